From an optimization exercise on the open Yosys and OpenROAD flow, aimed at a short achievable clock period and low power; shortcuts taken in it are not production practice. Only simulation tests tie the RTL to the original design; equivalence was not proved. Order is by start time. A run may have started before the one above it ended, and the first run may already hold edits. Not every run is shown, and edits may drop behaviour that the tests do not exercise. Power figures rest on the tool's default switching activity, not on a simulated workload.

==> design.v <==
`default_nettype none
package mips_pkg;
	localparam int DATA_W     = 32;
	localparam int REG_ADDR_W = 5;
	typedef enum logic [5:0] {
		OP_SPECIAL = 6'b000000,
		OP_ADDI    = 6'b001000,
		OP_ADDIU   = 6'b001001,
		OP_SLTI    = 6'b001010,
		OP_SLTIU   = 6'b001011,
		OP_ANDI    = 6'b001100,
		OP_ORI     = 6'b001101,
		OP_XORI    = 6'b001110,
		OP_LUI     = 6'b001111
	} opcode_e;
	typedef enum logic [5:0] {
		FN_SLL   = 6'b000000,
		FN_SRL   = 6'b000010,
		FN_SRA   = 6'b000011,
		FN_SLLV  = 6'b000100,
		FN_SRLV  = 6'b000110,
		FN_SRAV  = 6'b000111,
		FN_MFHI  = 6'b010000,
		FN_MTHI  = 6'b010001,
		FN_MFLO  = 6'b010010,
		FN_MTLO  = 6'b010011,
		FN_MULT  = 6'b011000,
		FN_MULTU = 6'b011001,
		FN_ADD   = 6'b100000,
		FN_ADDU  = 6'b100001,
		FN_SUB   = 6'b100010,
		FN_SUBU  = 6'b100011,
		FN_AND   = 6'b100100,
		FN_OR    = 6'b100101,
		FN_XOR   = 6'b100110,
		FN_NOR   = 6'b100111,
		FN_SLT   = 6'b101010,
		FN_SLTU  = 6'b101011
	} funct_e;
	typedef enum logic [3:0] {
		ALU_ADD,
		ALU_SUB,
		ALU_AND,
		ALU_OR,
		ALU_XOR,
		ALU_NOR,
		ALU_SLT,
		ALU_SLTU,
		ALU_SLL,
		ALU_SRL,
		ALU_SRA,
		ALU_LUI
	} alu_op_e;
	typedef enum logic [2:0] {
		HL_NONE,
		HL_MULT,
		HL_MULTU,
		HL_MTHI,
		HL_MTLO
	} hi_lo_op_e;
endpackage
`default_nettype wire
`default_nettype none
module control_unit (
	input  logic [31:0]         instruction,
	output logic                reg_write,
	output logic                reg_dst_rd,
	output logic                alu_src_imm,
	output logic                shift_by_shamt,
	output logic                shift_by_rs,
	output logic                zero_extend,
	output mips_pkg::alu_op_e   alu_op,
	output mips_pkg::hi_lo_op_e hi_lo_op,
	output logic                read_hi,
	output logic                result_from_hi_lo,
	output logic                illegal
);
	mips_pkg::opcode_e               opcode;
	mips_pkg::funct_e                funct;
	logic [mips_pkg::REG_ADDR_W-1:0] rt;
	assign opcode = mips_pkg::opcode_e'(instruction[31:26]);
	assign rt     = instruction[20:16];
	assign funct  = mips_pkg::funct_e'(instruction[5:0]);
	always_comb begin
		reg_write         = 1'b0;
		reg_dst_rd        = 1'b0;
		alu_src_imm       = 1'b0;
		shift_by_shamt    = 1'b0;
		shift_by_rs       = 1'b0;
		zero_extend       = 1'b0;
		alu_op            = mips_pkg::ALU_ADD;
		hi_lo_op          = mips_pkg::HL_NONE;
		read_hi           = 1'b0;
		result_from_hi_lo = 1'b0;
		illegal           = 1'b0;
		case (opcode)
			mips_pkg::OP_SPECIAL: begin
				reg_write      = 1'b1;
				reg_dst_rd     = 1'b1;
				shift_by_shamt = (funct == mips_pkg::FN_SLL || funct == mips_pkg::FN_SRL || funct == mips_pkg::FN_SRA);
				shift_by_rs    = (funct == mips_pkg::FN_SLLV || funct == mips_pkg::FN_SRLV || funct == mips_pkg::FN_SRAV);
				case (funct)
					mips_pkg::FN_SLL, mips_pkg::FN_SLLV: alu_op = mips_pkg::ALU_SLL;
					mips_pkg::FN_SRL, mips_pkg::FN_SRLV: alu_op = mips_pkg::ALU_SRL;
					mips_pkg::FN_SRA, mips_pkg::FN_SRAV: alu_op = mips_pkg::ALU_SRA;
					mips_pkg::FN_ADD, mips_pkg::FN_ADDU: alu_op = mips_pkg::ALU_ADD;  
					mips_pkg::FN_SUB, mips_pkg::FN_SUBU: alu_op = mips_pkg::ALU_SUB;
					mips_pkg::FN_AND:  alu_op = mips_pkg::ALU_AND;
					mips_pkg::FN_OR:   alu_op = mips_pkg::ALU_OR;
					mips_pkg::FN_XOR:  alu_op = mips_pkg::ALU_XOR;
					mips_pkg::FN_NOR:  alu_op = mips_pkg::ALU_NOR;
					mips_pkg::FN_SLT:  alu_op = mips_pkg::ALU_SLT;
					mips_pkg::FN_SLTU: alu_op = mips_pkg::ALU_SLTU;
					mips_pkg::FN_MFHI, mips_pkg::FN_MFLO: begin
						result_from_hi_lo = 1'b1;
						read_hi           = (funct == mips_pkg::FN_MFHI);
						if (rt != '0) begin  
							reg_write = 1'b0;
							illegal   = 1'b1;
						end
					end
					mips_pkg::FN_MTHI, mips_pkg::FN_MTLO: begin
						reg_write = 1'b0;
						if (rt != '0) begin
							illegal = 1'b1;
						end else begin
							hi_lo_op = (funct == mips_pkg::FN_MTHI) ? mips_pkg::HL_MTHI : mips_pkg::HL_MTLO;
						end
					end
					mips_pkg::FN_MULT: begin
						reg_write = 1'b0;
						hi_lo_op  = mips_pkg::HL_MULT;
					end
					mips_pkg::FN_MULTU: begin
						reg_write = 1'b0;
						hi_lo_op  = mips_pkg::HL_MULTU;
					end
					default: begin  
						reg_write = 1'b0;
						illegal   = 1'b1;
					end
				endcase
			end
			mips_pkg::OP_ADDI, mips_pkg::OP_ADDIU: begin
				reg_write   = 1'b1;
				alu_src_imm = 1'b1;
				alu_op      = mips_pkg::ALU_ADD;
			end
			mips_pkg::OP_SLTI: begin
				reg_write   = 1'b1;
				alu_src_imm = 1'b1;
				alu_op      = mips_pkg::ALU_SLT;
			end
			mips_pkg::OP_SLTIU: begin
				reg_write   = 1'b1;
				alu_src_imm = 1'b1;
				alu_op      = mips_pkg::ALU_SLTU;  
			end
			mips_pkg::OP_ANDI, mips_pkg::OP_ORI, mips_pkg::OP_XORI: begin
				reg_write   = 1'b1;
				alu_src_imm = 1'b1;
				zero_extend = 1'b1;
				case (opcode)
					mips_pkg::OP_ANDI: alu_op = mips_pkg::ALU_AND;
					mips_pkg::OP_ORI:  alu_op = mips_pkg::ALU_OR;
					default: alu_op = mips_pkg::ALU_XOR;
				endcase
			end
			mips_pkg::OP_LUI: begin
				reg_write   = 1'b1;
				alu_src_imm = 1'b1;
				alu_op      = mips_pkg::ALU_LUI;
			end
			default: illegal = 1'b1;  
		endcase
	end
endmodule
`default_nettype wire
`default_nettype none
module register_file (
	input  logic                            clk,
	input  logic                            rst,
	input  logic [mips_pkg::REG_ADDR_W-1:0] rs_addr,
	input  logic [mips_pkg::REG_ADDR_W-1:0] rt_addr,
	input  logic                            write_en,
	input  logic [mips_pkg::REG_ADDR_W-1:0] write_addr,
	input  logic [mips_pkg::DATA_W-1:0]     write_data,
	output logic [mips_pkg::DATA_W-1:0]     rs_data,
	output logic [mips_pkg::DATA_W-1:0]     rt_data
);
	localparam int NUM_REGS = 2 ** mips_pkg::REG_ADDR_W;
	logic [mips_pkg::DATA_W-1:0] regs [NUM_REGS];
	always_ff @(posedge clk) begin
		if (rst) begin
			for (int i = 0; i < NUM_REGS; i++) begin
				regs[i] <= '0;
			end
		end else if (write_en && write_addr != '0) begin  
			regs[write_addr] <= write_data;
		end
	end
	assign rs_data = regs[rs_addr];
	assign rt_data = regs[rt_addr];
endmodule
`default_nettype wire
`default_nettype none
module alu (
	input  mips_pkg::alu_op_e               alu_op,
	input  logic [mips_pkg::DATA_W-1:0]     operand_a,
	input  logic [mips_pkg::DATA_W-1:0]     operand_b,
	input  logic [mips_pkg::REG_ADDR_W-1:0] shift_amount,
	output logic [mips_pkg::DATA_W-1:0]     result
);
	localparam int HALF_W = mips_pkg::DATA_W / 2;
	logic less_signed;
	logic less_unsigned;
	assign less_signed   = $signed(operand_a) < $signed(operand_b);
	assign less_unsigned = operand_a < operand_b;
	always_comb begin
		case (alu_op)
			mips_pkg::ALU_ADD:  result = operand_a + operand_b;
			mips_pkg::ALU_SUB:  result = operand_a - operand_b;
			mips_pkg::ALU_AND:  result = operand_a & operand_b;
			mips_pkg::ALU_OR:   result = operand_a | operand_b;
			mips_pkg::ALU_XOR:  result = operand_a ^ operand_b;
			mips_pkg::ALU_NOR:  result = ~(operand_a | operand_b);
			mips_pkg::ALU_SLT:  result = {{(mips_pkg::DATA_W-1){1'b0}}, less_signed};
			mips_pkg::ALU_SLTU: result = {{(mips_pkg::DATA_W-1){1'b0}}, less_unsigned};
			mips_pkg::ALU_SLL:  result = operand_b << shift_amount;  
			mips_pkg::ALU_SRL:  result = operand_b >> shift_amount;
			mips_pkg::ALU_SRA:  result = $unsigned($signed(operand_b) >>> shift_amount);
			mips_pkg::ALU_LUI:  result = {operand_b[HALF_W-1:0], {HALF_W{1'b0}}};
			default:  result = '0;
		endcase
	end
endmodule
`default_nettype wire
`default_nettype none
module hi_lo_unit (
	input  logic                        clk,
	input  logic                        rst,
	input  mips_pkg::hi_lo_op_e         hi_lo_op,
	input  logic                        read_hi,
	input  logic [mips_pkg::DATA_W-1:0] rs_data,
	input  logic [mips_pkg::DATA_W-1:0] rt_data,
	output logic [mips_pkg::DATA_W-1:0] read_data
);
	logic [mips_pkg::DATA_W-1:0]   hi;
	logic [mips_pkg::DATA_W-1:0]   lo;
	logic                is_signed;
	logic [2*mips_pkg::DATA_W-1:0] wide_a;
	logic [2*mips_pkg::DATA_W-1:0] wide_b;
	logic [2*mips_pkg::DATA_W-1:0] product;
	assign is_signed = (hi_lo_op == mips_pkg::HL_MULT);
	assign wide_a    = {{mips_pkg::DATA_W{is_signed & rs_data[mips_pkg::DATA_W-1]}}, rs_data};
	assign wide_b    = {{mips_pkg::DATA_W{is_signed & rt_data[mips_pkg::DATA_W-1]}}, rt_data};
	assign product   = wide_a * wide_b;  
	always_ff @(posedge clk) begin
		if (rst) begin
			hi <= '0;
			lo <= '0;
		end else begin
			case (hi_lo_op)
				mips_pkg::HL_MULT, mips_pkg::HL_MULTU: begin
					hi <= product[2*mips_pkg::DATA_W-1:mips_pkg::DATA_W];
					lo <= product[mips_pkg::DATA_W-1:0];
				end
				mips_pkg::HL_MTHI: hi <= rs_data;
				mips_pkg::HL_MTLO: lo <= rs_data;
				default: begin
				end
			endcase
		end
	end
	assign read_data = read_hi ? hi : lo;  
endmodule
`default_nettype wire
`default_nettype none
module mips_exec_top (
	input  logic                            clk,
	input  logic                            rst,
	input  logic                            instr_valid,
	input  logic [31:0]                     instruction,
	output logic                            wb_valid,
	output logic [mips_pkg::REG_ADDR_W-1:0] wb_reg,
	output logic [mips_pkg::DATA_W-1:0]     wb_data,
	output logic                            illegal
);
	localparam int IMM_W = 16;
	logic [mips_pkg::REG_ADDR_W-1:0] rs_addr, rt_addr, rd_addr, shamt;
	logic [IMM_W-1:0]      imm;
	logic [mips_pkg::REG_ADDR_W-1:0] dest_addr;
	logic [mips_pkg::REG_ADDR_W-1:0] shift_amount;
	logic [mips_pkg::DATA_W-1:0]     rs_data, rt_data;
	logic [mips_pkg::DATA_W-1:0]     imm_ext;
	logic [mips_pkg::DATA_W-1:0]     operand_b;
	logic [mips_pkg::DATA_W-1:0]     alu_result;
	logic [mips_pkg::DATA_W-1:0]     hi_lo_data;
	logic [mips_pkg::DATA_W-1:0]     result;
	logic      reg_write, reg_dst_rd, alu_src_imm;
	logic      shift_by_shamt, shift_by_rs, zero_extend;
	logic      read_hi, result_from_hi_lo, decode_illegal;
	logic      write_en;
	mips_pkg::alu_op_e   alu_op;
	mips_pkg::hi_lo_op_e hi_lo_op;
	mips_pkg::hi_lo_op_e hi_lo_op_gated;
	assign rs_addr = instruction[25:21];
	assign rt_addr = instruction[20:16];
	assign rd_addr = instruction[15:11];
	assign shamt   = instruction[10:6];
	assign imm     = instruction[IMM_W-1:0];
	control_unit u_control (
		.instruction       (instruction),
		.reg_write         (reg_write),
		.reg_dst_rd        (reg_dst_rd),
		.alu_src_imm       (alu_src_imm),
		.shift_by_shamt    (shift_by_shamt),
		.shift_by_rs       (shift_by_rs),
		.zero_extend       (zero_extend),
		.alu_op            (alu_op),
		.hi_lo_op          (hi_lo_op),
		.read_hi           (read_hi),
		.result_from_hi_lo (result_from_hi_lo),
		.illegal           (decode_illegal)
	);
	assign dest_addr = reg_dst_rd ? rd_addr : rt_addr;
	assign imm_ext   = zero_extend ? {{(mips_pkg::DATA_W-IMM_W){1'b0}}, imm}
	                               : {{(mips_pkg::DATA_W-IMM_W){imm[IMM_W-1]}}, imm};
	assign operand_b = alu_src_imm ? imm_ext : rt_data;
	assign shift_amount = shift_by_rs    ? rs_data[mips_pkg::REG_ADDR_W-1:0] :
	                      shift_by_shamt ? shamt : '0;
	assign write_en       = instr_valid & reg_write;
	assign hi_lo_op_gated = instr_valid ? hi_lo_op : mips_pkg::HL_NONE;
	assign result         = result_from_hi_lo ? hi_lo_data : alu_result;
	register_file u_regs (
		.clk        (clk),
		.rst        (rst),
		.rs_addr    (rs_addr),
		.rt_addr    (rt_addr),
		.write_en   (write_en),
		.write_addr (dest_addr),
		.write_data (result),
		.rs_data    (rs_data),
		.rt_data    (rt_data)
	);
	alu u_alu (
		.alu_op       (alu_op),
		.operand_a    (rs_data),
		.operand_b    (operand_b),
		.shift_amount (shift_amount),
		.result       (alu_result)
	);
	hi_lo_unit u_hi_lo (
		.clk       (clk),
		.rst       (rst),
		.hi_lo_op  (hi_lo_op_gated),
		.read_hi   (read_hi),
		.rs_data   (rs_data),
		.rt_data   (rt_data),
		.read_data (hi_lo_data)
	);
	always_ff @(posedge clk) begin
		if (rst) begin
			wb_valid <= 1'b0;
			illegal  <= 1'b0;
		end else begin
			wb_valid <= write_en;
			illegal  <= instr_valid & decode_illegal;
		end
	end
	always_ff @(posedge clk) begin
		wb_reg  <= dest_addr;  
		wb_data <= result;
	end
endmodule
`default_nettype wire
==> run.sh <==
#!/bin/bash
# synth_recipe.tcl (not shown) runs the flow's synth.tcl, then flattens the netlist and writes it again
# the make line also repeats each setting of config.mk as NAME=value (left out here)
make -C /OpenROAD-flow-scripts/flow DESIGN_CONFIG=/design/flow/config.mk WORK_HOME=/design/flow/orfs CLKGATE_MAP_FILE= SYNTH_SCRIPT=/design/flow/synth_recipe.tcl finish
==> config.mk <==
export PLATFORM = sky130hd
export DESIGN_NAME = mips_exec_top
export DESIGN_NICKNAME = mips_exec_top
export VERILOG_FILES = /design/flow/design.v
export SDC_FILE = /design/flow/constraint.sdc
export NUM_CORES = 4
export LEC_CHECK = 0
export CAP_MARGIN = 20
export CORE_MARGIN = 2
export CORE_UTILIZATION = 40
export SLEW_MARGIN = 20
==> constraint.sdc <==
create_clock -name core_clock -period 12.0 [get_ports {clk}]
set_input_delay 2.4000 -clock core_clock [delete_from_list [all_inputs] [get_ports {clk}]]
set_output_delay 2.4000 -clock core_clock [all_outputs]
set_load 0.01 [all_outputs]
==> flow_summary_export.csv, run 1 <==
group,metric,value,unit
status,status,"complete, no violations",
cells_and_area,regMostFlops,"u_regs.regs",
min_path,hp-start,"u_hi_lo.hi[21]",
sta,hold_viol,0,
synth,synth_warnings,5,
placed_design,dpl_cell_area,116000,µm²
drt,drtPass1Iterations,9,
clocking,clockBufferDepth,3,
sta,maxSlewHeadroom,21.0,%
drt,met3_length,50.3,mm
worst_setup_path,crit_path_frequent_cell,"fa_1",
sta,setup_viol,0,
worst_setup_path,critPathRequiredTime,12670,ps
drt,drt_iter0_markers,11900,
synth,synth_area,104000,µm²
cells_and_area,final_area,120000,µm²
clocking,cts_tree,"built",
clocking,cts_hold_buf,0,
clocking,h-tree-depth,3,
cells_and_area,drive_gt1_share,18.5,%
cells_and_area,area_delta_synth_final,15.9,%
drt,drc,0,
worst_setup_path,critPathMaxFanout,19,
clocking,clk_latency,820,ps
grt,grt-ovfl-total,0,
worst_setup_path,reg2reg_depth,31,
die,start_util,40.3,%
min_path,hold_depth,2,
drt,avgViaCountPerCell,6.22,
sta,fmax,0.0849,GHz
worst_setup_path,critPathMaxStageDelay,800,ps
drt,wl_per_cell,33.2,µm
drt,route.vias.total,87200,
cells_and_area,largest_reg_flops,1024,
synth,synth_ff_type,"edfxtp_1",
synth,ys_seq_elements,1127,
die,die_x,513,µm
synth,synth_edf_count,1024,
sta,finalClockSkew,63.4,ps
min_path,min_path_type,"reg -> reg",
synth,async_reset_ff_share,0,%
cells_and_area,final_cell_mix,"1325 x nor2_1, 1236 x inv_1, 1125 x fa_1, 1116 x nand2_1, 1024 x edfxtp_1",
clocking,cts_root_buf,"clkbuf_16",
placed_design,dp_slack,-979,ps
drt,m1WireLength,170,mm
sta,fin_tns_setup,0,ps
sta,setup_ws,225,ps
die,ioPinCount,74,
flow_run,drv_cap,0,
die,die_area,263000,µm²
grt,grt_max_degree,93,
clocking,path_clk_slew,70,ps
placed_design,post-dp-hpwl,346,mm
placed_design,gp_congestion,1.02,
drt,ant_nets,0,
min_path,holdPathEnd,"u_hi_lo.hi[21]",
sta,drv_slew,0,
worst_setup_path,worstPathArrival,12440,ps
grt,first_global_vias,88300,
grt,track_usage,34.9,%
drt,routed_wl,465,mm
die,row_count,186,
synth,syn-instance-count,9964,
worst_setup_path,critPathCaptureType,"flop",
worst_setup_path,worst-r2r-setup-slack,2080,ps
die,die_h,513,µm
synth,syn_area_per_cell,10.4,µm²
worst_setup_path,startpoint_type,"primary input",
cells_and_area,layout.nets,12000,
clocking,clock-sinks,1127,
cells_and_area,fin_cells,14000,
sta,worst_pin_slew,1180,ps
clocking,cts-buffers-inserted,115,
grt,antenna_found_initial,27,
sta,finalCritPeriodShare,98.1,%
synth,yosysSeqAreaShare,31.6,%
drt,topRoutingLayerUsed,"met5",
worst_setup_path,regToRegStartpoint,"u_regs.regs[23][9]",
worst_setup_path,crit_slowest_cell,"nor4_1",
placed_design,dp_cells,13800,
synth,ys_types,96,
worst_setup_path,crit_type,"in -> reg",
worst_setup_path,r2r_end,"u_hi_lo.hi[30]",
sta,fin_crit,11770,ps
cells_and_area,fillers,23800,
drt,wl_met2,206,mm
cells_and_area,mostFrequentLayoutCell,"nor2_1",
grt,grt_pass1_wl,656,mm
die,core_area,257000,µm²
placed_design,io_buffers,73,
## layout make-up
cell class,count,area [µm²],share of cell area [%]
Inverter,1248,4690,3.90
Multi-Input combinational cell,6847,64000,53.2
Antenna cell,7,17.5,0.0146
Clock buffer,149,3160,2.63
Tap cell,3384,4230,3.52
Clock inverter,66,782,0.650
Timing Repair Buffer,1182,10600,8.79
Sequential cell,1127,32800,27.3
## cell usage after synthesis, types with 99 or more instances
| cell type | number | area (µm²) |
|---|---|---|
| nor2_1 | 1333 | 5000 |
| inv_1 | 1239 | 4650 |
| nand2_1 | 1145 | 4300 |
| fa_1 | 1127 | 22600 |
| edfxtp_1 | 1024 | 30700 |
| clkbuf_1 | 535 | 2010 |
| mux2i_1 | 416 | 4160 |
| mux4_2 | 391 | 8810 |
| ha_1 | 308 | 3850 |
| a21oi_1 | 243 | 1220 |
| a22oi_1 | 196 | 1470 |
| o21ai_0 | 146 | 731 |
| nor3_1 | 138 | 691 |
| buf_2 | 136 | 681 |
| nand3_1 | 134 | 671 |
| and2_1 | 110 | 688 |
| dfxtp_1 | 103 | 2060 |
| o22ai_1 | 99 | 619 |
## kinds of logic after synthesis
family                   Yosys count  share of synthesized area, %
buffers and inverters           2021                          7.73
AND/OR/NAND/NOR                 3161                          13.0
AO/OA/AOI/OAI                   1268                          8.41
XOR/XNOR                         101                         0.853
adder cells (fa/ha/maj)         1435                          25.5
multiplexers                     850                          13.0
other                              1                       0.00361
flip-flops                      1127                          31.6
## per-stage QoR
stage,utilization (%),hold WS (ps)
2_1_floorplan,-,449
3_3_place_gp,45.1,463
3_5_place_dp,45.1,489
4_1_cts,46.7,503
5_1_grt,46.7,530
6_report,46.7,509
## worst max path at each step
stage | slack [ps] | endpoint | from
after floorplan | 30 | u_hi_lo.hi[29] | instruction[17]
after global placement | -980 | u_hi_lo.hi[29] | instruction[20]
after detailed placement | -980 | u_hi_lo.hi[30] | instruction[20]
after CTS | 9 | u_hi_lo.hi[30] | instruction[20]
after global routing | -20 | u_hi_lo.hi[30] | instruction[20]
final | 230 | u_hi_lo.hi[30] | instruction[20]
## what timing repair did
action | 4_1_cts | 5_1_grt
endpoints found under the setup margin | 3 | 13
setup buffers | 0 | 2
pin swaps | 0 | 3
resized for setup | 2 | 29
## worst max-delay path, delay by kind of cell
kind	cells	cell delay, ps
buf+inv	13	2430
compound gates	6	1360
mux	1	160
simple gates	8	2010
fa+ha+maj	9	4020
## layer usage
layer	vias to the layer above	global-route usage, %
met5	-	0.201
met4	14	23.2
met3	1605	7.29
met2	6095	53.9
met1	44600	44.3
li1	34900	-
Power of run 1 is left out: the tool's default activity adds up to more than one toggle a clock period on the data nets, which glitch-free logic cannot reach.
==> run 2: changes to the inputs <==
==> design.v (replaced) <==
`default_nettype none
package mips_pkg;
	localparam int DATA_W     = 32;
	localparam int REG_ADDR_W = 5;
	typedef enum logic [5:0] {
		OP_SPECIAL = 6'b000000,
		OP_ADDI    = 6'b001000,
		OP_ADDIU   = 6'b001001,
		OP_SLTI    = 6'b001010,
		OP_SLTIU   = 6'b001011,
		OP_ANDI    = 6'b001100,
		OP_ORI     = 6'b001101,
		OP_XORI    = 6'b001110,
		OP_LUI     = 6'b001111
	} opcode_e;
	typedef enum logic [5:0] {
		FN_SLL   = 6'b000000,
		FN_SRL   = 6'b000010,
		FN_SRA   = 6'b000011,
		FN_SLLV  = 6'b000100,
		FN_SRLV  = 6'b000110,
		FN_SRAV  = 6'b000111,
		FN_MFHI  = 6'b010000,
		FN_MTHI  = 6'b010001,
		FN_MFLO  = 6'b010010,
		FN_MTLO  = 6'b010011,
		FN_MULT  = 6'b011000,
		FN_MULTU = 6'b011001,
		FN_ADD   = 6'b100000,
		FN_ADDU  = 6'b100001,
		FN_SUB   = 6'b100010,
		FN_SUBU  = 6'b100011,
		FN_AND   = 6'b100100,
		FN_OR    = 6'b100101,
		FN_XOR   = 6'b100110,
		FN_NOR   = 6'b100111,
		FN_SLT   = 6'b101010,
		FN_SLTU  = 6'b101011
	} funct_e;
	typedef enum logic [3:0] {
		ALU_ADD,
		ALU_SUB,
		ALU_AND,
		ALU_OR,
		ALU_XOR,
		ALU_NOR,
		ALU_SLT,
		ALU_SLTU,
		ALU_SLL,
		ALU_SRL,
		ALU_SRA,
		ALU_LUI
	} alu_op_e;
	typedef enum logic [2:0] {
		HL_NONE,
		HL_MULT,
		HL_MULTU,
		HL_MTHI,
		HL_MTLO
	} hi_lo_op_e;
endpackage
`default_nettype wire
`default_nettype none
module control_unit (
	input  logic [31:0] instruction,
	output logic        reg_write,    
	output logic        reg_dst_rd,   
	output logic        use_imm,      
	output logic        zero_extend,  
	output logic        lui,          
	output logic        sel_add,      
	output logic        sub,          
	output logic        sel_slt,      
	output logic        sel_sltu,     
	output logic        sel_and,
	output logic        sel_or,
	output logic        sel_xor,
	output logic        sel_nor,
	output logic        sel_passb,    
	output logic        sel_sll,
	output logic        sel_srl,
	output logic        sel_sra,
	output logic        shift_var,    
	output logic        sel_hi,
	output logic        sel_lo,
	output logic        mult,
	output logic        mult_signed,
	output logic        mthi,
	output logic        mtlo,
	output logic        illegal
);
	logic [5:0] op, fn;
	logic       special, rt_zero;
	assign op      = instruction[31:26];
	assign fn      = instruction[5:0];
	assign special = (op == 6'b000000);
	assign rt_zero = (instruction[20:16] == 5'd0);
	always_comb begin
		reg_write   = 1'b0;
		reg_dst_rd  = special;
		use_imm     = 1'b0;
		zero_extend = 1'b0;
		lui         = 1'b0;
		sel_add     = 1'b0;
		sub         = 1'b0;
		sel_slt     = 1'b0;
		sel_sltu    = 1'b0;
		sel_and     = 1'b0;
		sel_or      = 1'b0;
		sel_xor     = 1'b0;
		sel_nor     = 1'b0;
		sel_passb   = 1'b0;
		sel_sll     = 1'b0;
		sel_srl     = 1'b0;
		sel_sra     = 1'b0;
		shift_var   = 1'b0;
		sel_hi      = 1'b0;
		sel_lo      = 1'b0;
		mult        = 1'b0;
		mult_signed = 1'b0;
		mthi        = 1'b0;
		mtlo        = 1'b0;
		illegal     = 1'b0;
		if (special) begin
			reg_write = 1'b1;
			case (fn)
				6'b000000: sel_sll = 1'b1;
				6'b000010: sel_srl = 1'b1;
				6'b000011: sel_sra = 1'b1;
				6'b000100: begin sel_sll = 1'b1; shift_var = 1'b1; end
				6'b000110: begin sel_srl = 1'b1; shift_var = 1'b1; end
				6'b000111: begin sel_sra = 1'b1; shift_var = 1'b1; end
				6'b010000: begin
					if (rt_zero) sel_hi = 1'b1;
					else begin reg_write = 1'b0; illegal = 1'b1; end
				end
				6'b010010: begin
					if (rt_zero) sel_lo = 1'b1;
					else begin reg_write = 1'b0; illegal = 1'b1; end
				end
				6'b010001: begin
					reg_write = 1'b0;
					if (rt_zero) mthi = 1'b1;
					else illegal = 1'b1;
				end
				6'b010011: begin
					reg_write = 1'b0;
					if (rt_zero) mtlo = 1'b1;
					else illegal = 1'b1;
				end
				6'b011000: begin reg_write = 1'b0; mult = 1'b1; mult_signed = 1'b1; end
				6'b011001: begin reg_write = 1'b0; mult = 1'b1; end
				6'b100000, 6'b100001: sel_add = 1'b1;
				6'b100010, 6'b100011: begin sel_add = 1'b1; sub = 1'b1; end
				6'b100100: sel_and = 1'b1;
				6'b100101: sel_or  = 1'b1;
				6'b100110: sel_xor = 1'b1;
				6'b100111: sel_nor = 1'b1;
				6'b101010: begin sel_slt  = 1'b1; sub = 1'b1; end
				6'b101011: begin sel_sltu = 1'b1; sub = 1'b1; end
				default: begin reg_write = 1'b0; illegal = 1'b1; end
			endcase
		end else if (op[5:3] == 3'b001) begin
			reg_write = 1'b1;
			use_imm   = 1'b1;
			case (op[2:0])
				3'b000, 3'b001: sel_add = 1'b1;
				3'b010: begin sel_slt  = 1'b1; sub = 1'b1; end
				3'b011: begin sel_sltu = 1'b1; sub = 1'b1; end
				3'b100: begin sel_and = 1'b1; zero_extend = 1'b1; end
				3'b101: begin sel_or  = 1'b1; zero_extend = 1'b1; end
				3'b110: begin sel_xor = 1'b1; zero_extend = 1'b1; end
				default: begin sel_passb = 1'b1; lui = 1'b1; end
			endcase
		end else begin
			illegal = 1'b1;
		end
	end
endmodule
`default_nettype wire
`default_nettype none
module register_file (
	input  logic        clk,
	input  logic        rst,
	input  logic [4:0]  rs_addr,
	input  logic [4:0]  rt_addr,
	input  logic        write_en,    
	input  logic [4:0]  write_addr,
	input  logic [31:0] write_data,
	output logic [31:0] rs_data,
	output logic [31:0] rt_data
);
	logic [31:0] regs [1:31];
	always_ff @(posedge clk) begin
		for (int i = 1; i < 32; i++) begin
			if (rst) regs[i] <= '0;
			else if (write_en && write_addr == i[4:0]) regs[i] <= write_data;
		end
	end
	always_comb begin
		rs_data = '0;
		rt_data = '0;
		for (int i = 1; i < 32; i++) begin
			rs_data = rs_data | (regs[i] & {32{rs_addr == i[4:0]}});
			rt_data = rt_data | (regs[i] & {32{rt_addr == i[4:0]}});
		end
	end
endmodule
`default_nettype wire
`default_nettype none
module alu (
	input  logic [31:0] a,
	input  logic [31:0] b,
	input  logic [4:0]  sa,           
	input  logic        sel_add,
	input  logic        sub,
	input  logic        sel_slt,
	input  logic        sel_sltu,
	input  logic        sel_and,
	input  logic        sel_or,
	input  logic        sel_xor,
	input  logic        sel_nor,
	input  logic        sel_passb,
	input  logic        sel_sll,
	input  logic        sel_srl,
	input  logic        sel_sra,
	input  logic        shift_var,
	output logic [31:0] result
);
	logic [31:0] bx, sum, logic_r, sh_in, sh_r, sh_out;
	logic [32:0] sum_c;
	logic [4:0]  amt;
	logic        lt_s, lt_u, fill;
	assign bx    = b ^ {32{sub}};
	assign sum_c = {1'b0, a} + {1'b0, bx} + {32'd0, sub};
	assign sum   = sum_c[31:0];
	assign lt_u  = ~sum_c[32];
	assign lt_s  = (a[31] ^ b[31]) ? a[31] : sum[31];
	assign logic_r = ({32{sel_and}}   & (a & b))
	               | ({32{sel_or}}    & (a | b))
	               | ({32{sel_xor}}   & (a ^ b))
	               | ({32{sel_nor}}   & ~(a | b))
	               | ({32{sel_passb}} & b);
	assign amt  = shift_var ? a[4:0] : sa;
	assign fill = sel_sra & b[31];
	always_comb begin
		for (int i = 0; i < 32; i++) sh_in[i] = sel_sll ? b[31-i] : b[i];
	end
	assign sh_r = 32'($signed({fill, sh_in}) >>> amt);
	always_comb begin
		for (int i = 0; i < 32; i++) sh_out[i] = sel_sll ? sh_r[31-i] : sh_r[i];
	end
	assign result = ({32{sel_add}} & sum)
	              | {31'd0, (sel_slt & lt_s) | (sel_sltu & lt_u)}
	              | logic_r
	              | ({32{sel_sll | sel_srl | sel_sra}} & sh_out);
endmodule
`default_nettype wire
`default_nettype none
module hi_lo_unit (
	input  logic        clk,
	input  logic        rst,
	input  logic        mult,
	input  logic        mult_signed,
	input  logic        mthi,
	input  logic        mtlo,
	input  logic [31:0] a,
	input  logic [31:0] b,
	output logic [31:0] hi,
	output logic [31:0] lo
);
	logic [31:0] ma, mb;
	logic [65:0] product;
	assign ma = a & {32{mult}};
	assign mb = b & {32{mult}};
	assign product = 66'($signed({mult_signed & ma[31], ma}) * $signed({mult_signed & mb[31], mb}));
	always_ff @(posedge clk) begin
		if (rst) begin
			hi <= '0;
			lo <= '0;
		end else if (mult) begin
			hi <= product[63:32];
			lo <= product[31:0];
		end else begin
			if (mthi) hi <= a;
			if (mtlo) lo <= a;
		end
	end
endmodule
`default_nettype wire
`default_nettype none
module mips_exec_top (
	input  logic                            clk,
	input  logic                            rst,
	input  logic                            instr_valid,
	input  logic [31:0]                     instruction,
	output logic                            wb_valid,
	output logic [mips_pkg::REG_ADDR_W-1:0] wb_reg,
	output logic [mips_pkg::DATA_W-1:0]     wb_data,
	output logic                            illegal
);
	logic [4:0]  rs_addr, rt_addr, rd_addr, shamt, dest;
	logic [15:0] imm;
	logic [31:0] alu_result, imm_ext, rs_rf, rt_rf, rs_val, rt_val, result, hi, lo;
	logic        issue, byp_rs, byp_rt;
	logic d_reg_write, d_reg_dst_rd, d_use_imm, d_zero_extend, d_lui;
	logic d_sel_add, d_sub, d_sel_slt, d_sel_sltu, d_sel_and, d_sel_or, d_sel_xor;
	logic d_sel_nor, d_sel_passb, d_sel_sll, d_sel_srl, d_sel_sra, d_shift_var;
	logic d_sel_hi, d_sel_lo, d_mult, d_mult_signed, d_mthi, d_mtlo, d_illegal;
	logic [31:0] op_a, op_b;
	logic [4:0]  ex_sa;
	logic        ex_write;  
	logic e_sel_add, e_sub, e_sel_slt, e_sel_sltu, e_sel_and, e_sel_or, e_sel_xor;
	logic e_sel_nor, e_sel_passb, e_sel_sll, e_sel_srl, e_sel_sra, e_shift_var;
	logic e_sel_hi, e_sel_lo, e_mult, e_mult_signed, e_mthi, e_mtlo;
	assign rs_addr = instruction[25:21];
	assign rt_addr = instruction[20:16];
	assign rd_addr = instruction[15:11];
	assign shamt   = instruction[10:6];
	assign imm     = instruction[15:0];
	control_unit u_control (
		.instruction (instruction),
		.reg_write   (d_reg_write),
		.reg_dst_rd  (d_reg_dst_rd),
		.use_imm     (d_use_imm),
		.zero_extend (d_zero_extend),
		.lui         (d_lui),
		.sel_add     (d_sel_add),
		.sub         (d_sub),
		.sel_slt     (d_sel_slt),
		.sel_sltu    (d_sel_sltu),
		.sel_and     (d_sel_and),
		.sel_or      (d_sel_or),
		.sel_xor     (d_sel_xor),
		.sel_nor     (d_sel_nor),
		.sel_passb   (d_sel_passb),
		.sel_sll     (d_sel_sll),
		.sel_srl     (d_sel_srl),
		.sel_sra     (d_sel_sra),
		.shift_var   (d_shift_var),
		.sel_hi      (d_sel_hi),
		.sel_lo      (d_sel_lo),
		.mult        (d_mult),
		.mult_signed (d_mult_signed),
		.mthi        (d_mthi),
		.mtlo        (d_mtlo),
		.illegal     (d_illegal)
	);
	assign issue = instr_valid & ~rst;
	assign dest  = d_reg_dst_rd ? rd_addr : rt_addr;
	register_file u_regs (
		.clk        (clk),
		.rst        (rst),
		.rs_addr    (rs_addr),
		.rt_addr    (rt_addr),
		.write_en   (ex_write),
		.write_addr (wb_reg),
		.write_data (result),
		.rs_data    (rs_rf),
		.rt_data    (rt_rf)
	);
	assign byp_rs = ex_write & (wb_reg == rs_addr);
	assign byp_rt = ex_write & (wb_reg == rt_addr);
	assign rs_val = byp_rs ? result : rs_rf;
	assign rt_val = byp_rt ? result : rt_rf;
	assign imm_ext = d_lui       ? {imm, 16'd0} :
	                 d_zero_extend ? {16'd0, imm} : {{16{imm[15]}}, imm};
	always_ff @(posedge clk) begin
		op_a  <= rs_val;
		op_b  <= d_use_imm ? imm_ext : rt_val;
		ex_sa <= shamt;
		wb_reg <= dest;
	end
	always_ff @(posedge clk) begin
		wb_valid      <= issue & d_reg_write;
		ex_write      <= issue & d_reg_write & (dest != 5'd0);
		illegal       <= issue & d_illegal;
		e_sel_add     <= issue & d_sel_add;
		e_sub         <= issue & d_sub;
		e_sel_slt     <= issue & d_sel_slt;
		e_sel_sltu    <= issue & d_sel_sltu;
		e_sel_and     <= issue & d_sel_and;
		e_sel_or      <= issue & d_sel_or;
		e_sel_xor     <= issue & d_sel_xor;
		e_sel_nor     <= issue & d_sel_nor;
		e_sel_passb   <= issue & d_sel_passb;
		e_sel_sll     <= issue & d_sel_sll;
		e_sel_srl     <= issue & d_sel_srl;
		e_sel_sra     <= issue & d_sel_sra;
		e_shift_var   <= issue & d_shift_var;
		e_sel_hi      <= issue & d_sel_hi;
		e_sel_lo      <= issue & d_sel_lo;
		e_mult        <= issue & d_mult;
		e_mult_signed <= issue & d_mult_signed;
		e_mthi        <= issue & d_mthi;
		e_mtlo        <= issue & d_mtlo;
	end
	alu u_alu (
		.a         (op_a),
		.b         (op_b),
		.sa        (ex_sa),
		.sel_add   (e_sel_add),
		.sub       (e_sub),
		.sel_slt   (e_sel_slt),
		.sel_sltu  (e_sel_sltu),
		.sel_and   (e_sel_and),
		.sel_or    (e_sel_or),
		.sel_xor   (e_sel_xor),
		.sel_nor   (e_sel_nor),
		.sel_passb (e_sel_passb),
		.sel_sll   (e_sel_sll),
		.sel_srl   (e_sel_srl),
		.sel_sra   (e_sel_sra),
		.shift_var (e_shift_var),
		.result    (alu_result)
	);
	hi_lo_unit u_hi_lo (
		.clk         (clk),
		.rst         (rst),
		.mult        (e_mult),
		.mult_signed (e_mult_signed),
		.mthi        (e_mthi),
		.mtlo        (e_mtlo),
		.a           (op_a),
		.b           (op_b),
		.hi          (hi),
		.lo          (lo)
	);
	assign result  = alu_result | ({32{e_sel_hi}} & hi) | ({32{e_sel_lo}} & lo);
	assign wb_data = result;
endmodule
`default_nettype wire
==> flow_summary_export.csv, run 2 <==
group,metric,value,unit
synth,ys_types,90,
power,seqPwrFrac,46.3,%
synth,synth_ff_type,"dfxtp_1",
worst_setup_path,startpoint_type,"flop",
synth,syn_area_per_cell,8.71,µm²
sta,finalCritPeriodShare,86.8,%
clocking,h-tree-depth,3,
placed_design,io_buffers,73,
cells_and_area,drive_gt1_share,7.73,%
status,status,"complete, no violations",
sta,drv_slew,0,
worst_setup_path,critPathRequiredTime,12690,ps
drt,wl_per_cell,35.0,µm
clocking,cts_hold_buf,0,
die,die_x,493,µm
synth,synth_common_cells,"1345 x nor2_1, 1197 x inv_1, 1152 x dfxtp_1",
sta,fin_crit,10420,ps
synth,synthDominantCellAreaShare,24.1,%
grt,grt_pass1_wl,682,mm
power,power_density,79.6,nW/µm²
power,switching_share,25.9,%
sta,fin_tns_setup,0,ps
sta,maxSlewHeadroom,12.8,%
sta,finalClockSkew,51.0,ps
synth,synth_top_area_cell,"dfxtp_1",
synth,synth_warnings,6,
synth,synth_area_leaders,"dfxtp_1 24%, fa_1 24%, a211oi_1 8.0%",
drt,drt_iter0_markers,16000,
grt,antenna_found_initial,36,
worst_setup_path,crit_slowest_cell,"nor2_4",
clocking,cts_tree,"built",
drt,drc,0,
placed_design,post-dp-hpwl,318,mm
drt,ant_nets,0,
die,die_area,244000,µm²
cells_and_area,area_delta_synth_final,8.97,%
clocking,post_cts_buffers,0,
sta,setup_viol,0,
die,die_h,493,µm
synth,synth_area,95800,µm²
sta,fmax,0.0960,GHz
cells_and_area,layout.nets,12000,
worst_setup_path,critPathMaxStageDelay,910,ps
die,row_count,179,
grt,grt_max_degree,229,
clocking,clock-sinks,1152,
worst_setup_path,worstPathArrival,11110,ps
clocking,cts_root_buf,"clkbuf_16",
die,core_area,238000,µm²
worst_setup_path,critPathMaxFanout,29,
min_path,min_path_type,"reg -> reg",
power,comb_power_share,5.5,%
drt,avgViaCountPerCell,6.74,
synth,synth_edf_count,0,
clocking,cts_resized,0,
grt,first_global_vias,90300,
sta,hold_viol,0,
synth,syn-instance-count,11000,
die,start_util,40.3,%
power,p_leak,40.3,nW
sta,worst_pin_slew,1310,ps
synth,ys_seq_elements,1152,
drt,drtPass1Iterations,14,
synth,synth_most_common_cell,"nor2_1",
power,power.internal,6.16,mW
power,clockPowerShare,48.1,%
placed_design,gp_congestion,1.05,
worst_setup_path,crit_type,"reg -> reg",
sta,rsz0062_at_grt,"no",
synth,yosysSeqAreaShare,24.1,%
grt,grt-ovfl-total,0,
worst_setup_path,critPathCaptureType,"flop",
power,p_sw,2.15,mW
die,ioPinCount,74,
drt,routed_wl,483,mm
grt,track_usage,38.8,%
drt,route.vias.total,93000,
clocking,path_clk_slew,70,ps
worst_setup_path,crit_path_frequent_cell,"fa_1",
cells_and_area,mostFrequentLayoutCell,"nor2_1",
clocking,clockBufferDepth,3,
clocking,cts-buffers-inserted,121,
clocking,clk_latency,830,ps
cells_and_area,final_cell_mix,"1243 x nor2_1, 1194 x inv_1, 1129 x dfxtp_1, 1126 x fa_1, 1025 x a211oi_1",
synth,async_reset_ff_share,0,%
power,ir_drop,0.128,mV
cells_and_area,largest_reg_flops,992,
cells_and_area,regMostFlops,"u_regs.regs",
flow_run,drv_cap,0,
cells_and_area,fin_util,43.9,%
==> run 2: cell count changes after synthesis, sizes merged, moves of 95 or more <==
cell and delta:
a211oi +954, a221oi +231, a22o +235, a22oi +239
and2 -98, buf -95, clkbuf +348, dfxtp +1049
edfxtp -1024, mux2i -255, mux4 -352, nand2 -185
nor3 +269
==> run 2: kinds of logic after synthesis <==
logic type,after synthesis,share of synthesized area (%)
DFF,1152,24.1
AOI/OAI and AO/OA,2669,21.4
xor gates and xnor gates,127,1.16
and+or+nand+nor,3159,14.0
muxes,215,2.81
buffers and inverters,2246,9.00
adders and majority gates,1433,27.5
==> run 2: final timing paths <==
path / startpoint / end / slack [ps] / depth (start not counted)
max: op_b[22] / u_hi_lo.hi[29] / 1580 / 26
min: u_regs.regs[20][18] / u_regs.regs[20][18] / 520 / 2
max reg2reg: op_b[22] / u_hi_lo.hi[29] / 1580 / 26
min reg2reg: u_regs.regs[20][18] / u_regs.regs[20][18] / 520 / 2
==> run 2: layout make-up <==
type,instances,area (µm²)
fillers,23100,134000
flip-flops and latches,1152,23100
repair buffers,406,3420
clock buffers,171,3470
clock inverters,52,679
diodes,31,77.6
inverters,1220,4590
multi-input cells,7603,65100
well taps,3167,3960
==> run 2: layer usage <==
| layer | vias up | track usage (%) | part of all wire [%] |
|---|---|---|---|
| met1 | 45300 | 46.8 | 35 |
| met2 | 7785 | 56.5 | 42 |
| met3 | 2605 | 13.0 | 13 |
| met4 | 41 | 30.7 | 10 |
| li1 | 37200 | - | - |
| met5 | - | 0.391 | 0.13 |
==> run 2: worst max-delay path, delay by kind of cell (launching register included) <==
| kind | cells | cell delay [ps] |
|---|---|---|
| AOI/OAI and AO/OA | 5 | 1550 |
| adders and majority gates | 9 | 4470 |
| buffers and inverters | 6 | 820 |
| DFF | 1 | 850 |
| and+or+nand+nor | 6 | 2560 |
==> run 2: per-stage QoR <==
| step | hold WS (ps) | setup slack (ps) | total power, mW | instance area (µm²) | cells |
|---|---|---|---|---|---|
| after floorplan | 482 | 3830 | 4.15 | 95800 | 11000 |
| after global placement | 501 | 2000 | 4.36 | 100000 | 13500 |
| after detailed placement | 506 | 1880 | 4.36 | 100000 | 13500 |
| after CTS | 514 | 1800 | 8.26 | 104000 | 13800 |
| after global routing | 530 | 1280 | 8.46 | 104000 | 13800 |
| final | 517 | 1580 | 8.32 | 104000 | 13800 |
==> run 2: power by group through the flow <==
| stage | registers (mW) | clock network [mW] | logic [mW] |
|---|---|---|---|
| detailed placement | 3.94 | 0 | 0.424 |
| global placement | 3.94 | 0 | 0.425 |
| global route | 3.85 | 4.16 | 0.452 |
| CTS | 3.85 | 3.99 | 0.425 |
| finish | 3.85 | 4.00 | 0.459 |
| floorplan | 3.93 | 0 | 0.219 |
## Run 3: large edit since run 2, in outline
design.v: 432 -> 2784 lines; modules unchanged: 1
  control_unit: edited, 116 -> 114 lines
  alu: edited, 47 -> 60 lines
  hi_lo_unit: edited, 30 -> 74 lines
  mult_tree: new, 2303 lines, shown in part
  mips_exec_top: edited, 140 -> 132 lines
  code outside the modules changed too, not shown
==> module control_unit, changes in run 3 <==
@@ -13,11 +13,10 @@
 	output logic        sel_or,
 	output logic        sel_xor,
 	output logic        sel_nor,
-	output logic        sel_passb,    
 	output logic        sel_sll,
 	output logic        sel_srl,
 	output logic        sel_sra,
-	output logic        shift_var,    
+	output logic        shift_const,  
 	output logic        sel_hi,
 	output logic        sel_lo,
 	output logic        mult,
@@ -46,11 +45,10 @@
 		sel_or      = 1'b0;
 		sel_xor     = 1'b0;
 		sel_nor     = 1'b0;
-		sel_passb   = 1'b0;
 		sel_sll     = 1'b0;
 		sel_srl     = 1'b0;
 		sel_sra     = 1'b0;
-		shift_var   = 1'b0;
+		shift_const = 1'b0;
 		sel_hi      = 1'b0;
 		sel_lo      = 1'b0;
 		mult        = 1'b0;
@@ -61,12 +59,12 @@
 		if (special) begin
 			reg_write = 1'b1;
 			case (fn)
-				6'b000000: sel_sll = 1'b1;
-				6'b000010: sel_srl = 1'b1;
-				6'b000011: sel_sra = 1'b1;
-				6'b000100: begin sel_sll = 1'b1; shift_var = 1'b1; end
-				6'b000110: begin sel_srl = 1'b1; shift_var = 1'b1; end
-				6'b000111: begin sel_sra = 1'b1; shift_var = 1'b1; end
+				6'b000000: begin sel_sll = 1'b1; shift_const = 1'b1; end
+				6'b000010: begin sel_srl = 1'b1; shift_const = 1'b1; end
+				6'b000011: begin sel_sra = 1'b1; shift_const = 1'b1; end
+				6'b000100: sel_sll = 1'b1;
+				6'b000110: sel_srl = 1'b1;
+				6'b000111: sel_sra = 1'b1;
 				6'b010000: begin
 					if (rt_zero) sel_hi = 1'b1;
 					else begin reg_write = 1'b0; illegal = 1'b1; end
@@ -107,7 +105,7 @@
 				3'b100: begin sel_and = 1'b1; zero_extend = 1'b1; end
 				3'b101: begin sel_or  = 1'b1; zero_extend = 1'b1; end
 				3'b110: begin sel_xor = 1'b1; zero_extend = 1'b1; end
-				default: begin sel_passb = 1'b1; lui = 1'b1; end
+				default: begin sel_or = 1'b1; lui = 1'b1; end
 			endcase
 		end else begin
 			illegal = 1'b1;
==> module alu as of run 3 <==
module alu (
	input  logic [31:0] a,
	input  logic [31:0] b,            
	input  logic        sel_add,
	input  logic        sub,
	input  logic        sel_slt,
	input  logic        sel_sltu,
	input  logic        sel_and,
	input  logic        sel_or,
	input  logic        sel_xor,
	input  logic        sel_nor,
	input  logic        sel_sll,
	input  logic        sel_srl,
	input  logic        sel_sra,
	output logic [31:0] result
);
	logic [31:0] sum, logic_r, sh_in, sh_r, sh_out;
	logic [4:0]  amt;
	logic        lt_s, lt_u, fill;
	logic [31:0] g [6];
	logic [31:0] p [6];
	logic [32:0] carry;
	assign g[0] = a & b;
	assign p[0] = a ^ b;
	for (genvar l = 0; l < 5; l++) begin : g_ks
		for (genvar i = 0; i < 32; i++) begin : g_bit
			if (i >= (1 << l)) begin : g_op
				assign g[l+1][i] = g[l][i] | (p[l][i] & g[l][i-(1<<l)]);
				assign p[l+1][i] = p[l][i] & p[l][i-(1<<l)];
			end else begin : g_pass
				assign g[l+1][i] = g[l][i];
				assign p[l+1][i] = p[l][i];
			end
		end
	end
	assign carry[0] = sub;
	for (genvar i = 1; i <= 32; i++) begin : g_carry
		assign carry[i] = g[5][i-1] | (p[5][i-1] & sub);
	end
	assign sum   = p[0] ^ carry[31:0];
	assign lt_u  = ~carry[32];
	assign lt_s  = (a[31] ^ ~b[31]) ? a[31] : sum[31];
	assign logic_r = ({32{sel_and}}   & (a & b))
	               | ({32{sel_or}}    & (a | b))
	               | ({32{sel_xor}}   & (a ^ b))
	               | ({32{sel_nor}}   & ~(a | b));
	assign amt  = a[4:0] & {5{sel_sll | sel_srl | sel_sra}};  
	assign fill = sel_sra & b[31];
	always_comb begin
		for (int i = 0; i < 32; i++) sh_in[i] = sel_sll ? b[31-i] : b[i];
	end
	assign sh_r = 32'($signed({fill, sh_in}) >>> amt);
	always_comb begin
		for (int i = 0; i < 32; i++) sh_out[i] = sel_sll ? sh_r[31-i] : sh_r[i];
	end
	logic [31:0] rest;
	assign rest   = logic_r | ({32{sel_sll | sel_srl | sel_sra}} & sh_out);
	assign result = ({32{sel_add}} & sum)
	              | {rest[31:1], rest[0] | (sel_slt & lt_s) | (sel_sltu & lt_u)};
endmodule
==> module hi_lo_unit as of run 3 <==
module hi_lo_unit (
	input  logic        clk,
	input  logic        rst,
	input  logic        mult,
	input  logic        mult_signed,
	input  logic        mthi,
	input  logic        mtlo,
	input  logic [31:0] a,
	input  logic [31:0] b,
	output logic [31:0] hi,
	output logic [31:0] lo
);
	localparam int NPP = 17;  
	localparam int PPW = 35;  
	logic [34:0]        ax;   
	logic [34:0]        bx;   
	logic [NPP-1:0]     one, two, neg;
	logic [NPP:0]       bl;   
	logic [NPP*PPW-1:0] ppf;
	logic [63:0]        row_s, row_c;
	logic [32:0]        lo_sum;
	logic [31:0]        hi_s, hi_c;
	logic               hi_ci;
	logic [31:0] ma;
	assign ma = a & {32{mult}};
	assign ax = {{3{mult_signed & ma[31]}}, ma};
	assign bx = {{3{mult_signed & b[31]}}, b};
	assign bl[0] = 1'b0;
	for (genvar j = 0; j < NPP; j++) begin : g_booth
		assign bl[j+1] = bx[2*j+1];
		assign one[j]  = mult & (bl[j] ^ bx[2*j]);
		assign two[j]  = mult & ((bx[2*j+1] & ~bx[2*j] & ~bl[j]) | (~bx[2*j+1] & bx[2*j] & bl[j]));
		assign neg[j]  = mult & bx[2*j+1] & ~(bx[2*j] & bl[j]);
		for (genvar i = 0; i < PPW; i++) begin : g_pp
			if (i == PPW - 1) begin : g_sign  
				assign ppf[j*PPW+i] = ~(((one[j] & ax[i]) | (two[j] & ax[i-1])) ^ neg[j]);
			end else if (i == 0) begin : g_lsb
				assign ppf[j*PPW+i] = (one[j] & ax[i]) ^ neg[j];
			end else begin : g_mid
				assign ppf[j*PPW+i] = ((one[j] & ax[i]) | (two[j] & ax[i-1])) ^ neg[j];
			end
		end
	end
	mult_tree u_tree (
		.ppf   (ppf),
		.neg   (neg),
		.row_s (row_s),
		.row_c (row_c)
	);
	assign lo_sum = {1'b0, row_s[31:0]} + {1'b0, row_c[31:0]};
	logic [32:0] hi_sum;
	assign hi_sum = {hi_s, 1'b1} + {hi_c, hi_ci};
	assign hi     = hi_sum[32:1];
	always_ff @(posedge clk) begin
		if (rst) begin
			hi_s  <= '0;
			hi_c  <= '0;
			hi_ci <= 1'b0;
			lo    <= '0;
		end else if (mult) begin
			hi_s  <= row_s[63:32];
			hi_c  <= row_c[63:32];
			hi_ci <= lo_sum[32];
			lo    <= lo_sum[31:0];
		end else begin
			if (mthi) begin
				hi_s  <= a;
				hi_c  <= '0;
				hi_ci <= 1'b0;
			end
			if (mtlo) lo <= a;
		end
	end
endmodule
==> module mult_tree as of run 3, first 137 of 2303 lines <==
module mult_tree (
	input  logic [594:0] ppf,        
	input  logic [16:0] neg,        
	output logic [63:0] row_s,
	output logic [63:0] row_c
);
	logic c2;
	logic c4;
	logic c6;
	logic c8;
	logic c10;
	logic c12;
	logic c14;
	logic c16;
	logic c18;
	logic c20;
	logic c22;
	logic c24;
	logic c26;
	logic c28;
	logic c30;
	logic c32;
	logic c34;
	logic c36;
	logic c38;
	logic c40;
	logic c42;
	logic c44;
	logic c46;
	logic c48;
	logic c50;
	logic c52;
	logic c54;
	logic c56;
	logic c58;
	logic c60;
	logic c62;
	logic c64;
	logic c66;
	logic c68;
	logic c70;
	logic c72;
	logic c74;
	logic c76;
	logic c78;
	logic c80;
	logic c82;
	logic c84;
	logic c86;
	logic c88;
	logic c90;
	logic c92;
	logic c94;
	logic c96;
	logic c98;
	logic c100;
	logic c102;
	logic c104;
	logic c106;
	logic c108;
	logic c110;
	logic c112;
	logic c114;
	logic c116;
	logic c118;
	logic c120;
	logic c122;
	logic c124;
	logic c126;
	logic c128;
	logic c130;
	logic c132;
	logic c134;
	logic c136;
	logic c138;
	logic c140;
	logic c142;
	logic c144;
	logic c146;
	logic c148;
	logic c150;
	logic c152;
	logic c154;
	logic c156;
	logic c158;
	logic c160;
	logic c162;
	logic c164;
	logic c166;
	logic c168;
	logic c170;
	logic c172;
	logic c174;
	logic c176;
	logic c178;
	logic c180;
	logic c182;
	logic c184;
	logic c186;
	logic c188;
	logic c190;
	logic c192;
	logic c194;
	logic c196;
	logic c198;
	logic c200;
	logic c202;
	logic c204;
	logic c206;
	logic c208;
	logic c210;
	logic c212;
	logic c214;
	logic c216;
	logic c218;
	logic c220;
	logic c222;
	logic c224;
	logic c226;
	logic c228;
	logic c230;
	logic c232;
	logic c234;
	logic c236;
	logic c238;
	logic c240;
	logic c242;
	logic c244;
	logic c246;
	logic c248;
	logic c250;
	logic c252;
	logic c254;
	logic c256;
	logic c258;
	logic c260;
	logic c262;
==> module mips_exec_top, changes in run 3 <==
@@ -14,13 +14,12 @@
 	logic        issue, byp_rs, byp_rt;
 	logic d_reg_write, d_reg_dst_rd, d_use_imm, d_zero_extend, d_lui;
 	logic d_sel_add, d_sub, d_sel_slt, d_sel_sltu, d_sel_and, d_sel_or, d_sel_xor;
-	logic d_sel_nor, d_sel_passb, d_sel_sll, d_sel_srl, d_sel_sra, d_shift_var;
+	logic d_sel_nor, d_sel_sll, d_sel_srl, d_sel_sra, d_shift_const;
 	logic d_sel_hi, d_sel_lo, d_mult, d_mult_signed, d_mthi, d_mtlo, d_illegal;
 	logic [31:0] op_a, op_b;
-	logic [4:0]  ex_sa;
 	logic        ex_write;  
 	logic e_sel_add, e_sub, e_sel_slt, e_sel_sltu, e_sel_and, e_sel_or, e_sel_xor;
-	logic e_sel_nor, e_sel_passb, e_sel_sll, e_sel_srl, e_sel_sra, e_shift_var;
+	logic e_sel_nor, e_sel_sll, e_sel_srl, e_sel_sra;
 	logic e_sel_hi, e_sel_lo, e_mult, e_mult_signed, e_mthi, e_mtlo;
 	assign rs_addr = instruction[25:21];
 	assign rt_addr = instruction[20:16];
@@ -42,11 +41,10 @@
 		.sel_or      (d_sel_or),
 		.sel_xor     (d_sel_xor),
 		.sel_nor     (d_sel_nor),
-		.sel_passb   (d_sel_passb),
 		.sel_sll     (d_sel_sll),
 		.sel_srl     (d_sel_srl),
 		.sel_sra     (d_sel_sra),
-		.shift_var   (d_shift_var),
+		.shift_const (d_shift_const),
 		.sel_hi      (d_sel_hi),
 		.sel_lo      (d_sel_lo),
 		.mult        (d_mult),
@@ -75,9 +73,8 @@
 	assign imm_ext = d_lui       ? {imm, 16'd0} :
 	                 d_zero_extend ? {16'd0, imm} : {{16{imm[15]}}, imm};
 	always_ff @(posedge clk) begin
-		op_a  <= rs_val;
-		op_b  <= d_use_imm ? imm_ext : rt_val;
-		ex_sa <= shamt;
+		op_a   <= d_shift_const ? {27'd0, shamt} : d_lui ? 32'd0 : rs_val;
+		op_b   <= (d_use_imm ? imm_ext : rt_val) ^ {32{d_sub}};
 		wb_reg <= dest;
 	end
 	always_ff @(posedge clk) begin
@@ -92,11 +89,9 @@
 		e_sel_or      <= issue & d_sel_or;
 		e_sel_xor     <= issue & d_sel_xor;
 		e_sel_nor     <= issue & d_sel_nor;
-		e_sel_passb   <= issue & d_sel_passb;
 		e_sel_sll     <= issue & d_sel_sll;
 		e_sel_srl     <= issue & d_sel_srl;
 		e_sel_sra     <= issue & d_sel_sra;
-		e_shift_var   <= issue & d_shift_var;
 		e_sel_hi      <= issue & d_sel_hi;
 		e_sel_lo      <= issue & d_sel_lo;
 		e_mult        <= issue & d_mult;
@@ -107,7 +102,6 @@
 	alu u_alu (
 		.a         (op_a),
 		.b         (op_b),
-		.sa        (ex_sa),
 		.sel_add   (e_sel_add),
 		.sub       (e_sub),
 		.sel_slt   (e_sel_slt),
@@ -116,11 +110,9 @@
 		.sel_or    (e_sel_or),
 		.sel_xor   (e_sel_xor),
 		.sel_nor   (e_sel_nor),
-		.sel_passb (e_sel_passb),
 		.sel_sll   (e_sel_sll),
 		.sel_srl   (e_sel_srl),
 		.sel_sra   (e_sel_sra),
-		.shift_var (e_shift_var),
 		.result    (alu_result)
 	);
 	hi_lo_unit u_hi_lo (
removed: run.sh
==> flow/run.sh (new file) <==
#!/bin/bash
# The standard layout (standard.sh, unchanged synthesis) with three changes:
#  - after floorplanning every register gets the 4x drive of its cell type,
#    which spends less energy per clock edge;
#  - the clock tree has a clkbuf_16 root and trunk and clkbuf_8 leaf buffers
#    driving clusters of up to 16 registers;
#  - timing repair aims at a setup margin of 6 ns.
set -euo pipefail
export RESULTS=$PWD/orfs/results/sky130hd/mips_exec_top/base
CTS="-sink_clustering_enable -repair_clock_nets -root_buf sky130_fd_sc_hd__clkbuf_16 -tree_buf sky130_fd_sc_hd__clkbuf_16 -sink_clustering_buffer sky130_fd_sc_hd__clkbuf_8 -buf_list sky130_fd_sc_hd__clkbuf_8 -sink_clustering_size 16 -sink_clustering_max_diameter 50"
bash standard.sh synth > synth.log 2>&1
bash standard.sh floorplan > floorplan.log 2>&1
openroad -no_init -exit flow/swap_flops.tcl > swap_flops.log 2>&1
bash standard.sh "CTS_ARGS=$CTS" SETUP_SLACK_MARGIN=6 finish > finish.log 2>&1
==> flow/swap_flops.tcl (new file) <==
# Give every register the 4x drive of its cell type: same function, and
# dfxtp_4 spends less energy per clock edge than dfxtp_1.
read_liberty $::env(FLOW_HOME)/platforms/sky130hd/lib/sky130_fd_sc_hd__tt_025C_1v80.lib
set odb $::env(RESULTS)/2_floorplan.odb
read_db $odb
set n 0
foreach inst [get_cells *] {
  set ref [get_property $inst ref_name]
  if {$ref == "sky130_fd_sc_hd__dfxtp_1" || $ref == "sky130_fd_sc_hd__dfxtp_2"} {
    replace_cell $inst sky130_fd_sc_hd__dfxtp_4
    incr n
  }
}
puts "replaced $n registers"
write_db $odb
==> standard.sh (new file) <==
#!/bin/bash
# synth_recipe.tcl (not shown) runs the flow's synth.tcl, then flattens the netlist and writes it again
# the make line also repeats each setting of config.mk as NAME=value (left out here)
make -C /OpenROAD-flow-scripts/flow DESIGN_CONFIG=/design/flow/config.mk WORK_HOME=/design/flow/orfs CLKGATE_MAP_FILE= SYNTH_SCRIPT=/design/flow/synth_recipe.tcl "${@:-finish}"
--- a/config.mk
+++ b/config.mk
@@ -8,4 +8,5 @@
 export CAP_MARGIN = 20
 export CORE_MARGIN = 2
 export CORE_UTILIZATION = 40
+export SETUP_SLACK_MARGIN = 5
 export SLEW_MARGIN = 20
==> flow_summary_export.csv, run 3 <==
group,metric,value,unit
die,core_area,214000,µm²
grt,grt-ovfl-total,0,
synth,syn-instance-count,10200,
die,ioPinCount,74,
worst_setup_path,startpoint_type,"flop",
sta,finalCritPeriodShare,60.0,%
grt,first_global_vias,86300,
sta,drv_slew,0,
clocking,h-tree-depth,4,
placed_design,post-dp-hpwl,291,mm
synth,synth_top_area_cell,"dfxtp_1",
die,start_util,40.1,%
clocking,path_clk_slew,80,ps
worst_setup_path,worst-r2r-setup-slack,5930,ps
cells_and_area,fin_cells,13000,
grt,grt_pass1_wl,678,mm
drt,drc,0,
sta,fin_crit,7210,ps
sta,holdWs,527,ps
cells_and_area,area_delta_synth_final,22.2,%
power,p_leak,36.7,nW
sta,fin_tns_setup,0,ps
sta,hold_viol,0,
cells_and_area,fillers,20000,
clocking,cts_tree,"built",
clocking,cts_root_buf,"clkbuf_16",
placed_design,dp_cells,12300,
min_path,min_path_type,"reg -> reg",
die,row_count,170,
synth,synth_area_leaders,"dfxtp_1 27%, fa_1 11%, a211oi_1 9.4%",
synth,yosysSeqAreaShare,27.4,%
clocking,clock-sinks,1178,
min_path,hold_depth,2,
worst_setup_path,reg2reg_depth,22,
die,die_area,219000,µm²
sta,maxSlewHeadroom,10.8,%
flow_run,drv_cap,0,
min_path,hp-start,"u_regs.regs[29][7]",
sta,fmax,0.139,GHz
cells_and_area,drive_gt1_share,27.1,%
synth,synth_area,86000,µm²
synth,async_reset_ff_share,0,%
min_path,holdPathEnd,"u_regs.regs[29][7]",
drt,drt_iter0_markers,18200,
drt,ant_nets,0,
worst_setup_path,worstPathArrival,4810,ps
synth,synth_most_common_cell,"nor2_1",
synth,ys_seq_elements,1178,
cells_and_area,mostFrequentLayoutCell,"nor2_1",
sta,rsz0062_at_grt,"yes",
placed_design,gp_congestion,1.03,
drt,routed_wl,499,mm
sta,finalClockSkew,91.7,ps
worst_setup_path,r2r_end,"u_hi_lo.lo[31]",
worst_setup_path,critPathCaptureType,"primary output",
worst_setup_path,critPathRequiredTime,9600,ps
cells_and_area,multi_input_area,59400,µm²
drt,route.vias.total,93000,
synth,synth_warnings,8,
worst_setup_path,regToRegStartpoint,"op_b[1]",
clocking,clk_latency,850,ps
cells_and_area,layout.nets,10700,
die,die_x,468,µm
sta,setup_viol,0,
power,power_density,75.7,nW/µm²
synth,synthDominantCellAreaShare,27.4,%
placed_design,io_buffers,73,
drt,wl_per_cell,38.5,µm
cells_and_area,seq_area,28000,µm²
synth,synth_edf_count,0,
cells_and_area,largest_reg_flops,992,
cells_and_area,regMostFlops,"u_regs.regs",
drt,avgViaCountPerCell,7.18,
synth,ys_types,96,
drt,drtPass1Iterations,12,
status,status,"complete, no violations",
power,ir_drop,0.143,mV
worst_setup_path,critPathMaxFanout,3,
synth,syn_area_per_cell,8.43,µm²
grt,antenna_found_initial,42,
synth,synth_common_cells,"1341 x nor2_1, 1178 x dfxtp_1, 1079 x a211oi_1",
die,die_h,468,µm
clocking,cts-buffers-inserted,142,
worst_setup_path,crit_type,"reg -> out",
grt,track_usage,43.4,%
grt,grt_max_degree,219,
clocking,clockBufferDepth,3,
cells_and_area,final_cell_mix,"1237 x nor2_1, 1178 x dfxtp_4, 1055 x a211oi_1, 988 x a22oi_1, 509 x inv_1",
synth,synth_ff_type,"dfxtp_1",
sta,worst_pin_slew,1330,ps
run 3: final cells by class:
cell class                 instances  share of cell area [%]
multi-input combinational       7366                    56.5
clock buffer                     142                    2.04
sequential                      1178                    26.6
clock inverter                   112                    1.26
antenna                           31                  0.0738
timing repair buffer             749                    8.03
inverter                         537                    2.05
tap                             2838                    3.38
run 3: metrics by stage:
| step | setup slack, ps | area, µm² | utilization (%) | power, mW |
|---|---|---|---|---|
| finish | 4790 | 105000 | 49.1 | 7.96 |
| global route | 4740 | 105000 | 49.0 | 8.08 |
| CTS | 4930 | 102000 | 47.8 | 7.86 |
| detailed placement | 3940 | 93400 | 43.6 | 4.28 |
| global placement | 4010 | 93300 | 43.6 | 4.28 |
| floorplan | 5230 | 86000 | - | 4.28 |
run 3: cells by family (layout without fill, tap and decap cells):
| logic type | Yosys count | after routing | share of synthesized area [%] |
|---|---|---|---|
| multiplexers | 214 | 214 | 2.73 |
| AND/OR/NAND/NOR | 2554 | 2555 | 13.3 |
| buffers and inverters | 1656 | 1540 | 7.45 |
| other | 1 | 32 | 0.00436 |
| XOR/XNOR | 603 | 603 | 6.14 |
| flip-flops | 1178 | 1178 | 27.4 |
| AO/OA/AOI/OAI | 3321 | 3321 | 29.0 |
| adder cells (fa/ha/maj) | 672 | 672 | 13.9 |
run 3: timing repair:
item,4_1_cts,5_1_grt
setup buffers,228,119
hold buffers,0,0
setup endpoints to repair,102,70
endpoints found under the hold margin,0,0
pin swaps,101,112
gates cloned,41,15
resized for setup,680,297
run 3: how the worst max path moves through the flow:
stage / endpoint / cells after the start / startpoint / slack, ps
after global routing: wb_data[31] / 19 / op_a[9] / 4740
after global placement: wb_data[31] / 19 / op_b[1] / 4010
after detailed placement: wb_data[31] / 19 / op_b[1] / 3940
after CTS: wb_data[31] / 19 / op_a[9] / 4930
after floorplan: wb_data[0] / 21 / op_a[1] / 5230
final: wb_data[31] / 19 / op_a[9] / 4790
run 3: where the power goes:
group	total, mW	internal, mW	switching (mW)
Combinational	0.632	0.153	0.479
Sequential	3.70	3.66	0.0392
Clock	3.62	1.69	1.93
Total	7.96	5.50	2.45
run 3: routing by layer:
metal  track usage [%]  up-vias  share of wire, %
met4              34.7       50                11
met5             0.615        -              0.10
met2              60.7     8750                39
li1                  -    36900                 -
met3              18.2     2879                15
met1              51.8    44500                34
run 3: critical path, stage by stage, from the launching register on:
cell        delay [ps]
dfxtp_4            420
inv_4               50
ha_4               270
nand4_1            230
nor4_4             350
o21ai_2            120
a211oi_2           210
buf_4              170
o21a_1             160
o211ai_1           130
nand2_1             90
a21oi_1             80
fa_1               490
o2111ai_1          140
a221oi_2           300
o21ai_2            130
a211oi_4           270
buf_12             150
clkinvlp_4         120
buf_6              150
==> run 4: changes to the inputs <==
==> flow/run.sh (replaced) <==
#!/bin/bash
# The standard layout (standard.sh, unchanged synthesis) with three changes:
#  - after floorplanning every register gets the 4x drive of its cell type,
#    which spends less energy per clock edge;
#  - the clock tree has a clkbuf_16 root and trunk and clkbuf_8 leaf buffers
#    driving clusters of up to 12 registers;
#  - timing repair aims at a setup margin of 6 ns.
set -euo pipefail
export RESULTS=$PWD/orfs/results/sky130hd/mips_exec_top/base
CTS="-sink_clustering_enable -repair_clock_nets -root_buf sky130_fd_sc_hd__clkbuf_16 -tree_buf sky130_fd_sc_hd__clkbuf_16 -sink_clustering_buffer sky130_fd_sc_hd__clkbuf_8 -buf_list sky130_fd_sc_hd__clkbuf_8 -sink_clustering_size 12 -sink_clustering_max_diameter 40"
bash standard.sh synth > synth.log 2>&1
bash standard.sh floorplan > floorplan.log 2>&1
openroad -no_init -exit flow/swap_flops.tcl > swap_flops.log 2>&1
bash standard.sh "CTS_ARGS=$CTS" SETUP_SLACK_MARGIN=6 finish > finish.log 2>&1
==> flow_summary_export.csv, run 4 <==
group,metric,value,unit
clocking,cts_root_buf,"clkbuf_16",
placed_design,io_buffers,73,
clocking,clock-sinks,1178,
drt,avgViaCountPerCell,7.15,
cells_and_area,fin_util,49.6,%
clocking,cts-buffers-inserted,197,
synth,syn_area_per_cell,8.43,µm²
worst_setup_path,worst-r2r-setup-slack,5900,ps
synth,synth_edf_count,0,
min_path,min_path_type,"reg -> reg",
min_path,holdPathEnd,"u_regs.regs[11][8]",
sta,fin_crit,7200,ps
worst_setup_path,crit_type,"reg -> out",
drt,drtPass1Iterations,11,
clocking,cts_tree,"built",
sta,hold_viol,0,
synth,async_reset_ff_share,0,%
min_path,hp-start,"u_regs.regs[11][8]",
synth,synth_top_area_cell,"dfxtp_1",
synth,synth_warnings,8,
worst_setup_path,critPathMaxFanout,3,
die,die_area,219000,µm²
placed_design,dpl_cell_area,93400,µm²
flow_run,drv_cap,0,
sta,rsz0062_at_grt,"yes",
cells_and_area,final_area,106000,µm²
sta,fin_tns_setup,0,ps
cells_and_area,final_cell_mix,"1241 x nor2_1, 1178 x dfxtp_4, 1055 x a211oi_1, 990 x a22oi_1, 521 x inv_1",
synth,synth_area,86000,µm²
worst_setup_path,r2r_end,"u_hi_lo.lo[31]",
sta,finalClockSkew,86.7,ps
placed_design,dp_slack,3940,ps
drt,drc,0,
worst_setup_path,regToRegStartpoint,"op_b[1]",
die,die_x,468,µm
synth,synth_common_cells,"1341 x nor2_1, 1178 x dfxtp_1, 1079 x a211oi_1",
drt,ant_nets,0,
min_path,hold_depth,2,
sta,maxSlewHeadroom,14.9,%
synth,yosysSeqAreaShare,27.4,%
grt,track_usage,43.5,%
die,die_h,468,µm
cells_and_area,largest_reg_flops,992,
grt,grt_max_degree,219,
synth,ys_types,96,
clocking,h-tree-depth,4,
die,start_util,40.1,%
worst_setup_path,critPathCaptureType,"primary output",
power,ir_drop,0.145,mV
cells_and_area,mostFrequentLayoutCell,"nor2_1",
power,power_density,82.1,nW/µm²
power,p_leak,37.4,nW
clocking,clockBufferDepth,3,
sta,drv_slew,0,
grt,antenna_found_initial,43,
die,row_count,170,
worst_setup_path,critPathRequiredTime,9600,ps
drt,routed_wl,501,mm
cells_and_area,fillers,19900,
status,status,"complete, no violations",
synth,synth_most_common_cell,"nor2_1",
worst_setup_path,startpoint_type,"flop",
power,finalPower,8.73,mW
clocking,clk_latency,860,ps
synth,ys_seq_elements,1178,
cells_and_area,area_delta_synth_final,23.6,%
drt,route.vias.total,93200,
cells_and_area,drive_gt1_share,27.5,%
die,ioPinCount,74,
synth,synth_ff_type,"dfxtp_1",
placed_design,gp_congestion,1.03,
synth,synthDominantCellAreaShare,27.4,%
worst_setup_path,reg2reg_depth,21,
worst_setup_path,worstPathArrival,4800,ps
sta,fmax,0.139,GHz
grt,grt-ovfl-total,0,
cells_and_area,layout.nets,10700,
sta,finalCritPeriodShare,60.0,%
clocking,cts_hold_buf,0,
die,core_area,214000,µm²
drt,wl_per_cell,38.4,µm
drt,drt_iter0_markers,18100,
cells_and_area,regMostFlops,"u_regs.regs",
grt,first_global_vias,87300,
grt,grt_pass1_wl,680,mm
synth,synth_area_leaders,"dfxtp_1 27%, fa_1 11%, a211oi_1 9.4%",
sta,setup_ws,4800,ps
placed_design,post-dp-hpwl,291,mm
clocking,path_clk_slew,70,ps
sta,setup_viol,0,
sta,worst_pin_slew,1270,ps
synth,syn-instance-count,10200,
## run 4: cell counts after synthesis
No cell type changed its count.
## run 4: worst max path at each step
stage / from / end / slack (ps) / cells after the start
2_1_floorplan: op_a[1] / wb_data[0] / 5230 / 21
3_3_place_gp: op_b[1] / wb_data[31] / 4010 / 19
3_5_place_dp: op_b[1] / wb_data[31] / 3940 / 19
4_1_cts: op_a[9] / wb_data[31] / 4880 / 19
5_1_grt: op_a[9] / wb_data[31] / 4730 / 19
6_report: op_a[9] / wb_data[31] / 4800 / 19
## run 4: power breakdown
part,internal [mW],switching [mW]
combinational,0.154,0.476
clock,2.27,2.12
sequential,3.66,0.0416
total,6.09,2.64
## run 4: layout make-up
| type | count | area, µm² | area share [%] |
|---|---|---|---|
| Antenna cell | 19 | 47.5 | 0.0447 |
| Clock buffer | 198 | 2920 | 2.74 |
| Clock inverter | 163 | 1760 | 1.66 |
| Inverter | 537 | 2160 | 2.03 |
| Multi-Input combinational cell | 7366 | 59500 | 55.9 |
| Sequential cell | 1178 | 28000 | 26.3 |
| Tap cell | 2838 | 3550 | 3.34 |
| Timing Repair Buffer | 740 | 8400 | 7.90 |
## run 4: kinds of logic after synthesis
group	Yosys count	share of synthesized area, %
DFF	1178	27.4
AOI/OAI and AO/OA	3321	29.0
xor gates and xnor gates	603	6.14
buffers and inverters	1656	7.45
adders and majority gates	672	13.9
and+or+nand+nor	2554	13.3
other	1	0.00436
muxes	214	2.73
## run 4: critical path, cell delays in order, from the launching register on
cell and delay, ps:
dfxtp_4 400, inv_2 60, ha_4 270, nand4_1 180
nor4_2 350, o21ai_2 130, a211oi_2 210, buf_4 170
o21a_1 160, o211ai_1 130, nand2_1 90, a21oi_1 80
fa_1 490, o2111ai_1 140, a221oi_2 290, o21ai_2 130
a211oi_4 270, buf_12 140, clkinvlp_4 120, buf_6 150
## run 4: timing repair
item / CTS / global route
setup buffers: 223 / 112
pin swaps: 105 / 106
resized for setup: 676 / 325
endpoints found under the setup margin: 101 / 72
gates cloned: 41 / 20
## run 4: per-stage QoR
step	std cells	hold WS, ps
floorplan	10200	486
global placement	12300	508
detailed placement	12300	515
CTS	12900	524
global route	13000	533
finish	13000	525
## run 4: layer usage
layer / up-vias / track usage, % / share of wire (%)
met5: - / 1.03 / 0.12
met3: 2996 / 19.2 / 15
li1: 37000 / - / -
met2: 8765 / 60.7 / 39
met4: 49 / 35.1 / 11
met1: 44400 / 51.3 / 34
==> run 5: changes to the inputs <==
--- a/design.v
+++ b/design.v
@@ -287,10 +287,9 @@
 	logic [NPP-1:0]     one, two, neg;
 	logic [NPP:0]       bl;   
 	logic [NPP*PPW-1:0] ppf;
-	logic [63:0]        row_s, row_c;
-	logic [32:0]        lo_sum;
-	logic [31:0]        hi_s, hi_c;
-	logic               hi_ci;
+	logic [63:0]        row_s, row_c, product;
+	logic [63:0]        g [7];
+	logic [63:0]        p [7];
 	logic [31:0] ma;
 	assign ma = a & {32{mult}};
 	assign ax = {{3{mult_signed & ma[31]}}, ma};
@@ -317,27 +316,29 @@
 		.row_s (row_s),
 		.row_c (row_c)
 	);
-	assign lo_sum = {1'b0, row_s[31:0]} + {1'b0, row_c[31:0]};
-	logic [32:0] hi_sum;
-	assign hi_sum = {hi_s, 1'b1} + {hi_c, hi_ci};
-	assign hi     = hi_sum[32:1];
+	assign g[0] = row_s & row_c;
+	assign p[0] = row_s ^ row_c;
+	for (genvar l = 0; l < 6; l++) begin : g_ks
+		for (genvar i = 0; i < 64; i++) begin : g_bit
+			if (i >= (1 << l)) begin : g_op
+				assign g[l+1][i] = g[l][i] | (p[l][i] & g[l][i-(1<<l)]);
+				assign p[l+1][i] = p[l][i] & p[l][i-(1<<l)];
+			end else begin : g_pass
+				assign g[l+1][i] = g[l][i];
+				assign p[l+1][i] = p[l][i];
+			end
+		end
+	end
+	assign product = p[0] ^ {g[6][62:0], 1'b0};
 	always_ff @(posedge clk) begin
 		if (rst) begin
-			hi_s  <= '0;
-			hi_c  <= '0;
-			hi_ci <= 1'b0;
-			lo    <= '0;
+			hi <= '0;
+			lo <= '0;
 		end else if (mult) begin
-			hi_s  <= row_s[63:32];
-			hi_c  <= row_c[63:32];
-			hi_ci <= lo_sum[32];
-			lo    <= lo_sum[31:0];
+			hi <= product[63:32];
+			lo <= product[31:0];
 		end else begin
-			if (mthi) begin
-				hi_s  <= a;
-				hi_c  <= '0;
-				hi_ci <= 1'b0;
-			end
+			if (mthi) hi <= a;
 			if (mtlo) lo <= a;
 		end
 	end
==> flow/run.sh (replaced) <==
#!/bin/bash
# The standard layout (standard.sh, unchanged synthesis) with three changes:
#  - after floorplanning every register gets the 4x drive of its cell type,
#    which spends less energy per clock edge;
#  - the clock tree has a clkbuf_16 root and trunk, clkbuf_8 leaf buffers
#    driving clusters of up to 16 registers, and no dummy loads;
#  - timing repair aims at a setup margin of 6 ns.
set -euo pipefail
export RESULTS=$PWD/orfs/results/sky130hd/mips_exec_top/base
CTS="-sink_clustering_enable -repair_clock_nets -root_buf sky130_fd_sc_hd__clkbuf_16 -tree_buf sky130_fd_sc_hd__clkbuf_16 -sink_clustering_buffer sky130_fd_sc_hd__clkbuf_8 -buf_list sky130_fd_sc_hd__clkbuf_8 -sink_clustering_size 16 -sink_clustering_max_diameter 50 -dont_use_dummy_load"
bash standard.sh synth > synth.log 2>&1
bash standard.sh floorplan > floorplan.log 2>&1
openroad -no_init -exit flow/swap_flops.tcl > swap_flops.log 2>&1
bash standard.sh "CTS_ARGS=$CTS" SETUP_SLACK_MARGIN=6 finish > finish.log 2>&1
==> flow_summary_export.csv, run 5 <==
group,metric,value,unit
status,status,"complete, no violations",
synth,synth_top_area_cell,"dfxtp_1",
synth,synth_area,84000,µm²
drt,wl_per_cell,41.1,µm
synth,syn-instance-count,9899,
grt,track_usage,47.1,%
sta,fmax,0.131,GHz
cells_and_area,largest_reg_flops,992,
synth,yosysSeqAreaShare,27.3,%
cells_and_area,regMostFlops,"u_regs.regs",
power,power_density,64.1,nW/µm²
drt,route.vias.total,93800,
sta,fin_tns_setup,0,ps
placed_design,dpl_cell_area,91500,µm²
cells_and_area,layout.nets,10700,
grt,grt_use_met2,65.5,%
cells_and_area,seq_area,27200,µm²
die,start_util,40.2,%
worst_setup_path,cp_cell_sequence,"clkinvlp_4 > ha_4 > nand4_1 > a21o_1 > a2111oi_4 > a211o_1 > a31o_4 > a21o_1 > a21oi_2 > fa_2 > a221oi_2 > o2111ai_1 > a221o_1 > a211oi_4 > buf_12 > clkinvlp_4 > buf_6",
die,row_count,168,
sta,maxSlewHeadroom,9.32,%
cells_and_area,final_area,106000,µm²
min_path,min_path_type,"reg -> reg",
die,ioPinCount,74,
synth,synth_common_cells,"1290 x nor2_1, 1145 x dfxtp_1, 1052 x a22oi_1",
placed_design,io_buffers,73,
grt,busiest_layer,"met2",
die,die_area,214000,µm²
die,die_h,462,µm
clocking,cts-buffers-inserted,130,
sta,finalCritPeriodShare,63.4,%
clocking,clock-sinks,1145,
sta,worst_pin_slew,1350,ps
flow_run,drv_cap,0,
worst_setup_path,worst-path-buf-inv,4,
power,ir_drop,0.120,mV
worst_setup_path,worstPathArrival,5210,ps
clocking,clockBufferDepth,3,
drt,drt_iter0_markers,19000,
sta,drv_slew,0,
worst_setup_path,critPathMaxFanout,4,
sta,finalClockSkew,101,ps
worst_setup_path,crit_type,"reg -> out",
power,finalPower,6.77,mW
grt,grtUsageMet1,53.6,%
grt,grt-ovfl-total,0,
synth,synthDominantCellAreaShare,27.3,%
synth,synth_most_common_cell,"nor2_1",
cells_and_area,fillers,19300,
worst_setup_path,regToRegStartpoint,"e_mult",
worst_setup_path,critPathCaptureType,"primary output",
clocking,cts_tree,"built",
cells_and_area,mostFrequentLayoutCell,"nor2_1",
synth,async_reset_ff_share,0,%
synth,synth_warnings,10,
die,core_area,209000,µm²
power,p_leak,36.4,nW
cells_and_area,area_delta_synth_final,25.7,%
sta,holdWs,513,ps
synth,syn_area_per_cell,8.49,µm²
clocking,cts_root_buf,"clkbuf_16",
synth,ys_types,92,
drt,drtPass1Iterations,15,
synth,synth_area_leaders,"dfxtp_1 27%, fa_1 11%, a22oi_1 9.4%",
sta,fin_crit,7610,ps
worst_setup_path,critPathRequiredTime,9600,ps
cells_and_area,final_cell_mix,"1152 x nor2_1, 1145 x dfxtp_4, 1031 x a22oi_1, 1006 x a211oi_1, 582 x buf_4",
grt,grt_max_degree,210,
worst_setup_path,worstSetupStartpoint,"op_a[6]",
grt,use_met3,20.6,%
sta,rsz0062_at_grt,"yes",
worst_setup_path,crit_slowest_cell,"dfxtp_4",
drt,avgViaCountPerCell,7.33,
synth,ys_seq_elements,1145,
die,die_x,462,µm
sta,hold_viol,0,
cells_and_area,multi_input_area,59400,µm²
grt,grt_pass1_wl,708,mm
placed_design,post-dp-hpwl,298,mm
sta,setup_viol,0,
drt,routed_wl,526,mm
clocking,h-tree-depth,4,
grt,first_global_vias,86400,
synth,synth_ff_type,"dfxtp_1",
worst_setup_path,startpoint_type,"flop",
synth,synth_edf_count,0,
grt,antenna_found_initial,50,
worst_setup_path,critPathMaxStageDelay,500,ps
cells_and_area,drive_gt1_share,30.1,%
placed_design,gp_congestion,1.02,
clocking,clk_latency,830,ps
drt,ant_nets,0,
worst_setup_path,crit_family,"compound AO/OA/AOI/OAI gates",
clocking,path_clk_slew,90,ps
min_path,hp-start,"u_regs.regs[8][30]",
drt,drc,0,
## run 5: cell count changes after synthesis, sizes merged, moves of 33 or more
cell,previous run,this run
nor2,1343,1290
inv,533,590
nand2,396,345
nor3b,46,2
and2,70,37
xnor2,199,301
a211oi,1093,1037
a22oi,1005,1052
buf,212,136
and3,68,30
nor3,134,88
xor2,404,335
a311oi,8,42
dfxtp,1178,1145
## run 5: kinds of logic (layout without fill, tap and decap cells)
group / after synthesis / after routing / share of synthesized area [%]
other: 1 / 53 / 0.00446
buffers and inverters: 1665 / 1702 / 7.55
AND/OR/NAND/NOR: 2259 / 2267 / 11.7
flip-flops: 1145 / 1145 / 27.3
XOR/XNOR: 636 / 636 / 6.63
AO/OA/AOI/OAI: 3281 / 3282 / 29.5
multiplexers: 241 / 241 / 3.10
adder cells (fa/ha/maj): 671 / 671 / 14.2
## run 5: worst min-delay path, cell delays in order (launching register included)
cell and delay, ps:
dfxtp_4 350, mux2i_1 60, nor2_1 70
## run 5: layer usage
layer | up-vias | wire [µm]
li1 | 36300 | -
met1 | 44600 | 174000
met2 | 9544 | 207000
met3 | 3302 | 79900
met4 | 41 | 63900
met5 | - | 514
## run 5: final timing paths
kind	endpoint	cells past startpoint	slack [ps]
max	wb_data[0]	17	4390
min	u_regs.regs[8][30]	2	510
max reg2reg	u_hi_lo.hi[25]	25	4610
min reg2reg	u_regs.regs[8][30]	2	510
## run 5: report_power, final
part | leakage, nW | total [mW] | internal [mW] | switching [mW]
Combinational | 25.2 | 0.617 | 0.145 | 0.472
Clock | 1.02 | 2.56 | 1.09 | 1.47
Sequential | 10.1 | 3.59 | 3.56 | 0.0345
## run 5: final cells by class
type / instances / area share (%)
sequential: 1145 / 25.8
inverter: 592 / 2.33
tap: 2805 / 3.32
multi-input combinational: 7098 / 56.3
timing repair inverter: 6 / 0.0569
clock buffer: 130 / 1.88
antenna: 52 / 0.123
timing repair buffer: 974 / 10.3
## run 5: what timing repair did
item                                   in CTS  in global routing
gates resized for setup                   995                327
endpoints found under the hold margin       0                  0
pin swaps                                 197                223
setup buffers                             426                162
hold buffers                                0                  0
setup endpoints to repair                  98                106
gates cloned                               53                 15
## run 5: through the flow
step / worst slack [ps] / cells / utilization [%]
6_report: 4390 / 12800 / 50.5
5_1_grt: 4320 / 12800 / 50.4
4_1_cts: 4490 / 12600 / 48.9
3_5_place_dp: 2900 / 12000 / 43.8
3_3_place_gp: 2970 / 12000 / 43.8
2_1_floorplan: 5020 / 9899 / -
==> run 6: changes to the inputs <==
--- a/design.v
+++ b/design.v
@@ -224,7 +224,7 @@
 );
 	logic [31:0] sum, logic_r, sh_in, sh_r, sh_out;
 	logic [4:0]  amt;
-	logic        lt_s, lt_u, fill;
+	logic        fill;
 	logic [31:0] g [6];
 	logic [31:0] p [6];
 	logic [32:0] carry;
@@ -246,8 +246,6 @@
 		assign carry[i] = g[5][i-1] | (p[5][i-1] & sub);
 	end
 	assign sum   = p[0] ^ carry[31:0];
-	assign lt_u  = ~carry[32];
-	assign lt_s  = (a[31] ^ ~b[31]) ? a[31] : sum[31];
 	assign logic_r = ({32{sel_and}}   & (a & b))
 	               | ({32{sel_or}}    & (a | b))
 	               | ({32{sel_xor}}   & (a ^ b))
@@ -262,9 +260,11 @@
 		for (int i = 0; i < 32; i++) sh_out[i] = sel_sll ? sh_r[31-i] : sh_r[i];
 	end
 	logic [31:0] rest;
+	logic        early0;
 	assign rest   = logic_r | ({32{sel_sll | sel_srl | sel_sra}} & sh_out);
-	assign result = ({32{sel_add}} & sum)
-	              | {rest[31:1], rest[0] | (sel_slt & lt_s) | (sel_sltu & lt_u)};
+	assign early0 = rest[0] | (sel_add & sum[0]) | (sel_slt & ~p[0][31] & a[31]);
+	assign result = {({31{sel_add}} & sum[31:1]) | rest[31:1],
+	                 early0 | (sel_slt & p[0][31] & ~carry[31]) | (sel_sltu & ~carry[32])};
 endmodule
 `default_nettype wire
 `default_nettype none
==> flow/run.sh (replaced) <==
#!/bin/bash
# The standard layout (standard.sh, unchanged synthesis) with three changes:
#  - after floorplanning every register gets the 4x drive of its cell type,
#    which spends less energy per clock edge;
#  - the clock tree has a clkbuf_16 root and trunk, clkbuf_8 leaf buffers
#    driving clusters of up to 16 registers, and no dummy loads;
#  - timing repair aims at a setup margin of 7 ns.
set -euo pipefail
export RESULTS=$PWD/orfs/results/sky130hd/mips_exec_top/base
CTS="-sink_clustering_enable -repair_clock_nets -root_buf sky130_fd_sc_hd__clkbuf_16 -tree_buf sky130_fd_sc_hd__clkbuf_16 -sink_clustering_buffer sky130_fd_sc_hd__clkbuf_8 -buf_list sky130_fd_sc_hd__clkbuf_8 -sink_clustering_size 16 -sink_clustering_max_diameter 50 -dont_use_dummy_load"
bash standard.sh synth > synth.log 2>&1
bash standard.sh floorplan > floorplan.log 2>&1
openroad -no_init -exit flow/swap_flops.tcl > swap_flops.log 2>&1
bash standard.sh "CTS_ARGS=$CTS" SETUP_SLACK_MARGIN=7 finish > finish.log 2>&1
==> flow_summary_export.csv, run 6 <==
group,metric,value,unit
grt,track_usage,45.2,%
worst_setup_path,crit_family,"adder cells",
sta,fin_tns_setup,0,ps
power,ir_drop,0.159,mV
placed_design,io_buffers,73,
sta,rsz0062_at_grt,"yes",
status,status,"complete, no violations",
synth,synth_area,83200,µm²
worst_setup_path,worstPathArrival,8110,ps
placed_design,gp_congestion,1.02,
drt,routed_wl,501,mm
clocking,clock-sinks,1145,
clocking,h-tree-depth,4,
clocking,path_clk_slew,110,ps
synth,yosysSeqAreaShare,27.6,%
sta,finalClockSkew,88.0,ps
cells_and_area,regMostFlops,"u_regs.regs",
grt,antenna_found_initial,46,
clocking,cts-buffers-inserted,134,
drt,drc,0,
sta,setup_viol,0,
cells_and_area,area_delta_synth_final,26.4,%
synth,syn_area_per_cell,8.60,µm²
sta,setup_ws,4540,ps
sta,fmax,0.134,GHz
synth,synth_ff_type,"dfxtp_1",
synth,synth_most_common_cell,"nor2_1",
cells_and_area,drive_gt1_share,31.5,%
placed_design,dp_slack,3030,ps
cells_and_area,final_cell_mix,"1145 x dfxtp_4, 1116 x nor2_1, 1050 x a211oi_1, 784 x a22oi_1, 602 x buf_4",
worst_setup_path,startpoint_type,"flop",
sta,finalCritPeriodShare,62.2,%
sta,worst_pin_slew,1380,ps
worst_setup_path,crit_slowest_cell,"dfxtp_4",
cells_and_area,largest_reg_flops,992,
worst_setup_path,critPathMaxStageDelay,640,ps
worst_setup_path,crit_path_frequent_cell,"fa_1",
synth,ys_types,99,
power,finalPower,6.83,mW
synth,syn-instance-count,9677,
grt,grt_max_degree,198,
flow_run,drv_cap,0,
cells_and_area,multi_input_area,59000,µm²
worst_setup_path,regToRegStartpoint,"op_a[31]",
min_path,min_path_type,"reg -> reg",
worst_setup_path,critPathCaptureType,"flop",
power,power_density,64.9,nW/µm²
drt,drtPass1Iterations,11,
synth,synth_top_area_cell,"dfxtp_1",
synth,ys_seq_elements,1145,
grt,grt-ovfl-total,0,
synth,synth_warnings,10,
die,ioPinCount,74,
synth,async_reset_ff_share,0,%
die,die_x,460,µm
synth,synth_area_leaders,"dfxtp_1 28%, fa_1 11%, a211oi_1 9.8%",
die,row_count,167,
clocking,clk_latency,840,ps
die,die_area,212000,µm²
drt,avgViaCountPerCell,7.37,
worst_setup_path,crit_type,"reg -> reg",
worst_setup_path,critPathMaxFanout,11,
cells_and_area,mostFrequentLayoutCell,"dfxtp_4",
drt,route.vias.total,92100,
sta,drv_slew,0,
worst_setup_path,worst-path-buf-inv,7,
clocking,cts_tree,"built",
clocking,cts_root_buf,"clkbuf_16",
die,start_util,40.2,%
synth,synthDominantCellAreaShare,27.6,%
worst_setup_path,worstSetupStartpoint,"op_a[31]",
clocking,clockBufferDepth,3,
die,die_h,460,µm
worst_setup_path,critPathRequiredTime,12650,ps
synth,synth_common_cells,"1267 x nor2_1, 1145 x dfxtp_1, 1085 x a211oi_1",
min_path,hp-start,"u_regs.regs[23][28]",
placed_design,post-dp-hpwl,280,mm
power,p_leak,36.4,nW
grt,grt_pass1_wl,679,mm
synth,synth_edf_count,0,
sta,maxSlewHeadroom,7.51,%
drt,drt_iter0_markers,18600,
die,core_area,207000,µm²
drt,ant_nets,0,
cells_and_area,fillers,18800,
grt,first_global_vias,85500,
sta,fin_crit,7460,ps
cells_and_area,layout.nets,10500,
sta,hold_viol,0,
drt,wl_per_cell,40.1,µm
cells_and_area,seq_area,27200,µm²
## run 6: cell types whose count changed after synthesis, moves of 25 or more
cell	previous run	this run
nand4_1	83	115
a22o_1	189	312
clkbuf_1	937	904
a311oi_1	41	8
a211oi_1	1033	1085
nand2_1	345	231
mux2i_1	202	148
a221oi_1	225	363
a22oi_1	1052	804
nor4_1	40	15
## run 6: path summary, 6_finish.rpt
check                              to  slack, ps  cells after the start
setup / recovery       u_hi_lo.hi[29]       4540                     28
hold / removal    u_regs.regs[23][28]        510                      2
setup reg to reg       u_hi_lo.hi[29]       4540                     28
hold reg to reg   u_regs.regs[23][28]        510                      2
## run 6: through the flow
step                util [%]  cells  instance area, µm²  hold WS, ps
floorplan                  -   9677               83400          467
global placement        43.9  11700               90800          490
detailed placement      43.9  11700               90900          494
CTS                     48.8  12200              101000          507
global route            50.8  12500              105000          532
finish                  50.8  12500              105000          515
## run 6: cells by family after synthesis
kind of cell,Yosys count,share of synthesized area [%]
compound gates,3270,30.1
xor+xnor,651,6.85
fa+ha+maj,670,14.3
buf+inv,1641,7.58
flops,1145,27.6
mux,205,2.68
other cells,1,0.00451
simple gates,2094,10.9
## run 6: worst min-delay path: stages (launching register included)
cell	delay, ps
dfxtp_4	340
o21ai_0	70
a21oi_1	60
## run 6: report_power, final
group	switching (mW)	internal, mW
combinational	0.472	0.155
sequential	0.0322	3.56
clock	1.49	1.12
## run 6: cell type report
| cell class | count | area share (%) |
|---|---|---|
| Inverter | 587 | 2.28 |
| Timing Repair inverter | 2 | 0.0167 |
| Tap cell | 2704 | 3.22 |
| Multi-Input combinational cell | 6898 | 56.1 |
| Clock buffer | 134 | 1.94 |
| Timing Repair Buffer | 985 | 10.4 |
| Sequential cell | 1145 | 25.9 |
| Antenna cell | 40 | 0.0952 |
## run 6: what timing repair did
action / CTS / global route
cloned: 59 / 13
hold buffers: 0 / 0
setup endpoints to repair: 513 / 211
setup buffers: 355 / 198
resized for setup: 909 / 488
pin swaps: 201 / 206
## run 6: per-layer routing
layer / wire length, µm / track usage (%)
met5: 1260 / 3.86
met4: 61200 / 41.5
met3: 82200 / 23.2
met2: 193000 / 61.7
met1: 163000 / 50.2
==> run 7: changes to the inputs <==
--- a/config.mk
+++ b/config.mk
@@ -7,6 +7,6 @@
 export LEC_CHECK = 0
 export CAP_MARGIN = 20
 export CORE_MARGIN = 2
-export CORE_UTILIZATION = 40
+export CORE_UTILIZATION = 45
 export SETUP_SLACK_MARGIN = 5
 export SLEW_MARGIN = 20
==> flow_summary_export.csv, run 7 <==
group,metric,value,unit
status,status,"complete, no violations",
clocking,cts-buffers-inserted,133,
die,core_area,183000,µm²
sta,setup_ws,4440,ps
sta,finalClockSkew,94.5,ps
grt,first_global_vias,86500,
cells_and_area,mostFrequentLayoutCell,"dfxtp_4",
cells_and_area,layout.nets,10600,
sta,fmax,0.132,GHz
synth,yosysSeqAreaShare,27.6,%
worst_setup_path,regToRegStartpoint,"op_a[25]",
power,p_leak,37.0,nW
synth,synthDominantCellAreaShare,27.6,%
worst_setup_path,worstSetupStartpoint,"op_a[25]",
placed_design,dp_slack,2480,ps
die,ioPinCount,74,
cells_and_area,area_delta_synth_final,28.2,%
synth,synth_area_leaders,"dfxtp_1 28%, fa_1 11%, a211oi_1 9.8%",
power,power.internal,4.84,mW
cells_and_area,fillers,16100,
clocking,clk_latency,830,ps
die,start_util,45.3,%
synth,synth_edf_count,0,
sta,setup_viol,0,
clocking,cts_tree,"built",
worst_setup_path,r2r_end,"u_hi_lo.hi[31]",
worst_setup_path,worst-r2r-setup-slack,4440,ps
clocking,cts_root_buf,"clkbuf_16",
synth,ys_types,99,
clocking,h-tree-depth,4,
sta,maxSlewHeadroom,15.4,%
worst_setup_path,crit_slowest_cell,"fa_2",
drt,drtPass1Iterations,21,
drt,route.vias.total,92800,
worst_setup_path,critPathMaxFanout,5,
synth,syn_area_per_cell,8.60,µm²
grt,track_usage,53.2,%
placed_design,gp_congestion,1.06,
clocking,clock-sinks,1145,
power,clockPowerShare,37.8,%
sta,finalCritPeriodShare,63.0,%
placed_design,io_buffers,73,
cells_and_area,largest_reg_flops,992,
drt,ant_nets,0,
worst_setup_path,worst-path-buf-inv,6,
cells_and_area,drive_gt1_share,33.0,%
clocking,cts_hold_buf,0,
clocking,clockBufferDepth,3,
die,row_count,157,
grt,antenna_found_initial,49,
drt,avgViaCountPerCell,7.50,
synth,synth_common_cells,"1267 x nor2_1, 1145 x dfxtp_1, 1085 x a211oi_1",
worst_setup_path,critPathCaptureType,"flop",
synth,synth_ff_type,"dfxtp_1",
grt,grt_pass1_wl,704,mm
worst_setup_path,critPathMaxStageDelay,630,ps
clocking,path_clk_slew,110,ps
drt,drt_iter0_markers,18000,
placed_design,dp_cells,11400,
flow_run,drv_cap,0,
drt,drc,0,
sta,fin_crit,7560,ps
die,die_x,434,µm
worst_setup_path,critPathRequiredTime,12680,ps
power,switching_share,29.3,%
drt,routed_wl,515,mm
cells_and_area,regMostFlops,"u_regs.regs",
synth,ys_seq_elements,1145,
min_path,hp-start,"u_regs.regs[10][28]",
min_path,hold_depth,2,
synth,synth_top_area_cell,"dfxtp_1",
power,power_density,64.3,nW/µm²
sta,drv_slew,0,
power,seqPwrFrac,52.5,%
cells_and_area,final_cell_mix,"1145 x dfxtp_4, 1118 x nor2_1, 1058 x a211oi_1, 774 x a22oi_1, 660 x buf_4",
power,p_sw,2.01,mW
worst_setup_path,crit_path_frequent_cell,"fa_1",
cells_and_area,fin_cells,12400,
min_path,min_path_type,"reg -> reg",
synth,syn-instance-count,9677,
sta,rsz0062_at_grt,"yes",
grt,grt_max_degree,192,
grt,grt-ovfl-total,0,
min_path,holdPathEnd,"u_regs.regs[10][28]",
power,comb_power_share,9.6,%
power,ir_drop,0.122,mV
worst_setup_path,startpoint_type,"flop",
worst_setup_path,crit_family,"adder cells",
synth,synth_most_common_cell,"nor2_1",
worst_setup_path,crit_type,"reg -> reg",
worst_setup_path,reg2reg_depth,26,
synth,synth_area,83200,µm²
die,die_area,188000,µm²
synth,synth_warnings,10,
worst_setup_path,worstPathArrival,8240,ps
sta,hold_viol,0,
sta,fin_tns_setup,0,ps
placed_design,post-dp-hpwl,289,mm
die,die_h,434,µm
sta,worst_pin_slew,1270,ps
synth,async_reset_ff_share,0,%
drt,wl_per_cell,41.6,µm
run 7: power groups by stage:
| stage | Clock (mW) | Sequential (mW) | Combinational (mW) |
|---|---|---|---|
| 3_3_place_gp | 0 | 3.69 | 0.482 |
| 2_1_floorplan | 0 | 3.91 | 0.253 |
| 6_report | 2.59 | 3.60 | 0.661 |
| 5_1_grt | 2.72 | 3.60 | 0.643 |
| 4_1_cts | 2.57 | 3.59 | 0.572 |
| 3_5_place_dp | 0 | 3.69 | 0.483 |
run 7: logic make-up (layout without fill, tap and decap cells):
group	count (synthesis)	after routing	share of synthesized area [%]
simple gates	2094	2096	10.9
compound gates	3270	3274	30.1
xor+xnor	651	651	6.85
other cells	1	51	0.00451
mux	205	205	2.68
flops	1145	1145	27.6
fa+ha+maj	670	670	14.3
buf+inv	1641	1820	7.58
run 7: worst max-delay path by stage:
stage,end,slack [ps],cells after the start
4_1_cts,u_hi_lo.hi[29],4640,30
5_1_grt,u_hi_lo.hi[29],4280,30
3_3_place_gp,u_hi_lo.hi[31],2460,29
3_5_place_dp,u_hi_lo.hi[31],2480,29
2_1_floorplan,u_hi_lo.hi[31],4980,29
6_report,u_hi_lo.hi[31],4440,26
run 7: layout make-up:
| cell class | instances | area, µm² | share of cell area, % |
|---|---|---|---|
| Multi-Input combinational cell | 6897 | 59500 | 55.8 |
| Clock buffer | 133 | 2020 | 1.90 |
| Antenna cell | 50 | 125 | 0.117 |
| Sequential cell | 1145 | 27200 | 25.5 |
| Tap cell | 2464 | 3080 | 2.89 |
| Timing Repair inverter | 3 | 40.0 | 0.0376 |
| Inverter | 587 | 2400 | 2.26 |
| Timing Repair Buffer | 1097 | 12200 | 11.5 |
run 7: worst reg2reg max path, stage by stage, from the launching register on:
cell	delay (ps)
dfxtp_4	550
clkinvlp_4	260
buf_4	190
a21oi_4	440
a311oi_4	200
fa_2	630
fa_1	420
inv_1	90
fa_1	430
fa_1	400
fa_1	520
inv_1	50
fa_1	510
ha_4	330
nand2_2	90
nor2_2	160
nand4_1	210
a211oi_4	260
buf_4	160
buf_4	110
o21ai_4	100
a21boi_4	280
o21ai_2	100
or3_4	350
a21oi_2	150
mux2_2	340
a21oi_1	120
run 7: per-layer routing:
metal	vias up	global-route usage [%]	share of wire, %
met3	3554	26.0	16
met2	9145	73.5	39
met4	38	49.0	13
met5	-	6.27	0.19
met1	44100	58.9	32
li1	35900	-	-
run 7: stage by stage:
stage	utilization [%]	hold slack (ps)	total power [mW]	area (µm²)
3_3_place_gp	49.3	487	4.17	90500
4_1_cts	56.2	509	6.74	103000
5_1_grt	58.1	529	6.96	107000
2_1_floorplan	-	467	4.16	83400
3_5_place_dp	49.4	495	4.17	90500
6_report	58.1	508	6.85	107000
run 7: what timing repair did:
action,CTS,global route
pin swaps,332,184
setup buffers,456,210
hold endpoints to repair,0,0
gates cloned,69,6
resized for setup,1216,384
setup endpoints to repair,384,142
==> run 8: changes to the inputs <==
--- a/design.v
+++ b/design.v
@@ -290,9 +290,7 @@
 	logic [63:0]        row_s, row_c, product;
 	logic [63:0]        g [7];
 	logic [63:0]        p [7];
-	logic [31:0] ma;
-	assign ma = a & {32{mult}};
-	assign ax = {{3{mult_signed & ma[31]}}, ma};
+	assign ax = {{3{mult_signed & a[31]}}, a};
 	assign bx = {{3{mult_signed & b[31]}}, b};
 	assign bl[0] = 1'b0;
 	for (genvar j = 0; j < NPP; j++) begin : g_booth
--- a/config.mk
+++ b/config.mk
@@ -5,8 +5,8 @@
 export SDC_FILE = /design/flow/constraint.sdc
 export NUM_CORES = 4
 export LEC_CHECK = 0
-export CAP_MARGIN = 20
+export CAP_MARGIN = 40
 export CORE_MARGIN = 2
-export CORE_UTILIZATION = 45
+export CORE_UTILIZATION = 40
 export SETUP_SLACK_MARGIN = 5
-export SLEW_MARGIN = 20
+export SLEW_MARGIN = 40
==> flow_summary_export.csv, run 8 <==
group,metric,value,unit
status,status,"complete, no violations",
min_path,holdPathEnd,"u_regs.regs[21][25]",
drt,avgViaCountPerCell,7.25,
drt,drc,0,
cells_and_area,multi_input_area,61600,µm²
sta,rsz0062_at_grt,"yes",
cells_and_area,mostFrequentLayoutCell,"dfxtp_4",
synth,synth_ff_type,"dfxtp_1",
flow_run,drv_cap,0,
worst_setup_path,worstPathArrival,7590,ps
cells_and_area,fillers,19300,
synth,async_reset_ff_share,0,%
clocking,path_clk_slew,70,ps
clocking,cts_hold_buf,0,
worst_setup_path,critPathRequiredTime,12650,ps
grt,grt_max_degree,116,
worst_setup_path,crit_path_frequent_cell,"fa_2",
worst_setup_path,crit_slowest_cell,"fa_2",
drt,drt_iter0_markers,18000,
drt,wl_per_cell,40.5,µm
grt,track_usage,47.0,%
sta,fin_crit,6940,ps
synth,synthDominantCellAreaShare,26.8,%
synth,synth_top_area_cell,"dfxtp_1",
clocking,clockBufferDepth,3,
sta,setup_viol,0,
clocking,clock-sinks,1145,
sta,finalCritPeriodShare,57.9,%
synth,syn_area_per_cell,8.45,µm²
worst_setup_path,reg2reg_depth,25,
die,die_h,466,µm
cells_and_area,final_cell_mix,"1145 x dfxtp_4, 1113 x nor2_1, 1014 x a211oi_1, 1014 x a22oi_1, 656 x buf_4",
worst_setup_path,crit_type,"reg -> reg",
power,ir_drop,0.100,mV
cells_and_area,largest_reg_flops,992,
synth,syn-instance-count,10100,
die,row_count,169,
clocking,cts_root_buf,"clkbuf_16",
synth,ys_types,97,
cells_and_area,layout.nets,11000,
grt,grt_pass1_wl,726,mm
min_path,hp-start,"u_regs.regs[21][25]",
cells_and_area,area_delta_synth_final,29.2,%
grt,antenna_found_initial,48,
worst_setup_path,critPathMaxFanout,6,
sta,finalClockSkew,81.9,ps
sta,fmax,0.144,GHz
clocking,cts-buffers-inserted,133,
synth,synth_area,85500,µm²
cells_and_area,seq_area,27200,µm²
placed_design,dpl_cell_area,92800,µm²
synth,synth_edf_count,0,
synth,synth_warnings,10,
worst_setup_path,r2r_end,"u_hi_lo.hi[29]",
drt,routed_wl,532,mm
placed_design,post-dp-hpwl,298,mm
die,ioPinCount,74,
cells_and_area,final_area,110000,µm²
sta,fin_tns_setup,0,ps
synth,synth_area_leaders,"dfxtp_1 27%, fa_1 11%, a22oi_1 9.5%",
worst_setup_path,critPathMaxStageDelay,590,ps
power,power_density,61.5,nW/µm²
cells_and_area,regMostFlops,"u_regs.regs",
synth,synth_most_common_cell,"nor2_1",
worst_setup_path,critPathCaptureType,"flop",
drt,drtPass1Iterations,14,
min_path,min_path_type,"reg -> reg",
clocking,h-tree-depth,4,
cells_and_area,drive_gt1_share,33.2,%
placed_design,io_buffers,73,
die,start_util,40.3,%
die,die_x,466,µm
sta,setup_ws,5060,ps
worst_setup_path,crit_family,"adder cells",
sta,maxSlewHeadroom,32.7,%
synth,ys_seq_elements,1145,
sta,worst_pin_slew,1010,ps
power,finalPower,6.80,mW
clocking,clk_latency,830,ps
synth,synth_common_cells,"1220 x nor2_1, 1145 x dfxtp_1, 1078 x a22oi_1",
worst_setup_path,startpoint_type,"flop",
worst_setup_path,worst-r2r-setup-slack,5060,ps
worst_setup_path,regToRegStartpoint,"op_b[19]",
worst_setup_path,worst-path-buf-inv,7,
sta,hold_viol,0,
placed_design,dp_slack,3370,ps
synth,yosysSeqAreaShare,26.8,%
clocking,cts_tree,"built",
grt,first_global_vias,90600,
min_path,hold_depth,2,
drt,route.vias.total,95300,
drt,ant_nets,0,
die,die_area,217000,µm²
grt,grt-ovfl-total,0,
sta,drv_slew,0,
die,core_area,212000,µm²
power,p_leak,38.7,nW
placed_design,gp_congestion,1.03,
worst_setup_path,worstSetupStartpoint,"op_b[19]",
==> run 8: changes by cell type in the layout (fill, tap and decap cells not counted), sizes merged, moves of 62 or more <==
cell,delta
nand2,+195
a221oi,-158
and3,+65
a22oi,+274
a22o,-143
and2,+62
a21oi,-75
buf,+71
==> run 8: worst max-delay path by stage <==
stage                                end  slack, ps  cells past startpoint
after global placement    u_hi_lo.hi[29]       3160                     23
final                     u_hi_lo.hi[29]       5060                     25
after CTS                 u_hi_lo.hi[27]       5210                     25
after detailed placement  u_hi_lo.hi[29]       3370                     24
after global routing      u_hi_lo.hi[27]       4930                     27
after floorplan           u_hi_lo.hi[29]       4980                     26
==> run 8: cell families after synthesis <==
logic type      Yosys count  share of synthesized area [%]
compound gates         3295                           29.4
xor+xnor                608                           6.23
fa+ha+maj               670                           14.0
buf+inv                1721                           7.93
flops                  1145                           26.8
mux                     236                           3.03
other cells               1                        0.00439
simple gates           2439                           12.7
==> run 8: worst register-to-register path, cell delays in order (launching register included) <==
cell and delay (ps):
dfxtp_4 410, buf_6 160, o21ai_4 370, and2_4 300, buf_6 120, a22oi_2 50, xor2_1 190, fa_1 530
inv_1 50, fa_1 500, inv_2 50, fa_2 530, inv_2 50, fa_2 330, inv_2 60, fa_2 460
fa_2 590, ha_4 230, buf_4 150, a221o_1 370, a2111oi_4 330, o21ai_1 130, a21oi_2 240, o31ai_4 120
a211o_1 280, a211o_1 250
==> run 8: power by group <==
part           switching (mW)  internal (mW)  leakage, nW
registers              0.0364           3.56         10.1
clock network            1.50           1.11         1.04
logic                   0.415          0.171         27.5
total                    1.95           4.84         38.7
==> run 8: layer usage <==
layer | routed length (µm) | share of wire, % | track usage (%) | vias up
met2 | 211000 | 40 | 65.5 | 9096
met5 | 1020 | 0.19 | 1.76 | -
met3 | 79100 | 15 | 21.0 | 3445
met1 | 176000 | 33 | 52.9 | 45500
met4 | 64800 | 12 | 44.5 | 54
li1 | - | - | - | 37200
==> run 8: cell type report <==
cell class / instances / area share (%)
Timing Repair Buffer: 1157 / 12.3
Clock buffer: 133 / 1.83
Tap cell: 2821 / 3.20
Multi-Input combinational cell: 7254 / 55.7
Inverter: 595 / 2.23
Sequential cell: 1145 / 24.6
Antenna cell: 38 / 0.0861
==> run 8: repair_timing <==
| item | 4_1_cts | 5_1_grt |
|---|---|---|
| pin swaps | 344 | 187 |
| hold endpoints to repair | 0 | 0 |
| setup endpoints to repair | 305 | 111 |
| gates cloned | 72 | 3 |
| setup buffers | 592 | 149 |
| resized for setup | 1479 | 344 |
==> run 8: per-stage QoR <==
stage               hold slack (ps)  instances  util [%]
CTS                             512      13000      50.7
global placement                488      12100      43.4
finish                          513      13100      52.0
floorplan                       466      10100         -
detailed placement              497      12200      43.7
global route                    527      13100      52.0

## afterwards: timing with drivers on the ports
No port has a modelled driver above. Below, the same layouts with a new extraction and two added sets of constraints.
Step 1: set_driving_cell puts a clkbuf_16 on clk and a buf_2 on each other input, an assumption about the parent block.
Step 2 adds t to the input delays and takes it off the output delays; t is the mean of the earliest and latest rising clock arrival at the registers after step 1. Input paths then give back, and output paths get back, about the clock's delay inside the block.
a / b / c = ideal ports / drivers / drivers and shift; a / b = the first two.
run | t (ns) | slack for setup (ns) | worst setup path at the end | clock arrival spread, ns
run 1 | 0.875 | 0.225 / 0.279 / -0.596 | input to register | 0.064 / 0.064
run 2 | 0.884 | 1.581 / 1.581 / 1.581 | register to register | 0.056 / 0.056
run 3 | 0.902 | 4.795 / 4.697 / 4.934 | input to register | 0.092 / 0.092
run 4 | 0.915 | 4.800 / 4.703 / 4.873 | input to register | 0.086 / 0.086
run 5 | 0.869 | 4.389 / 4.296 / 4.607 | register to register | 0.101 / 0.101
run 6 | 0.877 | 4.540 / 4.540 / 4.540 | register to register | 0.088 / 0.089
run 7 | 0.879 | 4.442 / 4.442 / 4.442 | register to register | 0.100 / 0.100
run 8 | 0.858 | 5.057 / 5.057 / 5.057 | register to register | 0.100 / 0.100
With both steps, setup timing fails in run 1, where it was met with ideal ports. The setup slack of run 1, which loses most, moves by +0.054 ns with the drivers and by -0.821 ns with both steps.
